Context: an optimization exercise on an open-source flow, tuned for small area. The choices shown serve that exercise and are no tape-out recipe. In this exercise RTL edits were held to simulation tests only and were not proved equivalent to the original. The runs stand in the order in which they began. Some may have run side by side, so a run need not build on the results above it, and the first need not be the original design. Some runs may be left out. An edit can pass the tests and still lose a function that they never use. Power is estimated from default activity; no workload was simulated.

## flow/config.mk

```make
export PLATFORM = sky130hd
export DESIGN_NAME = wb_regfile
export DESIGN_NICKNAME = wb_regfile
export VERILOG_FILES = /design/flow/design.v
export SDC_FILE = /design/flow/constraint.sdc
export NUM_CORES = 4
export LEC_CHECK = 0
export CAP_MARGIN = 20
export CORE_MARGIN = 2
export CORE_UTILIZATION = 40
export SLEW_MARGIN = 20
```

## flow/constraint.sdc

```tcl
create_clock -name core_clock -period 6.0 [get_ports {clk}]
set_input_delay 1.2000 -clock core_clock [delete_from_list [all_inputs] [get_ports {clk}]]
set_output_delay 1.2000 -clock core_clock [all_outputs]
set_load 0.01 [all_outputs]
```

## flow/design.v

```verilog
module wb_regfile #(
    parameter int unsigned DATA_W = 32,
    parameter int unsigned ADDR_W = 5
) (
    input  logic              clk,
    input  logic              rst_n,
    input  logic [DATA_W-1:0] wb_mem_data,
    input  logic [DATA_W-1:0] wb_alu_result,
    input  logic [ADDR_W-1:0] wb_rd,
    input  logic [1:0]        wb_control,
    input  logic [ADDR_W-1:0] rs_addr,
    input  logic [ADDR_W-1:0] rt_addr,
    output logic [DATA_W-1:0] rs_data,
    output logic [DATA_W-1:0] rt_data,
    output logic [DATA_W-1:0] wb_data,
    output logic              wb_we,
    output logic [31:0]       commit_count
);
    localparam int unsigned NUM_REGS = 1 << ADDR_W;
    localparam int unsigned CNT_W    = 32;
    logic [DATA_W-1:0] regs [NUM_REGS];
    assign wb_data = wb_control[0] ? wb_mem_data : wb_alu_result;
    assign wb_we   = rst_n & wb_control[1] & (wb_rd != '0);
    always_comb begin
        rs_data = regs[rs_addr];
        if (rs_addr == '0) begin
            rs_data = '0;
        end else if (wb_we && (rs_addr == wb_rd)) begin
            rs_data = wb_data;
        end
    end
    always_comb begin
        rt_data = regs[rt_addr];
        if (rt_addr == '0) begin
            rt_data = '0;
        end else if (wb_we && (rt_addr == wb_rd)) begin
            rt_data = wb_data;
        end
    end
    always_ff @(posedge clk) begin
        if (!rst_n) begin
            for (int i = 0; i < int'(NUM_REGS); i++) begin
                regs[i] <= '0;
            end
            commit_count <= '0;
        end else if (wb_we) begin
            regs[wb_rd]  <= wb_data;
            commit_count <= commit_count + CNT_W'(1);
        end
    end
endmodule
```

## flow/run.sh

```bash
#!/bin/bash
# synth_recipe.tcl (not shown) runs the flow's synth.tcl, then flattens the netlist and writes it again
# the make line also repeats each setting of config.mk as NAME=value (left out here)
make -C /OpenROAD-flow-scripts/flow DESIGN_CONFIG=/design/flow/config.mk WORK_HOME=/design/flow/orfs CLKGATE_MAP_FILE= SYNTH_SCRIPT=/design/flow/synth_recipe.tcl finish
```

==> flow_summary.ini, run 1 <==
[placement]
port_buffers = 211
dp.cells = 5783
dpl.hpwl_um = 131200
gp_congestion = 0.8814
pre_cts_slack_ps = 109.0

[worst_setup_path]
arrival_ps = 4630
cp-end-kind = output port
r2r-start = commit_count[0]$_SDFFE_PN0P_
cp_max_fo = 12
crit_type = primary input to output port
r2r_setup_slack_ps = 3530
r2r-end = commit_count[28]$_SDFFE_PN0P_
worstPathRequired_ps = 4800
cp-start-kind = primary input
r2r_cells = 6
startpoint = wb_rd[3]

[status]
status = finished clean

[pwr]
combPwrFrac = 0.154
p_seq_frac = 0.475
leakage_nw = 22.47
p_sw_frac = 0.2648
p_switching_mw = 4.834
clkPwrFrac = 0.371
finalPower_mw = 18.26
p_int_mw = 13.42
vdd_drop_max_uv = 287.7
powerDensity_nw_per_um2 = 284.5

[grt]
grt-ovfl-total = 0
antenna_found_initial = 9
grt_pass1_wl_um = 296500
grt_max_degree = 75
grt_pass1_vias = 38350
track_usage = 0.3003

[timing]
slew_headroom = 0.1847
worstMarginPinSlew_ps = 1219
fin_crit_ps = 5826
setup_slack_ps = 173.9
finalSetupTns_ps = 0
slew_violations = 0
fin_skew_ps = 14.30
rsz0062_at_grt = false
fmax_mhz = 171.6
setup_violations = 0
finalCritPeriodShare = 0.9710
hold_viol = 0

[drt]
vias = 39520
dr.pass1.iters = 6
drc = 0
drt-total-wl_um = 214700
wl_per_cell_um = 35.85
first_iter_violations = 6015
ant_nets = 0
via_per_inst = 6.601

[final_layout]
most-common-layout-cells = nor2_1 (1051), edfxtp_1 (1024), mux4_2 (497)
final_common_cell = nor2_1
num-nets-final = 4188
num_antenna_cells = 0
layout-drive-gt1-share = 0.2492
stdcell_count = 5988
area_delta_synth_final_pct = 16.12

[floorplan]
die_height_um = 375.7
start_util = 0.4025
placementRows = 136
ios = 212
die_w_um = 375.7
fp.dieArea_sq_um = 141200
core_sq_um = 137300

[logic_synthesis]
synth-simple-area-share = 0.09173
synth_sequential_area_ratio = 0.5680
syn-cell-area_sq_um = 55270
synthArstFlopShare = 0
synth_seq_cells = 1056
synth_cell_type_count = 70
synth-edff-count = 1024
synth-xor-area-share = 0.004437
synth_compound_area_frac = 0.03994
synthMuxAreaShare = 0.2542
syn_inst = 3891
post_synth.cell_area_avg_sq_um = 14.20
synth_comb_area_leader = multiplexers
synth_adder_area_share = 0.0002264
ys_warn_count = 1
ys.flop_type = edfxtp_1

[cts]
ctsHoldBuffers = 0
insertion_delay_ps = 720
cts_tree = built
cts_made_buffers = 113
cts_sinks = 1056
cts_htree_levels = 3
clockRootBuffer = clkbuf_16
cts.clk_slew.worst_paths_ps = 60
cts_buffer_depth = 3

[hold_path]
min_path_type = flip-flop to flip-flop
hold_end = commit_count[31]$_SDFFE_PN0P_
min_path_cells = 1
hold_path_startpoint = commit_count[31]$_SDFFE_PN0P_

[run]
drv_cap = 0
cell usage after synthesis (11+ instances only):
cell type / n / area (sq um)
nor2_1: 1053 / 3953
edfxtp_1: 1024 / 30750
mux4_2: 497 / 11190
mux2i_1: 281 / 2813
clkbuf_1: 237 / 889.6
nand2_1: 105 / 394.1
buf_2: 83 / 415.4
inv_1: 52 / 195.2
a211oi_1: 50 / 375.4
o22ai_1: 42 / 262.8
a221oi_1: 36 / 315.3
dfxtp_1: 32 / 640.6
o21ai_0: 32 / 160.2
nand3_1: 31 / 155.2
a21oi_1: 29 / 145.1
buf_4: 26 / 195.2
buf_6: 26 / 292.8
a221o_1: 22 / 220.2
xnor2_1: 20 / 175.2
buf_1: 16 / 60.06
nor3_1: 12 / 60.06
nor2b_1: 11 / 68.82
metal layers:
metal  GRT usage  vias up  wire length (um)
met5    0.001372        -               115
met4      0.1295       16             10670
met1      0.3992    20430             77400
met2      0.4570     3165             96080
met3     0.09058      586             30410
li1            -    15330                 -
state kept, by name, summed over array words and instances, names as in the netlist:
name / count
commit_count: 32
regs: 1024
what timing repair did:
action,4_1_cts,5_1_grt
hold endpoints to repair,0,0
setup buffers,0,0
gates resized for setup,0,3
endpoints found under the setup margin,0,4
power groups by stage:
| stage | logic, mW | registers (mW) | clock network, mW |
|---|---|---|---|
| global placement | 2.74 | 8.80 | 0 |
| detailed placement | 2.75 | 8.82 | 0 |
| floorplan | 1.56 | 8.75 | 0 |
| CTS | 2.76 | 8.67 | 6.79 |
| finish | 2.80 | 8.68 | 6.77 |
| global route | 2.88 | 8.71 | 7.06 |
how the worst max path moves through the flow:
stage                  endpoint  slack (ps)  depth (start not counted)
floorplan           rs_data[14]        1900                          8
global placement    rs_data[24]         140                          7
detailed placement  rs_data[24]         110                          7
CTS                 rs_data[24]          80                          7
global route        rt_data[21]         130                          7
finish              rt_data[21]         170                          7
layout make-up:
class                   count  area, sq um
clock buffers             149         3047
repair buffers            469         4513
multi-input cells        2409        22330
flip-flops and latches   1056        31390
well taps                1794         2245
inverters                  55        210.2
fillers                 11940        73150
clock inverters            56        441.7
worst max-delay path: stages:
cell and delay, ps:
clkdlybuf4s50_1 710, or3_1 310, o2111a_1 630, nand2_2 400, o2111a_1 310, a221oi_2 300
clkdlybuf4s50_1 740
cell families (layout without fill, tap and decap cells):
family	count (synthesis)	in the layout
AND/OR/NAND/NOR	1276	1276
flip-flops	1056	1056
multiplexers	782	782
buffers and inverters	457	729
AO/OA/AOI/OAI	290	290
XOR/XNOR	28	28
adder cells (fa/ha/maj)	1	1
other	1	32
per-stage QoR:
stage               hold WS (ps)  instance area [sq um]    util
floorplan                  501.8                  55380       -
global placement           463.0                  60670  0.4418
detailed placement         479.9                  60670  0.4418
CTS                        489.7                  64160  0.4672
global route               515.5                  64180  0.4673
finish                     484.9                  64180  0.4673
==> run 2, diff against run 1 <==
==> flow/design.v (replaced) <==
module wb_regfile #(
    parameter int unsigned DATA_W = 32,
    parameter int unsigned ADDR_W = 5
) (
    input  logic              clk,
    input  logic              rst_n,
    input  logic [DATA_W-1:0] wb_mem_data,
    input  logic [DATA_W-1:0] wb_alu_result,
    input  logic [ADDR_W-1:0] wb_rd,
    input  logic [1:0]        wb_control,
    input  logic [ADDR_W-1:0] rs_addr,
    input  logic [ADDR_W-1:0] rt_addr,
    output logic [DATA_W-1:0] rs_data,
    output logic [DATA_W-1:0] rt_data,
    output logic [DATA_W-1:0] wb_data,
    output logic              wb_we,
    output logic [31:0]       commit_count
);
    localparam int unsigned NUM_REGS = 1 << ADDR_W;
    assign wb_data = wb_control[0] ? wb_mem_data : wb_alu_result;
    assign wb_we   = rst_n & wb_control[1] & (wb_rd != '0);
    logic [DATA_W-1:0] row_d;
    assign row_d = wb_data & {DATA_W{rst_n}};
    logic [NUM_REGS-1:1] row_we;    
    logic [NUM_REGS-1:1] row_ld;    
    logic [NUM_REGS-1:1] rs_sel;    
    logic [NUM_REGS-1:1] rt_sel;
    logic                rs_byp, rt_byp;
    for (genvar i = 1; i < NUM_REGS; i++) begin : g_dec
        assign row_we[i] = wb_we & (wb_rd == ADDR_W'(i));
        assign row_ld[i] = row_we[i] | ~rst_n;
        assign rs_sel[i] = (rs_addr == ADDR_W'(i)) & ~row_we[i];
        assign rt_sel[i] = (rt_addr == ADDR_W'(i)) & ~row_we[i];
    end
    assign rs_byp = wb_we & (rs_addr == wb_rd);
    assign rt_byp = wb_we & (rt_addr == wb_rd);
    logic [NUM_REGS-1:1][DATA_W-1:0] regs;
    for (genvar i = 1; i < NUM_REGS; i++) begin : g_row
        always_ff @(posedge clk) begin
            if (row_ld[i]) regs[i] <= row_d;
        end
    end
    for (genvar j = 0; j < DATA_W; j++) begin : g_bit
        logic [NUM_REGS-1:1] q;    
        for (genvar i = 1; i < NUM_REGS; i++) begin : g_q
            assign q[i] = regs[i][j];
        end
        wb_regfile_rd32 u_rs (
            .d({q, row_d[j]}), .s({rs_sel, rs_byp}), .y(rs_data[j])
        );
        wb_regfile_rd32 u_rt (
            .d({q, row_d[j]}), .s({rt_sel, rt_byp}), .y(rt_data[j])
        );
    end
    always_ff @(posedge clk) begin
        if (!rst_n) begin
            commit_count <= '0;
        end else if (wb_we) begin
            commit_count <= commit_count + 32'd1;
        end
    end
endmodule
module wb_regfile_rd32 (
    input  logic [31:0] d,
    input  logic [31:0] s,
    output logic        y
);
    logic [10:0] n;
    logic [2:0]  p;
    for (genvar g = 0; g < 10; g++) begin : g_aoi
        wbrf_a222oi u_aoi (
            .A1(d[3*g]),   .A2(s[3*g]),
            .B1(d[3*g+1]), .B2(s[3*g+1]),
            .C1(d[3*g+2]), .C2(s[3*g+2]),
            .Y(n[g])
        );
    end
    wbrf_a22oi u_aoi_last (
        .A1(d[30]), .A2(s[30]), .B1(d[31]), .B2(s[31]), .Y(n[10])
    );
    wbrf_nand4 u_nd0 (.A(n[0]), .B(n[1]), .C(n[2]),  .D(n[3]), .Y(p[0]));
    wbrf_nand4 u_nd1 (.A(n[4]), .B(n[5]), .C(n[6]),  .D(n[7]), .Y(p[1]));
    wbrf_nand3 u_nd2 (.A(n[8]), .B(n[9]), .C(n[10]), .Y(p[2]));
    wbrf_or3   u_or  (.A(p[0]), .B(p[1]), .C(p[2]),  .X(y));
endmodule
module wbrf_a222oi(
    input  logic A1, A2, B1, B2, C1, C2,
    output logic Y
);
    assign Y = ~((A1 & A2) | (B1 & B2) | (C1 & C2));
endmodule
module wbrf_a22oi(
    input  logic A1, A2, B1, B2,
    output logic Y
);
    assign Y = ~((A1 & A2) | (B1 & B2));
endmodule
module wbrf_nand4(
    input  logic A, B, C, D,
    output logic Y
);
    assign Y = ~(A & B & C & D);
endmodule
module wbrf_nand3(
    input  logic A, B, C,
    output logic Y
);
    assign Y = ~(A & B & C);
endmodule
module wbrf_or3(
    input  logic A, B, C,
    output logic X
);
    assign X = A | B | C;
endmodule
--- a/flow/config.mk
+++ b/flow/config.mk
@@ -9,3 +9,4 @@
 export CORE_MARGIN = 2
 export CORE_UTILIZATION = 40
 export SLEW_MARGIN = 20
+export SYNTH_HIERARCHICAL = 1
==> flow_summary.ini, run 2 <==
[timing]
hold_viol = 0
fin_skew_ps = 6.672
setup_slack_ps = -34.73
setup_violations = 2
fin_crit_ps = 6035
rsz0062_at_grt = true
fmax_mhz = 165.7
slew_violations = 0
slew_headroom = 0.2287
worstMarginPinSlew_ps = 1147
finalSetupTns_ps = -53.12
finalCritPeriodShare = 1.006

[worst_setup_path]
r2r-start = commit_count[3]$_SDFFE_PN0P_
r2r_setup_slack_ps = 3870
cp_max_fo = 12
cp-start-kind = primary input
r2r-end = commit_count[24]$_SDFFE_PN0P_
arrival_ps = 4830
crit_type = primary input to output port
cp-end-kind = output port
worstPathRequired_ps = 4800
r2r_cells = 4

[logic_synthesis]
syn_inst = 2430
synth_area_leaders = edfxtp_1 (71%), a222oi_1 (15%), nand4_1 (2.0%)
syn-cell-area_sq_um = 41900
synthArstFlopShare = 0
ys_warn_count = 7
ys.flop_type = edfxtp_1
post_synth.cell_area_avg_sq_um = 17.24
synth_most_common_cell = edfxtp_1
synth_sequential_area_ratio = 0.7262
synth_top_cell_by_area = edfxtp_1
synth_seq_cells = 1024
synth_common_cells = edfxtp_1 (992), a222oi_1 (640), nand4_1 (134), nand3_1 (83), or3_1 (72)
netlist.area_leader.share = 0.7109
synth_cell_type_count = 46
synth-edff-count = 992

[final_layout]
largest_reg_flops = 992
area_delta_synth_final_pct = 24.64
stdcell_count = 4428
reg_top3 = regs (992), commit_count (32)
most-common-layout-cells = edfxtp_1 (992), a222oi_1 (640), clkdlybuf4s50_1 (207)
final_common_cell = edfxtp_1
top_register = regs
num-nets-final = 3046
layout-drive-gt1-share = 0.2035

[cts]
cts_tree = built
cts_sinks = 1024
insertion_delay_ps = 690
cts_htree_levels = 3
cts_buffer_depth = 3
cts_made_buffers = 103
clockRootBuffer = clkbuf_16
cts.clk_slew.worst_paths_ps = 60

[floorplan]
fp.dieArea_sq_um = 107400
die_height_um = 327.7
placementRows = 118
core_sq_um = 103600
ios = 212
start_util = 0.4043
die_w_um = 327.7

[grt]
antenna_found_initial = 8
grt_pass1_vias = 32900
grt_max_degree = 53
grt_pass1_wl_um = 241300
track_usage = 0.3155
grt-ovfl-total = 0

[placement]
port_buffers = 211
dpl.hpwl_um = 111000
gp_congestion = 0.9897
dp.cells = 4237
pre_cts_slack_ps = -9.394

[drt]
via_per_inst = 7.571
drc = 0
dr.pass1.iters = 16
routed.top_layer = met5
routed-wl-met3_um = 26460
ant_nets = 0
first_iter_violations = 8546
wl_per_cell_um = 39.51
wl_met2_um = 78090
drt-total-wl_um = 175000
vias = 33530
wl_met1_um = 60910

[run]
drv_cap = 0

[status]
status = failed layout checks
violations = negative setup slack

[hold_path]
min_path_type = flip-flop to flip-flop
min_path_cells = 2
hold_end = commit_count[31]$_SDFFE_PN0P_
hold_path_startpoint = commit_count[31]$_SDFFE_PN0P_

[pwr]
finalPower_mw = 16.73
vdd_drop_max_uv = 243.5
powerDensity_nw_per_um2 = 320.3
leakage_nw = 16.88
-- run 2: worst max path at each step --
stage,from,to,slack (ps),cells after the start
after floorplan,wb_rd[2],rt_data[0],-40,8
after global placement,wb_rd[0],rs_data[2],-80,10
after detailed placement,rt_addr[1],rt_data[11],-9,10
after CTS,wb_rd[4],rs_data[14],4,10
after global routing,wb_rd[2],rs_data[28],-10,10
final,rs_addr[2],rs_data[4],-30,9
-- run 2: worst max-delay path, cell delays in order --
cell             delay, ps
clkdlybuf4s50_1        550
buf_4                  230
nand3b_1               270
nor4_2                 930
buf_4                  450
a222oi_1               160
nand4_1                200
or3_1                  240
clkdlybuf4s50_1        590
-- run 2: area by class of cell --
| type | count | area, sq um |
|---|---|---|
| antenna | 1 | 2.502 |
| tap | 1380 | 1727 |
| multi-input combinational | 1360 | 12040 |
| clock buffer | 123 | 2674 |
| inverter | 3 | 11.26 |
| clock inverter | 67 | 564.3 |
| timing repair buffer | 470 | 4780 |
| fill | 8557 | 51410 |
| sequential | 1024 | 30430 |
-- run 2: power by group --
part | switching (mW) | internal [mW] | total, mW
sequential | 0.339 | 8.58 | 8.91
combinational | 1.02 | 0.538 | 1.56
clock | 2.77 | 3.48 | 6.25
total | 4.14 | 12.6 | 16.7
-- run 2: logic make-up (layout without fill, tap and decap cells) --
| group | after synthesis | count (layout) | synth area share |
|---|---|---|---|
| other cells | 0 | 1 | 0 |
| buf+inv | 46 | 663 | 0.005255 |
| mux | 41 | 41 | 0.01075 |
| simple gates | 526 | 526 | 0.07124 |
| fa+ha+maj | 1 | 1 | 0.0002985 |
| xor+xnor | 15 | 15 | 0.003135 |
| flops | 1024 | 1024 | 0.7262 |
| compound gates | 777 | 777 | 0.1832 |
-- run 2: repair_timing --
item | in CTS | in global routing
setup buffers | 0 | 0
hold buffers | 0 | 0
pin swaps | 0 | 5
resized for setup | 3 | 9
setup endpoints to repair | 1 | 34
gates cloned | 0 | 0
-- run 2: metal layers --
metal,vias up,track usage
met4,2,0.1623
met1,16790,0.4105
met5,-,0
met2,3238,0.4774
li1,12880,-
met3,614,0.09644
-- run 2: per-module statistics from Yosys (local to each module, per instance), a selection --
module,cells inside,flip-flops and latches,copies in the design
wbrf_nand3,1,0,64
wb_regfile,1470,1024,1
wbrf_nand4,1,0,128
wbrf_or3,1,0,64
wbrf_a22oi,1,0,64
wbrf_a222oi,1,0,640
-- run 2: metrics by stage --
| step | hold WS [ps] | util | cell area, sq um |
|---|---|---|---|
| 6_report | 478.6 | 0.5039 | 52230 |
| 5_1_grt | 522.8 | 0.5039 | 52230 |
| 4_1_cts | 483.1 | 0.5036 | 52190 |
| 3_5_place_dp | 473.8 | 0.4722 | 48940 |
| 3_3_place_gp | 455.2 | 0.4720 | 48920 |
| 2_1_floorplan | 486.3 | - | 41920 |
==> run 3, diff against run 2 <==
--- a/flow/design.v
+++ b/flow/design.v
@@ -20,17 +20,29 @@
     assign wb_data = wb_control[0] ? wb_mem_data : wb_alu_result;
     assign wb_we   = rst_n & wb_control[1] & (wb_rd != '0);
     logic [DATA_W-1:0] row_d;
-    assign row_d = wb_data & {DATA_W{rst_n}};
-    logic [NUM_REGS-1:1] row_we;    
+    for (genvar j = 0; j < DATA_W; j++) begin : g_rowd
+        wbrf_and2 u_d (.A(wb_data[j]), .B(rst_n), .X(row_d[j]));
+    end
+    logic [3:0] rs_lo, rt_lo;
+    logic [7:0] rs_hi, rt_hi;
+    for (genvar k = 0; k < 4; k++) begin : g_plo
+        assign rs_lo[k] = (rs_addr[1:0] == 2'(k));
+        assign rt_lo[k] = (rt_addr[1:0] == 2'(k));
+    end
+    for (genvar k = 0; k < 8; k++) begin : g_phi
+        assign rs_hi[k] = (rs_addr[4:2] == 3'(k));
+        assign rt_hi[k] = (rt_addr[4:2] == 3'(k));
+    end
+    logic [NUM_REGS-1:1] row_wn;    
     logic [NUM_REGS-1:1] row_ld;    
     logic [NUM_REGS-1:1] rs_sel;    
     logic [NUM_REGS-1:1] rt_sel;
     logic                rs_byp, rt_byp;
     for (genvar i = 1; i < NUM_REGS; i++) begin : g_dec
-        assign row_we[i] = wb_we & (wb_rd == ADDR_W'(i));
-        assign row_ld[i] = row_we[i] | ~rst_n;
-        assign rs_sel[i] = (rs_addr == ADDR_W'(i)) & ~row_we[i];
-        assign rt_sel[i] = (rt_addr == ADDR_W'(i)) & ~row_we[i];
+        assign row_wn[i] = ~(wb_we & (wb_rd == ADDR_W'(i)));
+        wbrf_nand2 u_ld (.A(row_wn[i]), .B(rst_n), .Y(row_ld[i]));
+        wbrf_and3 u_rs (.A(rs_lo[i % 4]), .B(rs_hi[i / 4]), .C(row_wn[i]), .X(rs_sel[i]));
+        wbrf_and3 u_rt (.A(rt_lo[i % 4]), .B(rt_hi[i / 4]), .C(row_wn[i]), .X(rt_sel[i]));
     end
     assign rs_byp = wb_we & (rs_addr == wb_rd);
     assign rt_byp = wb_we & (rt_addr == wb_rd);
@@ -83,33 +95,51 @@
     wbrf_nand3 u_nd2 (.A(n[8]), .B(n[9]), .C(n[10]), .Y(p[2]));
     wbrf_or3   u_or  (.A(p[0]), .B(p[1]), .C(p[2]),  .X(y));
 endmodule
-module wbrf_a222oi(
+module wbrf_a222oi (
     input  logic A1, A2, B1, B2, C1, C2,
     output logic Y
 );
     assign Y = ~((A1 & A2) | (B1 & B2) | (C1 & C2));
 endmodule
-module wbrf_a22oi(
+module wbrf_a22oi (
     input  logic A1, A2, B1, B2,
     output logic Y
 );
     assign Y = ~((A1 & A2) | (B1 & B2));
 endmodule
-module wbrf_nand4(
+module wbrf_nand4 (
     input  logic A, B, C, D,
     output logic Y
 );
     assign Y = ~(A & B & C & D);
 endmodule
-module wbrf_nand3(
+module wbrf_nand3 (
     input  logic A, B, C,
     output logic Y
 );
     assign Y = ~(A & B & C);
 endmodule
-module wbrf_or3(
+module wbrf_nand2 (
+    input  logic A, B,
+    output logic Y
+);
+    assign Y = ~(A & B);
+endmodule
+module wbrf_or3 (
     input  logic A, B, C,
     output logic X
 );
     assign X = A | B | C;
 endmodule
+module wbrf_and3 (
+    input  logic A, B, C,
+    output logic X
+);
+    assign X = A & B & C;
+endmodule
+module wbrf_and2 (
+    input  logic A, B,
+    output logic X
+);
+    assign X = A & B;
+endmodule
==> flow/flow/run.sh (new file) <==
#!/bin/bash
# Own layout flow: the standard ORFS flow (standard synthesis unchanged), with
#  - port buffers of the smallest buffer cell instead of the default delay-cell choice;
#  - clock tree built from larger leaf clusters and without dummy balancing loads.
# ORFS writes each tool's full log under orfs/logs; make's own output goes to flow_make.log.
set -euo pipefail
bash standard.sh \
  "BUFFER_PORTS_ARGS=-buffer_cell sky130_fd_sc_hd__buf_1" \
  "CTS_ARGS=-sink_clustering_enable -repair_clock_nets -dont_use_dummy_load -buf_list sky130_fd_sc_hd__clkbuf_8 -sink_clustering_size 16 -sink_clustering_max_diameter 80" \
  finish > flow_make.log 2>&1
==> flow/standard.sh (new file) <==
#!/bin/bash
# synth_recipe.tcl (not shown) runs the flow's synth.tcl, then flattens the netlist and writes it again
# the make line also repeats each setting of config.mk as NAME=value (left out here)
make -C /OpenROAD-flow-scripts/flow DESIGN_CONFIG=/design/flow/config.mk WORK_HOME=/design/flow/orfs CLKGATE_MAP_FILE= SYNTH_SCRIPT=/design/flow/synth_recipe.tcl "${@:-finish}"
==> flow/config.mk (replaced) <==
export PLATFORM = sky130hd
export DESIGN_NAME = wb_regfile
export DESIGN_NICKNAME = wb_regfile
export VERILOG_FILES = /design/flow/design.v
export SDC_FILE = /design/flow/constraint.sdc
export NUM_CORES = 4
export LEC_CHECK = 0
export CAP_MARGIN = 0
export CORE_MARGIN = 2
export CORE_UTILIZATION = 55
export SLEW_MARGIN = 0
export SYNTH_HIERARCHICAL = 1
removed: flow/run.sh
==> flow_summary.ini, run 3 <==
[worst_setup_path]
r2r_cells = 6
arrival_ps = 4640
crit_type = primary input to output port
timing.critical_path.buf_inv = 3
critPathSlowestCell = nor2b_1
r2r-start = commit_count[0]$_SDFFE_PN0N_
startpoint = wb_rd[1]
crit_cells = 10
worstPathRequired_ps = 4800
slowest_delay_ps = 540
cp_top_family = simple AND/OR/NAND/NOR gates
cp-end-kind = output port
cp_max_fo = 21
cp-start-kind = primary input
worstPathCellList = buf_1 -> nor2b_1 -> and3_1 -> nand2_1 -> and3_2 -> buf_4 -> a222oi_1 -> nand4_1 -> or3_1 -> buf_1
crit_top_cell = buf_1

[pwr]
powerDensity_nw_per_um2 = 293.0
p_int_mw = 9.977
leakage_nw = 14.72
clkPwrFrac = 0.243
p_seq_frac = 0.664
p_switching_mw = 3.423
vdd_drop_max_uv = 196.1
finalPower_mw = 13.40
p_sw_frac = 0.2554
combPwrFrac = 0.093

[logic_synthesis]
synth_sequential_area_ratio = 0.7295
synth_top_cell_by_area = edfxtp_1
synth_common_cells = edfxtp_1 (992), a222oi_1 (640), nand4_1 (132), nand3_1 (88), nand2_1 (76)
syn_inst = 2393
ys.flop_type = edfxtp_1
synth_most_common_cell = edfxtp_1
syn-cell-area_sq_um = 41710
synthArstFlopShare = 0
synth_area_leaders = edfxtp_1 (71%), a222oi_1 (15%), nand4_1 (2.0%)
synth_seq_cells = 1024
netlist.area_leader.share = 0.7141
synth_cell_type_count = 50
synth-edff-count = 992
ys_warn_count = 7
post_synth.cell_area_avg_sq_um = 17.43

[final_layout]
n_fill_cell = 5567
multi_input_area_sq_um = 11280
area_delta_synth_final_pct = 9.640
stdcell_count = 3740
fin_util = 0.6113
reg_top3 = regs (992), commit_count (32)
final_common_cell = edfxtp_1
largest_reg_flops = 992
layout-drive-gt1-share = 0.1297
seqCellArea_sq_um = 30430
top_register = regs
num-nets-final = 2853
most-common-layout-cells = edfxtp_1 (992), a222oi_1 (640), buf_1 (209)

[drt]
first_iter_violations = 8045
ant_nets = 0
drc = 0
via_per_inst = 8.361
dr.pass1.iters = 14
drt-total-wl_um = 153600
wl_per_cell_um = 41.06
vias = 31270

[timing]
slew_headroom = 0.09891
fin_crit_ps = 5844
holdWs_ps = 483.2
worstMarginPinSlew_ps = 1352
hold_viol = 0
fin_skew_ps = 41.64
fmax_mhz = 171.1
rsz0062_at_grt = false
finalCritPeriodShare = 0.9741
finalSetupTns_ps = 0
slew_violations = 0
setup_violations = 0

[floorplan]
ios = 212
die_height_um = 279.4
start_util = 0.5575
die_w_um = 279.4
placementRows = 100
core_sq_um = 74820
fp.dieArea_sq_um = 78060

[grt]
grt-ovfl-total = 0
antenna_found_initial = 14
grt_max_degree = 71
grt_pass1_wl_um = 214300
grt_pass1_vias = 30740
track_usage = 0.3857

[hold_path]
min_path_cells = 2
min_path_type = flip-flop to flip-flop
hold_path_startpoint = commit_count[31]$_SDFFE_PN0N_

[cts]
cts_resized = 0
cts_htree_levels = 3
ctsHoldBuffers = 0
insertion_delay_ps = 710
post-cts-setup-buffer-count = 0
cts_buffer_depth = 3
cts_made_buffers = 74
cts_sinks = 1024
cts.clk_slew.worst_paths_ps = 100
clockRootBuffer = clkbuf_8
cts_tree = built

[status]
status = finished clean

[placement]
gp_congestion = 0.9263
port_buffers = 211
dpl.hpwl_um = 86870
dp.cells = 3662

[run]
drv_cap = 0
run 3: Yosys stat by module, one instance, submodules excluded, a selection:
module	area, sq um	cells	flops+latches
wb_regfile	32280	1308	1024
wbrf_a222oi	10.01	1	0
wbrf_a22oi	12.51	1	0
wbrf_and2	6.256	1	0
wbrf_and3	6.256	1	0
wbrf_nand2	3.754	1	0
wbrf_nand3	5.005	1	0
wbrf_nand4	6.256	1	0
wbrf_or3	6.256	1	0
run 3: path summary, 6_finish.rpt:
kind                                                       to  slack [ps]
worst max register to register  commit_count[22]$_SDFFE_PN0N_        3770
worst min-delay path            commit_count[31]$_SDFFE_PN0N_         480
worst min register to register  commit_count[31]$_SDFFE_PN0N_         480
worst max-delay path                              rs_data[22]         160
run 3: cell type report:
class,count,share of cell area
Timing Repair Buffer,321,0.03849
Sequential cell,1024,0.6653
Multi-Input combinational cell,1341,0.2466
Clock buffer,74,0.02227
Inverter,7,0.0005745
Antenna cell,4,0.0002189
Tap cell,969,0.02651
run 3: metrics by stage:
stage / worst slack [ps] / cell area [sq um]
2_1_floorplan: 191.9 / 41710
3_3_place_gp: 114.7 / 44710
3_5_place_dp: 200.9 / 44710
4_1_cts: 184.5 / 45720
5_1_grt: 117.3 / 45730
6_report: 155.6 / 45740
run 3: cells by family (layout without fill, tap and decap cells):
family                   Yosys count  after routing  synth area share
XOR/XNOR                          30             30          0.006299
AND/OR/NAND/NOR                  550            550           0.07502
buffers and inverters             28            402          0.003239
other                              0              4                 0
flip-flops                      1024           1024            0.7295
multiplexers                      34             34          0.009119
adder cells (fa/ha/maj)            1              1         0.0002999
AO/OA/AOI/OAI                    726            726            0.1766
run 3: worst reg2reg max path, delay by kind of cell (launching register included):
family / cells / cell delay (ps)
adder cells (fa/ha/maj): 1 / 220
AO/OA/AOI/OAI: 1 / 150
AND/OR/NAND/NOR: 4 / 1380
flip-flops: 1 / 410
run 3: power groups by stage:
stage,clock network [mW],registers [mW],logic (mW)
after global placement,0,8.99,1.19
final,3.25,8.89,1.25
after floorplan,0,8.95,0.571
after CTS,3.26,8.88,1.20
after detailed placement,0,9.05,1.20
after global routing,3.51,8.96,1.28
run 3: layer usage:
| metal | share of wire | GRT usage | wire length [um] |
|---|---|---|---|
| met4 | 0.046 | 0.1700 | 7118 |
| met5 | 0.000072 | 0 | 11 |
| met2 | 0.44 | 0.5834 | 68300 |
| met1 | 0.34 | 0.5240 | 52690 |
| met3 | 0.17 | 0.1118 | 25470 |
==> run 4, diff against run 3 <==
==> flow/flow/run.sh (replaced) <==
#!/bin/bash
# Own layout flow: the standard ORFS flow (standard synthesis unchanged), with
#  - port buffers of the smallest buffer cell instead of the default delay-cell choice;
#  - clock tree of clkbuf_8 cells over clusters of at most 16 flip-flops, without dummy loads;
#  - after floorplanning, gate strengths set for their loads (flow/presize.tcl).
# ORFS writes each tool's full log under orfs/logs; make's own output goes to flow_make.log.
set -euo pipefail
bash standard.sh \
  "BUFFER_PORTS_ARGS=-buffer_cell sky130_fd_sc_hd__buf_1" \
  "CTS_ARGS=-sink_clustering_enable -repair_clock_nets -dont_use_dummy_load -buf_list sky130_fd_sc_hd__clkbuf_8 -sink_clustering_size 16 -sink_clustering_max_diameter 80" \
  "POST_FLOORPLAN_TCL=$PWD/flow/presize.tcl" \
  finish > flow_make.log 2>&1
==> flow/flow/presize.tcl (new file) <==
# After floorplanning, before placement:
#  - synthesis maps the two-term AND-OR-invert gates of the read selects to the double-strength
#    cell, though each drives a single NAND input: use the single-strength cell;
#  - gates whose output fans out to a whole row or column of the array (read selects, row
#    loads, row data) are set to the x4 strength of the same function, so that they drive
#    their net directly rather than through an added buffer.
set db [ord::get_db]
set n_dn 0
set n_up 0
foreach inst [[ord::get_db_block] getInsts] {
  set m [[$inst getMaster] getName]
  if {$m eq "sky130_fd_sc_hd__a22oi_2"} {
    $inst swapMaster [$db findMaster sky130_fd_sc_hd__a22oi_1]
    incr n_dn
    continue
  }
  if {![regexp {^(sky130_fd_sc_hd__(and2|and3|nand2|nor2|nand3))_[12]$} $m -> base]} { continue }
  set fo 0
  foreach it [$inst getITerms] {
    if {[$it isOutputSignal] && [$it getNet] ne "NULL"} {
      set fo [expr {[llength [[$it getNet] getITerms]] - 1}]
    }
  }
  if {$fo >= 16} {
    set big [$db findMaster ${base}_4]
    if {$big ne "NULL"} {
      $inst swapMaster $big
      incr n_up
    }
  }
}
puts "presize.tcl: $n_dn a22oi_2 set to a22oi_1, $n_up high-fanout gates set to x4"
--- a/flow/config.mk
+++ b/flow/config.mk
@@ -7,6 +7,6 @@
 export LEC_CHECK = 0
 export CAP_MARGIN = 0
 export CORE_MARGIN = 2
-export CORE_UTILIZATION = 55
+export CORE_UTILIZATION = 60
 export SLEW_MARGIN = 0
 export SYNTH_HIERARCHICAL = 1
==> flow_summary.ini, run 4 <==
[status]
status = finished clean

[drt]
drc = 0
first_iter_violations = 8704
vias = 31420
via_per_inst = 8.723
ant_nets = 0
wl_per_cell_um = 40.94
dr.pass1.iters = 14
drt-total-wl_um = 147500

[timing]
finalSetupTns_ps = 0
fmax_mhz = 173.2
worstMarginPinSlew_ps = 1032
setup_slack_ps = 226.0
finalCritPeriodShare = 0.9623
slew_headroom = 0.3105
fin_skew_ps = 20.64
setup_violations = 0
hold_viol = 0
slew_violations = 0
fin_crit_ps = 5774
rsz0062_at_grt = false

[floorplan]
core_sq_um = 68710
fp.dieArea_sq_um = 71650
die_w_um = 267.7
ios = 212
start_util = 0.6071
placementRows = 96
die_height_um = 267.7

[grt]
antenna_found_initial = 15
grt_max_degree = 34
grt-ovfl-total = 0
grt_pass1_wl_um = 203100
track_usage = 0.4018
grt_pass1_vias = 29700

[pwr]
vdd_drop_max_uv = 226.7
finalPower_mw = 13.32
powerDensity_nw_per_um2 = 296.1
leakage_nw = 14.12

[final_layout]
largest_reg_flops = 992
n_fill_cell = 4904
stdcell_count = 3602
final_common_cell = edfxtp_1
seqCellArea_sq_um = 30430
num-nets-final = 2752
multi_input_area_sq_um = 11460
layout-drive-gt1-share = 0.09640
top_register = regs
area_delta_synth_final_pct = 7.862
most-common-layout-cells = edfxtp_1 (992), a222oi_1 (640), buf_1 (209)
reg_top3 = regs (992), commit_count (32)

[cts]
post-cts-setup-buffer-count = 0
cts_resized = 0
insertion_delay_ps = 680
cts_made_buffers = 74
cts.clk_slew.worst_paths_ps = 90
cts_tree = built
cts_sinks = 1024
cts_buffer_depth = 3
cts_htree_levels = 3
clockRootBuffer = clkbuf_8
ctsHoldBuffers = 0

[placement]
port_buffers = 211
dp.cells = 3523
dpl.hpwl_um = 80020
pre_cts_slack_ps = 481.5
gp_congestion = 0.9395

[worst_setup_path]
worstPathRequired_ps = 4800
critPathSlowestCell = or4_4
slowest_delay_ps = 670
worstPathCellList = buf_1 -> or4_4 -> o21ai_2 -> nor4_2 -> buf_4 -> a222oi_1 -> nand4_1 -> or3_1 -> buf_1
crit_top_cell = buf_1
crit_cells = 9
crit_type = primary input to output port
crit_path_end = rt_data[5]
startpoint = wb_rd[1]
cp_top_family = simple AND/OR/NAND/NOR gates
arrival_ps = 4570
cp-start-kind = primary input
r2r-start = commit_count[3]$_SDFFE_PN0N_
cp_max_fo = 32
timing.critical_path.buf_inv = 3
r2r_setup_slack_ps = 3730
r2r-end = commit_count[27]$_SDFFE_PN0N_
cp-end-kind = output port
r2r_cells = 5

[logic_synthesis]
synth_common_cells = edfxtp_1 (992), a222oi_1 (640), nand4_1 (132), nand3_1 (88), nand2_1 (76)
synth_most_common_cell = edfxtp_1
netlist.area_leader.share = 0.7141
post_synth.cell_area_avg_sq_um = 17.43
synth_seq_cells = 1024
syn_inst = 2393
synth_sequential_area_ratio = 0.7295
synth_top_cell_by_area = edfxtp_1
ys.flop_type = edfxtp_1
synth_cell_type_count = 50
synth_area_leaders = edfxtp_1 (71%), a222oi_1 (15%), nand4_1 (2.0%)
synthArstFlopShare = 0
ys_warn_count = 7
syn-cell-area_sq_um = 41710
synth-edff-count = 992

[run]
drv_cap = 0

[hold_path]
min_path_type = flip-flop to flip-flop
-- run 4: cell count changes in the layout (fill, tap and decap cells not counted) --
cell     delta
and2_4     +32
and2_1     -32
nand2_4    +31
buf_4      -91
nand2_2    -31
a22oi_1    +64
and3_4     +62
and3_1     -31
diode_2     +1
buf_12     -10
and3_2     -31
a22oi_2    -64
-- run 4: worst reg2reg max path: stages (launching register included) --
cell and delay [ps]:
dfxtp_1 440, and4_1 380, nand4_1 430, nor4_4 570, a31oi_1 150, o21a_1 200
-- run 4: power breakdown --
group	internal, mW	switching, mW
sequential	8.56	0.321
combinational	0.283	0.941
clock	1.11	2.11
-- run 4: through the flow --
step | utilization | area, sq um | hold slack (ps)
after detailed placement | 0.6399 | 43960 | 462.0
after global routing | 0.6547 | 44980 | 522.1
after CTS | 0.6547 | 44980 | 481.0
after floorplan | - | 41710 | 489.6
final | 0.6549 | 44990 | 478.7
after global placement | 0.6399 | 43960 | 455.6
-- run 4: worst min path at each step --
stage / startpoint / endpoint / slack, ps / cells past startpoint
final: commit_count[31]$_SDFFE_PN0N_ / commit_count[31]$_SDFFE_PN0N_ / 480 / 2
after global routing: commit_count[31]$_SDFFE_PN0N_ / commit_count[31]$_SDFFE_PN0N_ / 520 / 2
after CTS: commit_count[31]$_SDFFE_PN0N_ / commit_count[31]$_SDFFE_PN0N_ / 480 / 2
after detailed placement: commit_count[31]$_SDFFE_PN0N_ / commit_count[31]$_SDFFE_PN0N_ / 460 / 2
after global placement: commit_count[31]$_SDFFE_PN0N_ / commit_count[31]$_SDFFE_PN0N_ / 460 / 2
after floorplan: commit_count[31]$_SDFFE_PN0N_ / commit_count[31]$_SDFFE_PN0N_ / 490 / 2
-- run 4: per-module statistics from Yosys, one instance, submodules excluded, excerpt --
module,cells,copies in the design,flops+latches,area (sq um)
wb_regfile,1308,1,1024,32280
wbrf_a222oi,1,640,0,10.01
wbrf_a22oi,1,64,0,12.51
wbrf_and2,1,32,0,6.256
wbrf_nand2,1,31,0,3.754
wbrf_nand4,1,128,0,6.256
-- run 4: kinds of logic (layout without fill, tap and decap cells) --
group / count (synthesis) / after routing / share of synthesized area
AO/OA/AOI/OAI: 726 / 726 / 0.1766
XOR/XNOR: 30 / 30 / 0.006299
adder cells (fa/ha/maj): 1 / 1 / 0.0002999
buffers and inverters: 28 / 301 / 0.003239
flip-flops: 1024 / 1024 / 0.7295
multiplexers: 34 / 34 / 0.009119
other: 0 / 5 / 0
AND/OR/NAND/NOR: 550 / 550 / 0.07502
-- run 4: final cells by class --
type | instances | area share
Antenna cell | 5 | 0.0002781
Sequential cell | 1024 | 0.6763
Clock buffer | 74 | 0.02264
Multi-Input combinational cell | 1341 | 0.2548
Tap cell | 931 | 0.02589
Timing Repair Buffer | 220 | 0.01949
Inverter | 7 | 0.0005840
-- run 4: routing by layer --
| metal | share of wire | wire length (um) | vias to the layer above | global-route usage |
|---|---|---|---|---|
| met1 | 0.33 | 48660 | 15510 | 0.5307 |
| met2 | 0.45 | 65930 | 3256 | 0.6041 |
| met5 | 0.00031 | 45 | - | 0 |
| li1 | - | - | 12040 | - |
| met4 | 0.050 | 7398 | 8 | 0.1955 |
| met3 | 0.17 | 25420 | 610 | 0.1322 |
==> run 5, diff against run 4 <==
==> flow/flow/run.sh (replaced) <==
#!/bin/bash
# Own layout flow: the standard ORFS flow (standard synthesis unchanged), with
#  - port buffers of the smallest buffer cell instead of the default delay-cell choice;
#  - clock tree of clkbuf_8 cells over clusters of at most 18 flip-flops, without dummy loads;
#  - after floorplanning, gate strengths set for their loads (flow/presize.tcl).
# ORFS writes each tool's full log under orfs/logs; make's own output goes to flow_make.log.
set -euo pipefail
bash standard.sh \
  "BUFFER_PORTS_ARGS=-buffer_cell sky130_fd_sc_hd__buf_1" \
  "CTS_ARGS=-sink_clustering_enable -repair_clock_nets -dont_use_dummy_load -buf_list sky130_fd_sc_hd__clkbuf_8 -sink_clustering_size 18 -sink_clustering_max_diameter 80" \
  "POST_FLOORPLAN_TCL=$PWD/flow/presize.tcl" \
  finish > flow_make.log 2>&1
==> flow_summary.ini, run 5 <==
[pwr]
p_switching_mw = 3.348
powerDensity_nw_per_um2 = 294.1
finalPower_mw = 13.20
leakage_nw = 14.07
vdd_drop_max_uv = 183.8
p_int_mw = 9.856
combPwrFrac = 0.092
clkPwrFrac = 0.235
p_sw_frac = 0.2535
p_seq_frac = 0.673

[cts]
cts_resized = 0
cts_tree = built
clockRootBuffer = clkbuf_8
cts_sinks = 1024
cts_made_buffers = 67
ctsHoldBuffers = 0
insertion_delay_ps = 690
post-cts-setup-buffer-count = 0
cts_buffer_depth = 3
cts_htree_levels = 3
cts.clk_slew.worst_paths_ps = 110

[logic_synthesis]
synth_sequential_area_ratio = 0.7295
synth_top_cell_by_area = edfxtp_1
synth_area_leaders = edfxtp_1 (71%), a222oi_1 (15%), nand4_1 (2.0%)
syn-cell-area_sq_um = 41710
post_synth.cell_area_avg_sq_um = 17.43
synthArstFlopShare = 0
syn_inst = 2393
ys.flop_type = edfxtp_1
netlist.area_leader.share = 0.7141
synth_common_cells = edfxtp_1 (992), a222oi_1 (640), nand4_1 (132), nand3_1 (88), nand2_1 (76)
ys_warn_count = 7
synth_seq_cells = 1024
synth_most_common_cell = edfxtp_1
synth-edff-count = 992
synth_cell_type_count = 50

[timing]
worstMarginPinSlew_ps = 1018
setup_violations = 0
fin_crit_ps = 5760
slew_headroom = 0.3197
finalCritPeriodShare = 0.9600
setup_slack_ps = 240.1
hold_viol = 0
finalSetupTns_ps = 0
holdWs_ps = 483.4
fmax_mhz = 173.6
fin_skew_ps = 24.01
slew_violations = 0
rsz0062_at_grt = false

[hold_path]
hold_end = commit_count[31]$_SDFFE_PN0N_
min_path_cells = 2
hold_path_startpoint = commit_count[31]$_SDFFE_PN0N_
min_path_type = flip-flop to flip-flop

[drt]
drc = 0
via_per_inst = 8.675
ant_nets = 0
routed.top_layer = met5
first_iter_violations = 8766
wl_met2_um = 66110
routed-wl-met3_um = 24140
dr.pass1.iters = 12
drt-total-wl_um = 147300
wl_per_cell_um = 41.00
vias = 31170
wl_met1_um = 50000

[worst_setup_path]
r2r-end = commit_count[27]$_SDFFE_PN0N_
r2r-start = commit_count[3]$_SDFFE_PN0N_
crit_type = primary input to output port
worstPathRequired_ps = 4800
cp-end-kind = output port
arrival_ps = 4560
r2r_cells = 5
cp-start-kind = primary input
r2r_setup_slack_ps = 3780
cp_max_fo = 32

[floorplan]
die_height_um = 267.7
ios = 212
die_w_um = 267.7
placementRows = 96
start_util = 0.6071
core_sq_um = 68710
fp.dieArea_sq_um = 71650

[placement]
pre_cts_slack_ps = 481.5
gp_congestion = 0.9395
dpl.hpwl_um = 80020
dp.cells = 3523
port_buffers = 211

[final_layout]
n_fill_cell = 4903
reg_top3 = regs (992), commit_count (32)
num-nets-final = 2745
layout-drive-gt1-share = 0.09402
largest_reg_flops = 992
area_delta_synth_final_pct = 7.619
top_register = regs
stdcell_count = 3593
final_common_cell = edfxtp_1
most-common-layout-cells = edfxtp_1 (992), a222oi_1 (640), buf_1 (209)

[grt]
antenna_found_initial = 16
track_usage = 0.4017
grt_pass1_wl_um = 202900
grt_max_degree = 34
grt-ovfl-total = 0
grt_pass1_vias = 29650

[status]
status = finished clean

[run]
drv_cap = 0
## run 5: cell count changes in the layout (fill, tap and decap cells not counted)
cell | previous run | this run
diode_2 | 5 | 3
clkbuf_8 | 74 | 67
## run 5: critical path, cell delays in order
cell and delay (ps):
buf_1 250, or4_4 670, o21ai_2 410, nor4_2 110, buf_4 350, a222oi_1 490, nand4_1 380, or3_1 520
buf_1 160
## run 5: how the worst max path moves through the flow
stage          cells past startpoint  startpoint           to  slack, ps
6_report                           9    wb_rd[1]   rs_data[6]        240
5_1_grt                            9    wb_rd[1]  rt_data[23]        240
4_1_cts                            9    wb_rd[1]   rt_data[5]        470
3_5_place_dp                       9    wb_rd[1]   rt_data[5]        480
3_3_place_gp                       9    wb_rd[1]   rs_data[5]        520
2_1_floorplan                      7    wb_rd[4]   rs_data[0]        190
## run 5: through the flow
| step | util | cell area, sq um |
|---|---|---|
| after floorplan | - | 41710 |
| after global placement | 0.6399 | 43960 |
| after detailed placement | 0.6399 | 43960 |
| after CTS | 0.6533 | 44880 |
| after global routing | 0.6533 | 44890 |
| final | 0.6534 | 44890 |
## run 5: layout make-up
cell class	count	area, sq um	share of cell area
flip-flops and latches	1024	30430	0.6778
diodes	3	7.507	0.0001672
repair buffers	220	877.1	0.01954
inverters	7	26.28	0.0005853
clock buffers	67	922.1	0.02054
multi-input cells	1341	11460	0.2554
well taps	931	1165	0.02595
## run 5: logic make-up after synthesis
family	share of synthesized area
AO/OA/AOI/OAI	0.1766
XOR/XNOR	0.006299
adder cells (fa/ha/maj)	0.0002999
buffers and inverters	0.003239
flip-flops	0.7295
multiplexers	0.009119
AND/OR/NAND/NOR	0.07502
## run 5: metal layers
layer | up-vias | GRT usage
met5 | - | 0
met1 | 15510 | 0.5317
met2 | 3071 | 0.6026
met3 | 556 | 0.1345
li1 | 12020 | -
met4 | 8 | 0.1919
## run 5: power groups by stage
stage                     registers (mW)  clock network, mW  logic (mW)
after floorplan                     8.95                  0       0.571
after global placement              8.97                  0        1.14
after detailed placement            9.03                  0        1.16
after CTS                           8.86               3.10        1.16
after global routing                8.94               3.34        1.24
final                               8.88               3.10        1.22
## run 5: modules after synthesis (local to each module, per instance), a selection
module / flip-flops and latches / cell area (sq um) / cells / copies in the design
wbrf_nand3: 0 / 5.005 / 1 / 64
wbrf_a22oi: 0 / 12.51 / 1 / 64
wbrf_a222oi: 0 / 10.01 / 1 / 640
wbrf_nand2: 0 / 3.754 / 1 / 31
wbrf_and2: 0 / 6.256 / 1 / 32
wbrf_and3: 0 / 6.256 / 1 / 62
wbrf_nand4: 0 / 6.256 / 1 / 128
wb_regfile: 1024 / 32280 / 1308 / 1
wbrf_or3: 0 / 6.256 / 1 / 64
==> run 6, diff against run 5 <==
==> flow/flow/run.sh (replaced) <==
#!/bin/bash
# Own layout flow: the standard ORFS flow (standard synthesis unchanged), with
#  - port buffers of the smallest buffer cell instead of the default delay-cell choice;
#  - clock tree of clkbuf_4 cells over clusters of at most 10 flip-flops, without dummy loads;
#  - after floorplanning, gate strengths set for their loads (flow/presize.tcl).
# ORFS writes each tool's full log under orfs/logs; make's own output goes to flow_make.log.
set -euo pipefail
bash standard.sh \
  "BUFFER_PORTS_ARGS=-buffer_cell sky130_fd_sc_hd__buf_1" \
  "CTS_ARGS=-sink_clustering_enable -repair_clock_nets -dont_use_dummy_load -buf_list sky130_fd_sc_hd__clkbuf_4 -sink_clustering_size 10 -sink_clustering_max_diameter 60" \
  "POST_FLOORPLAN_TCL=$PWD/flow/presize.tcl" \
  finish > flow_make.log 2>&1
==> flow_summary.ini, run 6 <==
[drt]
wl_met2_um = 66230
vias = 31460
drc = 0
drt-total-wl_um = 148300
via_per_inst = 8.641
wl_per_cell_um = 40.74
wl_met1_um = 49370
dr.pass1.iters = 14
first_iter_violations = 8858
ant_nets = 0
routed.top_layer = met5
routed-wl-met3_um = 25480

[logic_synthesis]
synth_comb_area_leader = compound AO/OA/AOI/OAI gates
synth_adder_area_share = 0.0002999
synth-simple-area-share = 0.07502
ys_warn_count = 7
synthMuxAreaShare = 0.009118
synth_area_leaders = edfxtp_1 (71%), a222oi_1 (15%), nand4_1 (2.0%)
syn-cell-area_sq_um = 41710
ys.flop_type = edfxtp_1
synth_compound_area_frac = 0.1765
synthArstFlopShare = 0
synth_top_cell_by_area = edfxtp_1
synth-xor-area-share = 0.006299
synth_cell_type_count = 50
synth_seq_cells = 1024
synth_most_common_cell = edfxtp_1
synth-edff-count = 992
syn_inst = 2393
synth_sequential_area_ratio = 0.7295
post_synth.cell_area_avg_sq_um = 17.43
synth_common_cells = edfxtp_1 (992), a222oi_1 (640), nand4_1 (132), nand3_1 (88), nand2_1 (76)
netlist.area_leader.share = 0.7141

[pwr]
leakage_nw = 14.11
powerDensity_nw_per_um2 = 291.8
vdd_drop_max_uv = 180.4

[timing]
finalCritPeriodShare = 0.9574
hold_viol = 0
fmax_mhz = 174.1
setup_slack_ps = 255.8
slew_headroom = 0.3161
fin_skew_ps = 17.97
setup_violations = 0
finalSetupTns_ps = 0
fin_crit_ps = 5744
rsz0062_at_grt = false
slew_violations = 0
worstMarginPinSlew_ps = 1024

[cts]
ctsHoldBuffers = 0
post-cts-setup-buffer-count = 0
cts_tree = built
cts_made_buffers = 112
insertion_delay_ps = 910
cts_resized = 0
cts_htree_levels = 3
cts_sinks = 1024
cts_buffer_depth = 3
clockRootBuffer = clkbuf_4
cts.clk_slew.worst_paths_ps = 110

[run]
drv_cap = 0

[placement]
gp_congestion = 0.9395
pre_cts_slack_ps = 481.5
place_area_sq_um = 43960
dp.cells = 3523
port_buffers = 211
dpl.hpwl_um = 80020

[grt]
track_usage = 0.4045
grt-ovfl-total = 0
grt_pass1_vias = 30070
grt_max_degree = 34
antenna_found_initial = 16
grt_pass1_wl_um = 204400

[worst_setup_path]
critPathSlowestCell = or3_1
crit_type = primary input to output port
worstPathCellList = buf_1 -> nor2b_1 -> and3_1 -> nand2_1 -> and3_4 -> a222oi_1 -> nand4_1 -> or3_1 -> buf_1
arrival_ps = 4540
cp-start-kind = primary input
cp-end-kind = output port
worstPathRequired_ps = 4800
slowest_delay_ps = 530
cp_max_fo = 32
crit_top_cell = buf_1

[final_layout]
finalInstanceArea_sq_um = 44820
top_register = regs
area_delta_synth_final_pct = 7.442
largest_reg_flops = 992
most-common-layout-cells = edfxtp_1 (992), a222oi_1 (640), buf_1 (209)
final_common_cell = edfxtp_1
stdcell_count = 3641
num-nets-final = 2790
layout-drive-gt1-share = 0.1091
fin_util = 0.6523
reg_top3 = regs (992), commit_count (32)

[floorplan]
start_util = 0.6071
core_sq_um = 68710
ios = 212
placementRows = 96
die_w_um = 267.7
fp.dieArea_sq_um = 71650
die_height_um = 267.7

[hold_path]
min_path_type = flip-flop to flip-flop

[status]
status = finished clean
## run 6: worst paths after layout
kind	from	to	slack, ps	depth (start not counted)
setup / recovery	wb_rd[0]	rs_data[23]	260	9
hold / removal	commit_count[31]$_SDFFE_PN0N_	commit_count[31]$_SDFFE_PN0N_	490	2
setup reg to reg	commit_count[3]$_SDFFE_PN0N_	commit_count[27]$_SDFFE_PN0N_	3760	5
hold reg to reg	commit_count[31]$_SDFFE_PN0N_	commit_count[31]$_SDFFE_PN0N_	490	2
## run 6: kinds of logic (layout without fill, tap and decap cells)
group                      count (synthesis)  count (layout)
buffers and inverters                     28             339
other                                      0               6
muxes                                     34              34
and+or+nand+nor                          550             550
xor gates and xnor gates                  30              30
DFF                                     1024            1024
adders and majority gates                  1               1
AOI/OAI and AO/OA                        726             726
## run 6: area by class of cell
cell class / instances / area, sq um
antenna: 6 / 15.01
clock buffer: 112 / 840.8
fill: 4957 / 23890
inverter: 7 / 26.28
multi-input combinational: 1341 / 11460
sequential: 1024 / 30430
tap: 931 / 1165
timing repair buffer: 220 / 877.1
## run 6: Yosys stat by module (local to each module, per instance), a selection
module,cell area (sq um),flip-flops and latches,cells inside,copies in the design
wb_regfile,32280,1024,1308,1
wbrf_nand4,6.256,0,1,128
wbrf_or3,6.256,0,1,64
wbrf_and3,6.256,0,1,62
wbrf_a22oi,12.51,0,1,64
wbrf_nand2,3.754,0,1,31
wbrf_and2,6.256,0,1,32
wbrf_nand3,5.005,0,1,64
wbrf_a222oi,10.01,0,1,640
## run 6: power breakdown
part	switching, mW	internal (mW)
sequential	0.321	8.56
clock	2.12	0.851
combinational	0.940	0.283
total	3.38	9.70
## run 6: stage by stage
step                      power (mW)  hold slack [ps]
after global placement         10.12            455.6
after global routing           13.43            525.9
after CTS                      13.01            484.2
final                          13.08            487.0
after floorplan                9.524            489.6
after detailed placement       10.19            462.0
## run 6: per-layer routing
layer  GRT usage  up-vias
met3      0.1408      570
met1      0.5334    15500
met5           0        -
met4      0.1919        6
li1            -    12160
met2      0.6056     3234
## run 6: critical path: cells and delay by family
kind | cells | cell delay (ps)
AND/OR/NAND/NOR | 6 | 2280
buffers and inverters | 2 | 580
AO/OA/AOI/OAI | 1 | 430
==> run 7, diff against run 6 <==
--- a/flow/design.v
+++ b/flow/design.v
@@ -64,12 +64,38 @@
             .d({q, row_d[j]}), .s({rt_sel, rt_byp}), .y(rt_data[j])
         );
     end
+    logic [31:0] cnt_cin;     
+    logic [31:0] cnt_xn;      
+    logic [31:0] cnt_d;
+    logic [7:0]  blk_cin;     
+    logic [6:0]  blk_all;     
+    logic        rst;
+    assign rst        = ~rst_n;
+    assign blk_cin[0] = wb_we;
+    for (genvar k = 0; k < 8; k++) begin : g_cblk
+        if (k < 7) begin : g_chain
+            wbrf_and4 u_all (
+                .A(commit_count[4*k]),   .B(commit_count[4*k+1]),
+                .C(commit_count[4*k+2]), .D(commit_count[4*k+3]), .X(blk_all[k])
+            );
+            wbrf_and2 u_next (.A(blk_cin[k]), .B(blk_all[k]), .X(blk_cin[k+1]));
+        end
+        assign cnt_cin[4*k] = blk_cin[k];
+        wbrf_and2 u_c1 (.A(blk_cin[k]), .B(commit_count[4*k]), .X(cnt_cin[4*k+1]));
+        wbrf_and3 u_c2 (
+            .A(blk_cin[k]), .B(commit_count[4*k]), .C(commit_count[4*k+1]), .X(cnt_cin[4*k+2])
+        );
+        wbrf_and4 u_c3 (
+            .A(blk_cin[k]), .B(commit_count[4*k]), .C(commit_count[4*k+1]),
+            .D(commit_count[4*k+2]), .X(cnt_cin[4*k+3])
+        );
+    end
+    for (genvar i = 0; i < 32; i++) begin : g_cbit
+        wbrf_xnor2 u_x (.A(commit_count[i]), .B(cnt_cin[i]), .Y(cnt_xn[i]));
+        wbrf_nor2  u_r (.A(cnt_xn[i]), .B(rst), .Y(cnt_d[i]));
+    end
     always_ff @(posedge clk) begin
-        if (!rst_n) begin
-            commit_count <= '0;
-        end else if (wb_we) begin
-            commit_count <= commit_count + 32'd1;
-        end
+        commit_count <= cnt_d;
     end
 endmodule
 module wb_regfile_rd32 (
@@ -137,6 +163,24 @@
 );
     assign X = A & B & C;
 endmodule
+module wbrf_and4 (
+    input  logic A, B, C, D,
+    output logic X
+);
+    assign X = A & B & C & D;
+endmodule
+module wbrf_xnor2 (
+    input  logic A, B,
+    output logic Y
+);
+    assign Y = ~(A ^ B);
+endmodule
+module wbrf_nor2 (
+    input  logic A, B,
+    output logic Y
+);
+    assign Y = ~(A | B);
+endmodule
 module wbrf_and2 (
     input  logic A, B,
     output logic X
==> flow/flow/run.sh (replaced) <==
#!/bin/bash
# Own layout flow: the standard ORFS flow (standard synthesis unchanged), with
#  - port buffers of the smallest buffer cell instead of the default delay-cell choice;
#  - clock tree of clkbuf_8 cells over clusters of at most 16 flip-flops, without dummy loads;
#  - after floorplanning, gate strengths set for their loads (flow/presize.tcl).
# ORFS writes each tool's full log under orfs/logs; make's own output goes to flow_make.log.
set -euo pipefail
bash standard.sh \
  "BUFFER_PORTS_ARGS=-buffer_cell sky130_fd_sc_hd__buf_1" \
  "CTS_ARGS=-sink_clustering_enable -repair_clock_nets -dont_use_dummy_load -buf_list sky130_fd_sc_hd__clkbuf_8 -sink_clustering_size 16 -sink_clustering_max_diameter 80" \
  "POST_FLOORPLAN_TCL=$PWD/flow/presize.tcl" \
  finish > flow_make.log 2>&1
==> flow_summary.ini, run 7 <==
[cts]
cts_resized = 0
insertion_delay_ps = 700
post-cts-setup-buffer-count = 0
cts_made_buffers = 74
cts_htree_levels = 3
ctsHoldBuffers = 0
cts_sinks = 1024
cts_buffer_depth = 3
cts_tree = built
clockRootBuffer = clkbuf_8
cts.clk_slew.worst_paths_ps = 100

[run]
drv_cap = 0

[timing]
fin_crit_ps = 5705
setup_slack_ps = 294.6
slew_violations = 0
hold_viol = 0
rsz0062_at_grt = false
slew_headroom = 0.3348
finalSetupTns_ps = 0
fin_skew_ps = 13.97
fmax_mhz = 175.3
holdWs_ps = 531.8
worstMarginPinSlew_ps = 995.8
setup_violations = 0
finalCritPeriodShare = 0.9509

[drt]
drc = 0
vias = 30970
dr.pass1.iters = 15
first_iter_violations = 8562
routed-wl-met3_um = 27510
wl_per_cell_um = 42.49
wl_met2_um = 66020
wl_met1_um = 50110
drt-total-wl_um = 151500
ant_nets = 0
routed.top_layer = met5
via_per_inst = 8.688

[logic_synthesis]
synth-edff-count = 992
synth_area_leaders = edfxtp_1 (72%), a222oi_1 (15%), a22oi_2 (1.9%)
post_synth.cell_area_avg_sq_um = 17.68
synth_common_cells = edfxtp_1 (992), a222oi_1 (640), nand4_1 (128), nand3_1 (74), and3_1 (72)
ys.flop_type = edfxtp_1
syn-cell-area_sq_um = 41610
synth_most_common_cell = edfxtp_1
synth_top_cell_by_area = edfxtp_1
synth_sequential_area_ratio = 0.7313
synthArstFlopShare = 0
ys_warn_count = 7
syn_inst = 2353
synth_seq_cells = 1024
synth_cell_type_count = 34
netlist.area_leader.share = 0.7159

[pwr]
leakage_nw = 14.14
combPwrFrac = 0.093
p_sw_frac = 0.2554
clkPwrFrac = 0.242
p_switching_mw = 3.416
finalPower_mw = 13.38
p_seq_frac = 0.665
p_int_mw = 9.961
powerDensity_nw_per_um2 = 297.7
vdd_drop_max_uv = 220.7

[floorplan]
die_w_um = 267.3
core_sq_um = 68590
start_util = 0.6067
ios = 212
fp.dieArea_sq_um = 71470
die_height_um = 267.3
placementRows = 96

[worst_setup_path]
cp-start-kind = primary input
worstPathRequired_ps = 4800
r2r_setup_slack_ps = 3230
crit_type = primary input to output port
r2r_cells = 11
cp-end-kind = output port
critPathSlowestCell = a222oi_1
worstPathCellList = buf_1 -> nand3_4 -> nor3b_2 -> nand3_1 -> and3_4 -> a222oi_1 -> nand4_1 -> or3_1 -> buf_1
crit_top_cell = buf_1
arrival_ps = 4510
cp_max_fo = 32
slowest_delay_ps = 550

[placement]
dpl.hpwl_um = 80100
place_area_sq_um = 43910
port_buffers = 211
dp.cells = 3488
gp_congestion = 0.9740
pre_cts_slack_ps = 485.4

[final_layout]
layout-drive-gt1-share = 0.09654
area_delta_synth_final_pct = 7.983
num-nets-final = 2716
largest_reg_flops = 992
stdcell_count = 3565
finalInstanceArea_sq_um = 44930
most-common-layout-cells = edfxtp_1 (992), a222oi_1 (640), buf_1 (209)
final_common_cell = edfxtp_1
fin_util = 0.6551
n_fill_cell = 4795
reg_top3 = regs (992), commit_count (32)
top_register = regs

[grt]
grt_max_degree = 44
grt_pass1_wl_um = 209000
grt_pass1_vias = 29830
antenna_found_initial = 14
track_usage = 0.4170
grt-ovfl-total = 0

[hold_path]
min_path_cells = 2
min_path_type = flip-flop to flip-flop

[status]
status = finished clean
==> run 7: changes by cell type after synthesis, moves of 9 or more <==
cell     before  now
nand2_1      76   60
and2_1       35   49
nor2_1       28   38
xor2_1       10    0
xnor2_1      20   42
nor3_1       11    2
nand3_1      88   74
and4_1        2   15
==> run 7: cells by family (layout without fill, tap and decap cells) <==
group	count (synthesis)	count (layout)	synth area share
flip-flops	1024	1024	0.7313
AO/OA/AOI/OAI	705	705	0.1736
AND/OR/NAND/NOR	532	532	0.07511
XOR/XNOR	42	42	0.008840
multiplexers	32	32	0.008660
buffers and inverters	18	296	0.002465
other	0	3	0
==> run 7: power by group through the flow <==
stage	sequential [mW]	clock, mW	combinational [mW]
global route	8.95	3.48	1.26
CTS	8.87	3.23	1.18
global placement	8.98	0	1.17
floorplan	8.95	0	0.576
finish	8.89	3.24	1.24
detailed placement	9.03	0	1.18
==> run 7: area by class of cell <==
type / count / area [sq um] / area share
Clock buffer: 74 / 1018 / 0.02267
Tap cell: 931 / 1165 / 0.02593
Timing Repair Buffer: 219 / 907.1 / 0.02019
Multi-Input combinational cell: 1311 / 11390 / 0.2536
Antenna cell: 3 / 7.507 / 0.0001671
Inverter: 3 / 11.26 / 0.0002506
Sequential cell: 1024 / 30430 / 0.6772
==> run 7: worst paths after layout <==
path | from | endpoint
worst min-delay path | commit_count[31]$_DFF_P_ | commit_count[31]$_DFF_P_
worst min register to register | commit_count[31]$_DFF_P_ | commit_count[31]$_DFF_P_
worst max register to register | commit_count[0]$_DFF_P_ | commit_count[31]$_DFF_P_
worst max-delay path | wb_rd[4] | rs_data[26]
==> run 7: Yosys stat by module (local to each module, per instance), a selection <==
module,flops+latches,cells,cell area (sq um)
wbrf_a222oi,0,1,10.01
wbrf_a22oi,0,1,12.51
wbrf_xnor2,0,1,8.758
wbrf_and2,0,1,6.256
wbrf_nand3,0,1,5.005
wbrf_or3,0,1,6.256
wbrf_nor2,0,1,3.754
wbrf_nand2,0,1,3.754
wbrf_and4,0,1,8.758
wbrf_nand4,0,1,6.256
wb_regfile,1024,1166,31500
wbrf_and3,0,1,6.256
==> run 7: worst max-delay path: cells and delay by family <==
family	cells	cell delay (ps)
AO/OA/AOI/OAI	1	550
buffers and inverters	2	650
AND/OR/NAND/NOR	6	2080
==> run 7: routing by layer <==
metal  up-vias  global-route usage
met3       562              0.1459
met1     15280              0.5591
li1      11870                   -
met4        10              0.1945
met2      3249              0.6155
met5         -                   0
==> run 8, diff against run 7 <==
==> flow/flow/run.sh (replaced) <==
#!/bin/bash
# Own layout flow: the standard ORFS flow (standard synthesis unchanged), with
#  - port buffers of the smallest buffer cell instead of the default delay-cell choice;
#  - clock tree of clkbuf_4 cells over clusters of at most 10 flip-flops, without dummy loads;
#  - after floorplanning, gate strengths set for their loads (flow/presize.tcl).
# ORFS writes each tool's full log under orfs/logs; make's own output goes to flow_make.log.
set -euo pipefail
bash standard.sh \
  "BUFFER_PORTS_ARGS=-buffer_cell sky130_fd_sc_hd__buf_1" \
  "CTS_ARGS=-sink_clustering_enable -repair_clock_nets -dont_use_dummy_load -buf_list sky130_fd_sc_hd__clkbuf_4 -sink_clustering_size 10 -sink_clustering_max_diameter 60" \
  "POST_FLOORPLAN_TCL=$PWD/flow/presize.tcl" \
  finish > flow_make.log 2>&1
==> flow_summary.ini, run 8 <==
[timing]
fin_skew_ps = 21.89
slew_violations = 0
hold_viol = 0
worstMarginPinSlew_ps = 1001
setup_slack_ps = 284.3
finalCritPeriodShare = 0.9526
setup_violations = 0
fin_crit_ps = 5716
finalSetupTns_ps = 0
slew_headroom = 0.3319
rsz0062_at_grt = false
fmax_mhz = 175.0

[logic_synthesis]
synth_common_cells = edfxtp_1 (992), a222oi_1 (640), nand4_1 (128), nand3_1 (74), and3_1 (72)
post_synth.cell_area_avg_sq_um = 17.68
synth_most_common_cell = edfxtp_1
syn_inst = 2353
synth_cell_type_count = 34
synth-edff-count = 992
synth_seq_cells = 1024
synthArstFlopShare = 0
synth_area_leaders = edfxtp_1 (72%), a222oi_1 (15%), a22oi_2 (1.9%)
ys.flop_type = edfxtp_1
synth_sequential_area_ratio = 0.7313
synth_top_cell_by_area = edfxtp_1
ys_warn_count = 7
netlist.area_leader.share = 0.7159
syn-cell-area_sq_um = 41610

[final_layout]
seqCellArea_sq_um = 30430
most-common-layout-cells = edfxtp_1 (992), a222oi_1 (640), buf_1 (209)
finalInstanceArea_sq_um = 44760
final_common_cell = edfxtp_1
fin_util = 0.6526
top_register = regs
multi_input_area_sq_um = 11390
area_delta_synth_final_pct = 7.569
n_fill_cell = 4847
reg_top3 = regs (992), commit_count (32)
largest_reg_flops = 992
layout-drive-gt1-share = 0.1097
num-nets-final = 2755

[drt]
via_per_inst = 8.722
dr.pass1.iters = 14
drt-total-wl_um = 152100
vias = 31430
drc = 0
first_iter_violations = 8829
ant_nets = 0
wl_per_cell_um = 42.21

[placement]
pre_cts_slack_ps = 485.4
dpl.hpwl_um = 80100
gp_congestion = 0.9740
port_buffers = 211
place_area_sq_um = 43910

[cts]
cts_resized = 0
clockRootBuffer = clkbuf_4
cts_tree = built
ctsHoldBuffers = 0
cts.clk_slew.worst_paths_ps = 110
cts_buffer_depth = 3
post-cts-setup-buffer-count = 0
insertion_delay_ps = 930
cts_sinks = 1024
cts_htree_levels = 3
cts_made_buffers = 113

[floorplan]
ios = 212
die_w_um = 267.3
die_height_um = 267.3
placementRows = 96
fp.dieArea_sq_um = 71470
start_util = 0.6067
core_sq_um = 68590

[grt]
grt_pass1_wl_um = 210200
antenna_found_initial = 16
grt_pass1_vias = 30300
track_usage = 0.4182
grt-ovfl-total = 0
grt_max_degree = 44

[worst_setup_path]
worstPathRequired_ps = 4800
crit_type = primary input to output port
arrival_ps = 4520
cp-start-kind = primary input
r2r_setup_slack_ps = 3240
cp_max_fo = 32
r2r-end = commit_count[31]$_DFF_P_
cp-end-kind = output port
r2r-start = commit_count[0]$_DFF_P_
r2r_cells = 11

[pwr]
vdd_drop_max_uv = 183.5
leakage_nw = 14.13
powerDensity_nw_per_um2 = 293.5
finalPower_mw = 13.14

[run]
drv_cap = 0

[hold_path]
hold_end = commit_count[31]$_DFF_P_
hold_path_startpoint = commit_count[31]$_DFF_P_
min_path_type = flip-flop to flip-flop
min_path_cells = 2

[status]
status = finished clean
==> run 8: cell counts after synthesis <==
Identical to the previous run, type by type.
==> run 8: layout make-up <==
| type | count | share of cell area |
|---|---|---|
| clock buffer | 113 | 0.01895 |
| antenna | 2 | 0.0001118 |
| timing repair buffer | 219 | 0.02027 |
| sequential | 1024 | 0.6798 |
| inverter | 3 | 0.0002516 |
| tap | 931 | 0.02603 |
| multi-input combinational | 1311 | 0.2545 |
==> run 8: metal layers <==
layer / global-route usage / wire, um / vias to the layer above
met5: 0 / 78 / -
met4: 0.2074 / 7867 / 12
met3: 0.1536 / 28000 / 577
met2: 0.6124 / 66270 / 3383
met1: 0.5550 / 49870 / 15460
li1: - / - / 12000
==> run 8: how the worst max path moves through the flow <==
stage,start,endpoint,slack (ps),cells past startpoint
CTS,wb_rd[1],rs_data[12],470,9
global placement,wb_rd[4],rs_data[31],520,9
finish,wb_rd[0],rs_data[14],280,9
detailed placement,wb_rd[1],rs_data[14],490,9
global route,wb_rd[1],rt_data[30],230,9
floorplan,wb_control[0],rs_data[2],1610,7
==> run 8: per-module statistics from Yosys, one instance, submodules excluded, excerpt <==
module / cells / flops+latches
wbrf_xnor2: 1 / 0
wbrf_and3: 1 / 0
wbrf_or3: 1 / 0
wbrf_nand4: 1 / 0
wbrf_and2: 1 / 0
wbrf_nand3: 1 / 0
wbrf_a222oi: 1 / 0
wbrf_a22oi: 1 / 0
wb_regfile: 1166 / 1024
wbrf_nor2: 1 / 0
==> run 8: power breakdown <==
| part | switching (mW) | internal (mW) |
|---|---|---|
| registers | 0.329 | 8.56 |
| logic | 0.960 | 0.287 |
| clock network | 2.14 | 0.858 |
| total | 3.43 | 9.71 |
==> run 8: logic make-up (layout without fill, tap and decap cells) <==
kind of cell,count (synthesis),after routing,synth area share
compound gates,705,705,0.1736
xor+xnor,42,42,0.008840
buf+inv,18,335,0.002465
flops,1024,1024,0.7313
mux,32,32,0.008660
other cells,0,2,0
simple gates,532,532,0.07511
==> run 8: per-stage QoR <==
step                hold slack [ps]  instances
floorplan                     537.9       2353
global placement              496.0       3488
detailed placement            513.9       3488
CTS                           538.2       3601
global route                  553.5       3602
finish                        533.2       3603
==> run 8: worst max-delay path: stages <==
cell and delay (ps):
buf_1 450, nand2_1 130, nor3_2 400, nand3_1 290, and3_4 480, a222oi_1 500
nand4_1 380, or3_1 500, buf_1 160

## afterwards: timing with drivers on the ports
Ports are ideal in the flow. The routed layouts listed here were re-timed in OpenROAD. Step 1 sets driving cells, clkbuf_16 on the clock port and buf_2 on the other inputs (assumed; they add their load-dependent delay and slew). Step 2 moves the port delays by t, midway between the first and last clock arrival at a register: inputs arrive t later, outputs are due t later. That takes back most of the time a late clock gives input paths. Three values: ideal, step 1, step 2; two values: the first two.
| run | t, ns | slack for setup (ns) | worst data-port slew with drivers (ns) | pins driven straight from the clock port |
|---|---|---|---|---|
| run 1 | 0.805 | 0.174 / 0.130 / 0.130 | 0.08 | 1 |
| run 2 | 0.757 | -0.035 / -0.065 / -0.065 | 0.05 | 1 |
| run 3 | 0.764 | 0.156 / 0.075 / 0.075 | 0.20 | 1 |
| run 4 | 0.750 | 0.226 / 0.202 / 0.202 | 0.04 | 1 |
| run 5 | 0.745 | 0.240 / 0.215 / 0.215 | 0.04 | 1 |
| run 6 | 0.977 | 0.256 / 0.228 / 0.228 | 0.04 | 1 |
| run 7 | 0.748 | 0.295 / 0.264 / 0.264 | 0.06 | 1 |
| run 8 | 0.966 | 0.284 / 0.252 / 0.252 | 0.06 | 1 |
The setup slack of run 3, which loses most, moves by -0.081 ns with the drivers and by -0.081 ns with both steps.
